What follows belongs to an exercise in optimizing a design on an open flow for small area, a short achievable clock period and few clock cycles per item; a production flow would make more cautious choices.
Only simulation tests tie the RTL to the original design; equivalence was not proved.
The runs stand in the order in which they began. Some may have run side by side, so a run need not build on the results above it, and the first need not be the original design.
Some runs may be left out. An edit can pass the tests and still lose a function that they never use.
No activity file was given, so power comes from the tool's default toggle rates.

### design/flow/config.mk
export PLATFORM = sky130hd
export DESIGN_NAME = alu_mdu
export DESIGN_NICKNAME = alu_mdu
export VERILOG_FILES = /design/flow/design.v
export SDC_FILE = /design/flow/constraint.sdc
export NUM_CORES = 4
export LEC_CHECK = 0
export CAP_MARGIN = 20
export CORE_MARGIN = 2
export CORE_UTILIZATION = 40
export SETUP_SLACK_MARGIN = 0.4
export SLEW_MARGIN = 20
### design/flow/constraint.sdc
create_clock -name core_clock -period 7.0 [get_ports {clk}]
set_input_delay 1.4000 -clock core_clock [delete_from_list [all_inputs] [get_ports {clk}]]
set_output_delay 1.4000 -clock core_clock [all_outputs]
set_load 0.01 [all_outputs]
### design/flow/design.v
package alu_pkg;
    typedef enum logic [4:0] {
        ALU_ADD   = 5'd0,
        ALU_ADDU  = 5'd1,
        ALU_SUB   = 5'd2,
        ALU_SUBU  = 5'd3,
        ALU_AND   = 5'd4,
        ALU_OR    = 5'd5,
        ALU_XOR   = 5'd6,
        ALU_NOR   = 5'd7,
        ALU_SLT   = 5'd8,
        ALU_SLTU  = 5'd9,
        ALU_SLL   = 5'd10,
        ALU_SRL   = 5'd11,
        ALU_SRA   = 5'd12,
        ALU_SLLV  = 5'd13,
        ALU_SRLV  = 5'd14,
        ALU_SRAV  = 5'd15,
        ALU_LUI   = 5'd16,
        ALU_MFHI  = 5'd17,
        ALU_MFLO  = 5'd18,
        ALU_MTHI  = 5'd19,
        ALU_MTLO  = 5'd20,
        ALU_MULT  = 5'd21,
        ALU_MULTU = 5'd22,
        ALU_DIV   = 5'd23,
        ALU_DIVU  = 5'd24
    } alu_op_t;
    typedef enum logic [1:0] {
        MD_IDLE,
        MD_MUL,
        MD_DIV,
        MD_FIX
    } md_state_t;
    function automatic logic is_md_op(alu_op_t op);
        is_md_op = (op == alu_pkg::ALU_MULT) || (op == alu_pkg::ALU_MULTU) ||
                   (op == alu_pkg::ALU_DIV)  || (op == alu_pkg::ALU_DIVU);
    endfunction
endpackage
module muldiv_iter #(
    parameter int WIDTH = 32
) (
    input  logic             clk,
    input  logic             rst,
    input  logic             valid,
    input  alu_pkg::alu_op_t          op,
    input  logic [WIDTH-1:0] arg1,
    input  logic [WIDTH-1:0] arg2,
    output logic             ready,
    output logic [WIDTH-1:0] hi,
    output logic [WIDTH-1:0] lo
);
    localparam int CNT_W = $clog2(WIDTH);
    localparam logic [CNT_W-1:0] LAST = CNT_W'(WIDTH - 1);
    alu_pkg::md_state_t state_q, state_d;
    logic [CNT_W-1:0] cnt_q, cnt_d;
    logic [WIDTH-1:0] a_q, a_d;
    logic [2*WIDTH-1:0] p_q, p_d;
    logic neg_q, neg_d;
    logic rneg_q, rneg_d;
    logic div_q, div_d;
    logic [WIDTH-1:0] hi_q, hi_d;
    logic [WIDTH-1:0] lo_q, lo_d;
    logic op_signed, op_div;
    logic sgn1, sgn2;
    logic [WIDTH-1:0] abs1, abs2;
    logic [WIDTH:0] madd, dsub;
    logic [2*WIDTH-1:0] prod;
    logic [WIDTH-1:0] quo, rem;
    assign op_signed = (op == alu_pkg::ALU_MULT) || (op == alu_pkg::ALU_DIV);
    assign op_div    = (op == alu_pkg::ALU_DIV) || (op == alu_pkg::ALU_DIVU);
    assign sgn1 = op_signed & arg1[WIDTH-1];
    assign sgn2 = op_signed & arg2[WIDTH-1];
    assign abs1 = sgn1 ? -arg1 : arg1;
    assign abs2 = sgn2 ? -arg2 : arg2;
    assign madd = {1'b0, p_q[2*WIDTH-1:WIDTH]} +
                  (p_q[0] ? {1'b0, a_q} : '0);
    assign dsub = {p_q[2*WIDTH-1:WIDTH], p_q[WIDTH-1]} - {1'b0, a_q};
    assign prod = neg_q ? -p_q : p_q;
    assign quo  = neg_q ? -p_q[WIDTH-1:0] : p_q[WIDTH-1:0];
    assign rem  = rneg_q ? -p_q[2*WIDTH-1:WIDTH] : p_q[2*WIDTH-1:WIDTH];
    always_comb begin
        state_d = state_q;
        cnt_d   = cnt_q;
        a_d     = a_q;
        p_d     = p_q;
        neg_d   = neg_q;
        rneg_d  = rneg_q;
        div_d   = div_q;
        hi_d    = hi_q;
        lo_d    = lo_q;
        case (state_q)
            alu_pkg::MD_IDLE: begin
                if (valid && alu_pkg::is_md_op(op)) begin
                    state_d = op_div ? alu_pkg::MD_DIV : alu_pkg::MD_MUL;
                    cnt_d   = '0;
                    div_d   = op_div;
                    a_d     = op_div ? abs2 : abs1;
                    p_d     = {{WIDTH{1'b0}}, op_div ? abs1 : abs2};
                    neg_d   = (sgn1 ^ sgn2) && !(op_div && arg2 == '0);
                    rneg_d  = op_div && sgn1;
                end else if (valid && op == alu_pkg::ALU_MTHI) begin
                    hi_d = arg1;
                end else if (valid && op == alu_pkg::ALU_MTLO) begin
                    lo_d = arg1;
                end
            end
            alu_pkg::MD_MUL: begin
                p_d   = {madd, p_q[WIDTH-1:1]};
                cnt_d = cnt_q + CNT_W'(1);
                if (cnt_q == LAST) begin
                    state_d = alu_pkg::MD_FIX;
                    cnt_d   = '0;
                end
            end
            alu_pkg::MD_DIV: begin
                if (!dsub[WIDTH]) begin
                    p_d = {dsub[WIDTH-1:0], p_q[WIDTH-2:0], 1'b1};
                end else begin
                    p_d = {p_q[2*WIDTH-2:0], 1'b0};
                end
                cnt_d = cnt_q + CNT_W'(1);
                if (cnt_q == LAST) begin
                    state_d = alu_pkg::MD_FIX;
                    cnt_d   = '0;
                end
            end
            alu_pkg::MD_FIX: begin
                if (div_q) begin
                    hi_d = rem;
                    lo_d = quo;
                end else begin
                    hi_d = prod[2*WIDTH-1:WIDTH];
                    lo_d = prod[WIDTH-1:0];
                end
                state_d = alu_pkg::MD_IDLE;
            end
            default: state_d = alu_pkg::MD_IDLE;
        endcase
    end
    always_ff @(posedge clk or posedge rst) begin
        if (rst) begin
            state_q <= alu_pkg::MD_IDLE;
            cnt_q   <= '0;
            a_q     <= '0;
            p_q     <= '0;
            neg_q   <= 1'b0;
            rneg_q  <= 1'b0;
            div_q   <= 1'b0;
            hi_q    <= '0;
            lo_q    <= '0;
        end else begin
            state_q <= state_d;
            cnt_q   <= cnt_d;
            a_q     <= a_d;
            p_q     <= p_d;
            neg_q   <= neg_d;
            rneg_q  <= rneg_d;
            div_q   <= div_d;
            hi_q    <= hi_d;
            lo_q    <= lo_d;
        end
    end
    assign ready = (state_q == alu_pkg::MD_IDLE);
    assign hi    = hi_q;
    assign lo    = lo_q;
endmodule
module alu_mdu #(
    parameter int WIDTH = 32,
    localparam int SHAMT_W = $clog2(WIDTH)
) (
    input  logic               clk,
    input  logic               rst,
    input  alu_pkg::alu_op_t            ctrl,
    input  logic [WIDTH-1:0]   arg1,
    input  logic [WIDTH-1:0]   arg2,
    input  logic [SHAMT_W-1:0] shamt,
    input  logic               valid,
    output logic               ready,
    output logic [WIDTH-1:0]   result,
    output logic               zero,
    output logic               overflow,
    output logic [WIDTH-1:0]   hi,
    output logic [WIDTH-1:0]   lo
);
    logic [WIDTH-1:0] sum, diff;
    logic [SHAMT_W-1:0] vsh;
    logic s1, s2;
    assign sum  = arg1 + arg2;
    assign diff = arg1 - arg2;
    assign vsh  = arg1[SHAMT_W-1:0];
    assign s1   = arg1[WIDTH-1];
    assign s2   = arg2[WIDTH-1];
    assign zero = (arg1 == arg2);
    always_comb begin
        result   = '0;
        overflow = 1'b0;
        case (ctrl)
            alu_pkg::ALU_ADD: begin
                result   = sum;
                overflow = (s1 == s2) && (sum[WIDTH-1] != s1);
            end
            alu_pkg::ALU_ADDU: result = sum;
            alu_pkg::ALU_SUB: begin
                result   = diff;
                overflow = (s1 != s2) && (diff[WIDTH-1] != s1);
            end
            alu_pkg::ALU_SUBU: result = diff;
            alu_pkg::ALU_AND:  result = arg1 & arg2;
            alu_pkg::ALU_OR:   result = arg1 | arg2;
            alu_pkg::ALU_XOR:  result = arg1 ^ arg2;
            alu_pkg::ALU_NOR:  result = ~(arg1 | arg2);
            alu_pkg::ALU_SLT:
                result = {{(WIDTH-1){1'b0}},
                          $signed(arg1) < $signed(arg2)};
            alu_pkg::ALU_SLTU:
                result = {{(WIDTH-1){1'b0}}, arg1 < arg2};
            alu_pkg::ALU_SLL:  result = arg2 << shamt;
            alu_pkg::ALU_SRL:  result = arg2 >> shamt;
            alu_pkg::ALU_SRA:  result = $signed(arg2) >>> shamt;
            alu_pkg::ALU_SLLV: result = arg2 << vsh;
            alu_pkg::ALU_SRLV: result = arg2 >> vsh;
            alu_pkg::ALU_SRAV: result = $signed(arg2) >>> vsh;
            alu_pkg::ALU_LUI:  result = arg2 << (WIDTH / 2);
            alu_pkg::ALU_MFHI: result = hi;
            alu_pkg::ALU_MFLO: result = lo;
            default:  result = '0;
        endcase
    end
    muldiv_iter #(
        .WIDTH(WIDTH)
    ) u_md (
        .clk  (clk),
        .rst  (rst),
        .valid(valid),
        .op   (ctrl),
        .arg1 (arg1),
        .arg2 (arg2),
        .ready(ready),
        .hi   (hi),
        .lo   (lo)
    );
endmodule
### design/flow/run.sh
#!/bin/bash
# synth_recipe.tcl (not shown) runs the flow's synth.tcl, then flattens the netlist and writes it again
# the make line also repeats each setting of config.mk as NAME=value (left out here)
make -C /OpenROAD-flow-scripts/flow DESIGN_CONFIG=/design/flow/config.mk WORK_HOME=/design/flow/orfs CLKGATE_MAP_FILE= SYNTH_SCRIPT=/design/flow/synth_recipe.tcl finish
==> results of run 1 <==
-- worst max path at each step --
stage / cells after the start / to / startpoint / slack [ns]
after floorplan: 1 / u_md.a_q[0] / rst / 1.0
after global placement: 16 / result[28] / arg2[1] / -0.24
after detailed placement: 16 / result[28] / arg2[1] / -0.22
after CTS: 16 / result[29] / arg2[11] / 0.15
after global routing: 16 / result[27] / arg2[2] / 0.15
final: 17 / overflow / arg2[6] / 0.32
-- cell type report --
| cell class | instances | share of cell area, % |
|---|---|---|
| Timing Repair Buffer | 630 | 16.9 |
| Inverter | 152 | 1.79 |
| Tap cell | 846 | 3.28 |
| Sequential cell | 170 | 13.2 |
| Multi-Input combinational cell | 2888 | 62.9 |
| Clock inverter | 14 | 0.547 |
| Antenna cell | 1 | 0.00776 |
| Clock buffer | 18 | 1.36 |
-- cells in the final DEF, fill, tap and decap left out, types with 13 or more instances in the layout --
cell type	n
sky130_fd_sc_hd__a221oi_1	25
sky130_fd_sc_hd__dlygate4sd2_1	13
sky130_fd_sc_hd__mux2i_1	137
sky130_fd_sc_hd__o211ai_1	42
sky130_fd_sc_hd__dfrtp_1	170
sky130_fd_sc_hd__dlymetal6s2s_1	17
sky130_fd_sc_hd__o41ai_1	13
sky130_fd_sc_hd__mux2i_2	21
sky130_fd_sc_hd__xnor2_1	151
sky130_fd_sc_hd__nor3_1	59
sky130_fd_sc_hd__o31ai_1	27
sky130_fd_sc_hd__a211oi_1	53
sky130_fd_sc_hd__o21ai_0	307
sky130_fd_sc_hd__nand2_1	413
sky130_fd_sc_hd__nor2b_1	29
sky130_fd_sc_hd__nand3_1	95
sky130_fd_sc_hd__nand4_1	31
sky130_fd_sc_hd__xor2_1	53
sky130_fd_sc_hd__nor4_1	24
sky130_fd_sc_hd__and2_1	15
sky130_fd_sc_hd__clkdlybuf4s50_1	138
sky130_fd_sc_hd__ha_1	166
sky130_fd_sc_hd__a21oi_1	277
sky130_fd_sc_hd__inv_1	146
sky130_fd_sc_hd__o22ai_1	18
sky130_fd_sc_hd__buf_12	19
sky130_fd_sc_hd__nor2_1	295
sky130_fd_sc_hd__clkbuf_16	18
sky130_fd_sc_hd__o21ai_1	14
sky130_fd_sc_hd__o21bai_1	24
sky130_fd_sc_hd__mux4_2	63
sky130_fd_sc_hd__a22oi_1	75
sky130_fd_sc_hd__and3_1	24
sky130_fd_sc_hd__nand2b_1	35
sky130_fd_sc_hd__a22o_1	17
sky130_fd_sc_hd__a31oi_1	35
sky130_fd_sc_hd__buf_4	429
sky130_fd_sc_hd__or3_1	13
sky130_fd_sc_hd__a21o_1	56
sky130_fd_sc_hd__o21a_1	19
-- power by group through the flow --
stage	logic [mW]	clock network, mW	registers, mW
after floorplan	4.56	0	1.94
after global placement	7.08	0	2.27
after detailed placement	7.13	0	2.28
after CTS	7.16	1.07	2.27
after global routing	7.95	1.09	2.34
final	7.40	1.06	2.33
-- cells in the mapped netlist (11+ instances only) --
library cell and number:
sky130_fd_sc_hd__a32oi_1 11, sky130_fd_sc_hd__nand3_1 97, sky130_fd_sc_hd__mux2i_1 161, sky130_fd_sc_hd__a222oi_1 12
sky130_fd_sc_hd__a22o_1 17, sky130_fd_sc_hd__o211ai_1 42, sky130_fd_sc_hd__or4_1 11, sky130_fd_sc_hd__a221oi_1 32
sky130_fd_sc_hd__a211oi_1 54, sky130_fd_sc_hd__dfrtp_1 170, sky130_fd_sc_hd__nor2_1 302, sky130_fd_sc_hd__clkbuf_1 228
sky130_fd_sc_hd__nand2_1 415, sky130_fd_sc_hd__nand4_1 31, sky130_fd_sc_hd__buf_1 21, sky130_fd_sc_hd__mux2_2 12
sky130_fd_sc_hd__or3_1 13, sky130_fd_sc_hd__a31oi_1 40, sky130_fd_sc_hd__nor4_1 25, sky130_fd_sc_hd__a21o_1 58
sky130_fd_sc_hd__ha_1 177, sky130_fd_sc_hd__o21bai_1 25, sky130_fd_sc_hd__nor3_1 62, sky130_fd_sc_hd__nor2b_1 30
sky130_fd_sc_hd__o21ai_0 316, sky130_fd_sc_hd__o31ai_1 28, sky130_fd_sc_hd__a21oi_1 284, sky130_fd_sc_hd__mux4_2 63
sky130_fd_sc_hd__and2_1 15, sky130_fd_sc_hd__nand2b_1 36, sky130_fd_sc_hd__xor2_1 53, sky130_fd_sc_hd__o41ai_1 14
sky130_fd_sc_hd__and3_1 24, sky130_fd_sc_hd__inv_1 150, sky130_fd_sc_hd__o22ai_1 18, sky130_fd_sc_hd__a22oi_1 75
sky130_fd_sc_hd__xnor2_1 153, sky130_fd_sc_hd__buf_2 23, sky130_fd_sc_hd__o21a_1 19
-- logic make-up (layout without fill, tap and decap cells) --
group / Yosys count / in the layout
AOI/OAI and AO/OA: 1157 / 1157
buffers and inverters: 431 / 814
and+or+nand+nor: 1105 / 1105
other: 0 / 1
xor gates and xnor gates: 206 / 206
adders and majority gates: 181 / 181
DFF: 170 / 170
muxes: 239 / 239
-- metrics by stage --
| stage | total power [mW] | cells |
|---|---|---|
| floorplan | 6.49 | 3489 |
| global placement | 9.36 | 4670 |
| detailed placement | 9.41 | 4670 |
| CTS | 10.5 | 4705 |
| global route | 11.4 | 4718 |
| finish | 10.8 | 4719 |
-- repair_timing --
item | 4_1_cts | 5_1_grt
resized for setup | 55 | 99
cloned | 0 | 1
setup endpoints to repair | 32 | 29
setup buffers | 3 | 12
pin swaps | 14 | 26
-- routing by layer --
metal  share of wire, %  vias up  GRT usage [%]
met5              0.020        -              0
met4                7.0        4           25.8
met3                 12      371           13.1
met2                 40     2070           61.8
met1                 41    14900           61.0
li1                   -    13500              -
-- state kept, by name (all words and copies together) (netlist names) --
signal	cells
u_md.rneg_q	1
u_md.p_q	64
u_md.lo_q	32
u_md.hi_q	32
u_md.cnt_q	5
u_md.neg_q	1
u_md.div_q	1
u_md.a_q	32
u_md.state_q	2
-- critical path, stage by stage --
cell and delay [ns]:
sky130_fd_sc_hd__clkdlybuf4s50_1 0.46, sky130_fd_sc_hd__buf_4 0.18, sky130_fd_sc_hd__inv_1 0.08, sky130_fd_sc_hd__ha_1 0.34, sky130_fd_sc_hd__buf_4 0.18, sky130_fd_sc_hd__a21oi_1 0.12, sky130_fd_sc_hd__nor2b_1 0.12, sky130_fd_sc_hd__a221oi_2 0.31
sky130_fd_sc_hd__buf_4 0.18, sky130_fd_sc_hd__a31oi_4 0.10, sky130_fd_sc_hd__o21a_1 0.23, sky130_fd_sc_hd__a211o_1 0.27, sky130_fd_sc_hd__a21oi_2 0.21, sky130_fd_sc_hd__a311oi_1 0.14, sky130_fd_sc_hd__nor4b_2 0.27, sky130_fd_sc_hd__buf_4 0.16
sky130_fd_sc_hd__clkdlybuf4s50_1 0.53
==> results by group, run 1 <==
Route
  • Ratio of routed vias to standard cells: 6.53
  • DRT iter0 DRCs: 4135
  • Detailed-routing iteration count for the pre-antenna-repair pass: 9
  • WL/cell: 32.2 µm
  • DRT Wirelength: 152000 µm
  • Post-route DRC violation count: 0
  • Number of antenna-violating nets in the routed design: 0
  • Detailed-route via count: 30800

Synth
  • Synth warn: 2
  • Largest family of logic cells by synthesized area: compound AO/OA/AOI/OAI gates
  • Count of distinct cell types in the synthesized netlist: 93
  • Dominant synthesized flop cell: sky130_fd_sc_hd__dfrtp_1
  • Total standard cell area after synthesis: 25700 µm²
  • Synthesized area per cell: 7.36 µm²
  • Mux share of post-synthesis cell area: 12.5%
  • Share of synthesized flip-flops with an asynchronous set or reset: 100%
  • Cell type with the highest aggregate area in the netlist: sky130_fd_sc_hd__dfrtp_1
  • Number of nets produced by synthesis: 3747
  • Count of mapped cells out of synthesis: 3489
  • Share of the synthesized netlist area taken by xor and xnor gates: 7.02%
  • Simple-gate portion of the synthesized area: 19.7%
  • Adder and majority gate portion of the synthesized area: 8.93%
  • Flop and latch count out of synthesis: 170
  • Compound-Gate Fraction of Synth Area: 28.8%
  • Sequential-to-total area share from yosys stat: 16.6%
  • Number of enable-type register cells in the synthesized netlist: 0
  • Top area cells in the synthesized netlist: sky130_fd_sc_hd__dfrtp_1 17%, sky130_fd_sc_hd__ha_1 8.6%, sky130_fd_sc_hd__mux2i_1 6.3%, sky130_fd_sc_hd__o21ai_0 6.2%, sky130_fd_sc_hd__nand2_1 6.1%
  • Top-area cell type share of the netlist area: 16.6%

Run
  • Max-capacitance violation count: 0

Critical path
  • CP Launch Type: input port
  • Critical setup path kind: in2out
  • R2r worst-path depth: 14
  • Reg2Reg Setup Slack: 2.15 ns
  • Crit Path Max Fanout: 5
  • Endpoint kind of the worst setup timing path: output port
  • Worst path arrival time: 5.28 ns
  • Worst flop-to-flop path startpoint: u_md.p_q[31]
  • Data required time at the worst endpoint: 5.60 ns
  • Destination of the worst register-to-register timing path: u_md.p_q[33]

Pwr
  • Static power due to leakage: 14.1 nW
  • Portion of total power attributed to sequential cells: 21.6%
  • Combinational group share of total power: 68.6%
  • Switching share of power: 55.6%
  • Total internal power: 4.79 mW
  • Maximum resistive drop on vdd: 426 µV
  • Proportion of power drawn by the clock network: 9.8%
  • Net Sw Power: 6.00 mW
  • Pwr per Cell Area: 334 nW/µm²

CTS
  • Buffers from clock root to sink, at most: 2
  • CTS tree: done
  • Cell at the root of the clock tree: sky130_fd_sc_hd__clkbuf_16
  • Skew-Pair Late Insertion Delay: 0.51 ns
  • Depth of the CTS H-tree: 4
  • # hold bufs at CTS: 0
  • CTS Sinks: 170
  • Number of buffers created by CTS: 17
  • Clock transition at the registers of the reported paths: 0.08 ns

Timing
  • Slew Limit Fails: 0
  • Worst clock skew: 0.0253 ns
  • Final Critical Period: 6.68 ns
  • Post-route worst hold slack: 0.475 ns
  • Final-report hold violation count: 0
  • Actual transition at the worst max-transition pin: 1.04 ns
  • Sum of negative setup slack: 0 ns
  • Final Worst Setup Slack: 0.323 ns
  • Final number of setup-violating endpoints: 0
  • Highest clock rate: 0.150 GHz
  • Slew headroom: 30.5%
  • Setup repair after global routing missed its margin: true
  • Share of the cycle needed by the critical path after routing: 95.4%

Floorplanning
  • I/O pins: 176
  • Die extent in y: 257 µm
  • Placeable core region: 63300 µm²
  • Die outline area: 66300 µm²
  • Width of the die: 257 µm
  • Initial Util: 40.6%
  • Standard-cell row count: 92

Worst hold path
  • Hold Path Origin: u_md.a_q[23]
  • Hold Crit Class: reg2reg
  • Worst hold endpoint: u_md.a_q[23]
  • Hold depth: 2

Final layout
  • Area of the multi-input gates: 20300 µm²
  • Final standard cell area without fillers: 32300 µm²
  • Area Growth Syn to Fin: 25.6%
  • Total number of nets in the final design: 4117
  • # fillers: 6346
  • Final core utilization: 51.0%
  • Fraction of final layout cells with drive strength greater than 1: 18.2%
  • FF/Latch Area: 4250 µm²

Placed design
  • Total of buffers placed on input and output ports: 175
  • Final Wtd Congestion: 1.11
  • HPWL after DPL: 124000 µm
  • Post-placement worst setup slack: -0.224 ns
  • Cell area reported after detailed placement: 31000 µm²

GRT
  • Overall Global Routing Usage: 44.6%
  • Largest net degree at the start of global routing: 94
  • Number of antenna violations at the first check in global routing: 4
  • Via count of the first global-routing pass: 28200
  • Global-route wire length before repair: 212000 µm
  • Leftover overflow at the end of global routing: 0

Outcome
  • Result of the run: complete, no violations
Testbench counts, summed over its fixed seeds: cycles 81,600, ops 2,400.
==> inputs of run 2 (changes only) <==
==> design/flow/design.v (replaced) <==
package alu_pkg;
    typedef enum logic [4:0] {
        ALU_ADD   = 5'd0,
        ALU_ADDU  = 5'd1,
        ALU_SUB   = 5'd2,
        ALU_SUBU  = 5'd3,
        ALU_AND   = 5'd4,
        ALU_OR    = 5'd5,
        ALU_XOR   = 5'd6,
        ALU_NOR   = 5'd7,
        ALU_SLT   = 5'd8,
        ALU_SLTU  = 5'd9,
        ALU_SLL   = 5'd10,
        ALU_SRL   = 5'd11,
        ALU_SRA   = 5'd12,
        ALU_SLLV  = 5'd13,
        ALU_SRLV  = 5'd14,
        ALU_SRAV  = 5'd15,
        ALU_LUI   = 5'd16,
        ALU_MFHI  = 5'd17,
        ALU_MFLO  = 5'd18,
        ALU_MTHI  = 5'd19,
        ALU_MTLO  = 5'd20,
        ALU_MULT  = 5'd21,
        ALU_MULTU = 5'd22,
        ALU_DIV   = 5'd23,
        ALU_DIVU  = 5'd24
    } alu_op_t;
    typedef enum logic [2:0] {
        MD_IDLE = 3'd0,
        MD_MUL  = 3'd1,
        MD_DSET = 3'd2,
        MD_DIV  = 3'd3,
        MD_FIX  = 3'd4
    } md_state_t;
    function automatic logic is_md_op(alu_op_t op);
        is_md_op = (op == alu_pkg::ALU_MULT) || (op == alu_pkg::ALU_MULTU) ||
                   (op == alu_pkg::ALU_DIV)  || (op == alu_pkg::ALU_DIVU);
    endfunction
endpackage
module muldiv_iter #(
    parameter int WIDTH = 32
) (
    input  logic             clk,
    input  logic             rst,
    input  logic             valid,
    input  alu_pkg::alu_op_t op,
    input  logic [WIDTH-1:0] arg1,
    input  logic [WIDTH-1:0] arg2,
    output logic             ready,
    output logic [WIDTH-1:0] hi,
    output logic [WIDTH-1:0] lo
);
    alu_pkg::md_state_t state_q, state_d;
    logic [4:0]  cnt_q, cnt_d;      
    logic [32:0] a_q, a_d;          
    logic [32:0] m_q, m_d;          
    logic        negq_q, negq_d;    
    logic        negr_q, negr_d;    
    logic [31:0] hi_q, hi_d;
    logic [31:0] lo_q, lo_d;
    logic op_mul, op_div, op_signed;
    assign op_mul    = (op == alu_pkg::ALU_MULT) || (op == alu_pkg::ALU_MULTU);
    assign op_div    = (op == alu_pkg::ALU_DIV)  || (op == alu_pkg::ALU_DIVU);
    assign op_signed = (op == alu_pkg::ALU_MULT) || (op == alu_pkg::ALU_DIV);
    logic sgn1, sgn2;
    assign sgn1 = op_signed & arg1[31];
    assign sgn2 = op_signed & arg2[31];
    logic [34:0] mx_in;
    assign mx_in = {sgn2, sgn2, arg2, 1'b0};
    logic [16:0] dnz;               
    always_comb
        for (int i = 0; i < 17; i++)
            dnz[i] = !((mx_in[2*i+2] == mx_in[2*i+1]) && (mx_in[2*i+1] == mx_in[2*i]));
    logic [4:0] top;                
    always_comb begin
        top = 5'd0;
        for (int i = 0; i < 17; i++)
            if (dnz[i]) top = 5'(i);
    end
    logic [31:0] mag1, mag2;
    assign mag1 = sgn1 ? 32'(-arg1) : arg1;
    assign mag2 = sgn2 ? 32'(-arg2) : arg2;
    logic [34:0] mx;
    logic [2:0]  dig;
    assign mx  = {m_q[32], m_q, 1'b0};
    assign dig = mx[2*cnt_q +: 3];
    logic d_neg, d_one, d_two;
    assign d_neg = dig[2] & ~(dig[1] & dig[0]);
    assign d_one = dig[1] ^ dig[0];
    assign d_two = (dig == 3'b011) || (dig == 3'b100);
    logic [33:0] pmag;
    assign pmag = d_two ? {a_q, 1'b0} : d_one ? {a_q[32], a_q} : 34'd0;
    logic [63:0] pp;
    assign pp = {{30{pmag[33] ^ d_neg}}, pmag ^ {34{d_neg}}};
    logic [63:0] acc_next;
    assign acc_next = {hi_q[29:0], lo_q, 2'b00} + pp + {63'd0, d_neg};
    logic [5:0] lz_r, lz_d;
    always_comb begin
        lz_r = 6'd32;
        for (int i = 0; i < 32; i++)
            if (hi_q[i]) lz_r = 6'(31 - i);
        lz_d = 6'd32;
        for (int i = 0; i < 32; i++)
            if (a_q[i]) lz_d = 6'(31 - i);
    end
    logic [5:0] shd;
    assign shd = lz_d - lz_r;
    logic [32:0] dsub;
    assign dsub = {1'b0, hi_q} - {1'b0, a_q[31:0]};
    logic q_bit;
    assign q_bit = !dsub[32];
    logic [31:0] hi_fix, lo_fix;
    assign hi_fix = negr_q ? 32'(-hi_q) : hi_q;
    assign lo_fix = negq_q ? 32'(-lo_q) : lo_q;
    always_comb begin
        state_d = state_q;
        cnt_d   = cnt_q;
        a_d     = a_q;
        m_d     = m_q;
        negq_d  = negq_q;
        negr_d  = negr_q;
        hi_d    = hi_q;
        lo_d    = lo_q;
        case (state_q)
            alu_pkg::MD_IDLE: begin
                if (valid && op_mul) begin
                    a_d   = {sgn1, arg1};
                    m_d   = {sgn2, arg2};
                    cnt_d = top;
                    hi_d  = '0;
                    lo_d  = '0;
                    if (dnz != '0) state_d = alu_pkg::MD_MUL;
                end else if (valid && op_div) begin
                    a_d    = {1'b0, mag2};
                    negq_d = sgn1 ^ sgn2;
                    negr_d = sgn1;
                    if (arg2 == '0) begin
                        hi_d = arg1;
                        lo_d = '1;
                    end else begin
                        hi_d    = mag1;
                        lo_d    = '0;
                        state_d = alu_pkg::MD_DSET;
                    end
                end else if (valid && op == alu_pkg::ALU_MTHI) begin
                    hi_d = arg1;
                end else if (valid && op == alu_pkg::ALU_MTLO) begin
                    lo_d = arg1;
                end
            end
            alu_pkg::MD_MUL: begin
                hi_d  = acc_next[63:32];
                lo_d  = acc_next[31:0];
                cnt_d = cnt_q - 5'd1;
                if (cnt_q == 5'd0) state_d = alu_pkg::MD_IDLE;
            end
            alu_pkg::MD_DSET: begin
                if (shd[5]) begin
                    state_d = (negr_q) ? alu_pkg::MD_FIX : alu_pkg::MD_IDLE;
                    negq_d  = 1'b0;
                end else begin
                    a_d     = {1'b0, a_q[31:0] << shd[4:0]};
                    cnt_d   = shd[4:0];
                    state_d = alu_pkg::MD_DIV;
                end
            end
            alu_pkg::MD_DIV: begin
                if (q_bit) hi_d = dsub[31:0];
                lo_d  = {lo_q[30:0], q_bit};
                a_d   = {1'b0, 1'b0, a_q[31:1]};
                cnt_d = cnt_q - 5'd1;
                if (cnt_q == 5'd0)
                    state_d = (negq_q || negr_q) ? alu_pkg::MD_FIX : alu_pkg::MD_IDLE;
            end
            alu_pkg::MD_FIX: begin
                hi_d    = hi_fix;
                lo_d    = lo_fix;
                state_d = alu_pkg::MD_IDLE;
            end
            default: state_d = alu_pkg::MD_IDLE;
        endcase
    end
    always_ff @(posedge clk or posedge rst) begin
        if (rst) begin
            state_q <= alu_pkg::MD_IDLE;
            hi_q    <= '0;
            lo_q    <= '0;
        end else begin
            state_q <= state_d;
            hi_q    <= hi_d;
            lo_q    <= lo_d;
        end
    end
    always_ff @(posedge clk) begin
        cnt_q  <= cnt_d;
        a_q    <= a_d;
        m_q    <= m_d;
        negq_q <= negq_d;
        negr_q <= negr_d;
    end
    assign ready = (state_q == alu_pkg::MD_IDLE);
    assign hi    = hi_q;
    assign lo    = lo_q;
endmodule
module alu_mdu #(
    parameter int WIDTH = 32,
    localparam int SHAMT_W = $clog2(WIDTH)
) (
    input  logic               clk,
    input  logic               rst,
    input  alu_pkg::alu_op_t   ctrl,
    input  logic [WIDTH-1:0]   arg1,
    input  logic [WIDTH-1:0]   arg2,
    input  logic [SHAMT_W-1:0] shamt,
    input  logic               valid,
    output logic               ready,
    output logic [WIDTH-1:0]   result,
    output logic               zero,
    output logic               overflow,
    output logic [WIDTH-1:0]   hi,
    output logic [WIDTH-1:0]   lo
);
    logic sub;
    assign sub = (ctrl == alu_pkg::ALU_SUB) || (ctrl == alu_pkg::ALU_SUBU) ||
                 (ctrl == alu_pkg::ALU_SLT) || (ctrl == alu_pkg::ALU_SLTU);
    logic [WIDTH-1:0] b_in;
    logic [WIDTH:0]   sum;
    assign b_in = arg2 ^ {WIDTH{sub}};
    assign sum  = {1'b0, arg1} + {1'b0, b_in} + {{WIDTH{1'b0}}, sub};
    logic ovf, lt, ltu;
    assign ovf = (arg1[WIDTH-1] == b_in[WIDTH-1]) && (sum[WIDTH-1] != arg1[WIDTH-1]);
    assign lt  = sum[WIDTH-1] ^ ovf;
    assign ltu = !sum[WIDTH];
    assign zero = (arg1 == arg2);
    logic sh_var, sh_left, sh_arith;
    assign sh_var   = (ctrl == alu_pkg::ALU_SLLV) || (ctrl == alu_pkg::ALU_SRLV) ||
                      (ctrl == alu_pkg::ALU_SRAV);
    assign sh_left  = (ctrl == alu_pkg::ALU_SLL) || (ctrl == alu_pkg::ALU_SLLV);
    assign sh_arith = (ctrl == alu_pkg::ALU_SRA) || (ctrl == alu_pkg::ALU_SRAV);
    logic [SHAMT_W-1:0] sh_amt;
    assign sh_amt = sh_var ? arg1[SHAMT_W-1:0] : shamt;
    logic [WIDTH-1:0] sh_in, sh_out, sh_rev;
    always_comb
        for (int i = 0; i < WIDTH; i++)
            sh_in[i] = sh_left ? arg2[WIDTH-1-i] : arg2[i];
    assign sh_out = WIDTH'($signed({sh_arith & arg2[WIDTH-1], sh_in}) >>> sh_amt);
    always_comb
        for (int i = 0; i < WIDTH; i++)
            sh_rev[i] = sh_out[WIDTH-1-i];
    always_comb begin
        result   = '0;
        overflow = 1'b0;
        case (ctrl)
            alu_pkg::ALU_ADD: begin
                result   = sum[WIDTH-1:0];
                overflow = ovf;
            end
            alu_pkg::ALU_ADDU: result = sum[WIDTH-1:0];
            alu_pkg::ALU_SUB: begin
                result   = sum[WIDTH-1:0];
                overflow = ovf;
            end
            alu_pkg::ALU_SUBU: result = sum[WIDTH-1:0];
            alu_pkg::ALU_AND:  result = arg1 & arg2;
            alu_pkg::ALU_OR:   result = arg1 | arg2;
            alu_pkg::ALU_XOR:  result = arg1 ^ arg2;
            alu_pkg::ALU_NOR:  result = ~(arg1 | arg2);
            alu_pkg::ALU_SLT:  result = {{(WIDTH-1){1'b0}}, lt};
            alu_pkg::ALU_SLTU: result = {{(WIDTH-1){1'b0}}, ltu};
            alu_pkg::ALU_SLL:  result = sh_rev;
            alu_pkg::ALU_SRL:  result = sh_out;
            alu_pkg::ALU_SRA:  result = sh_out;
            alu_pkg::ALU_SLLV: result = sh_rev;
            alu_pkg::ALU_SRLV: result = sh_out;
            alu_pkg::ALU_SRAV: result = sh_out;
            alu_pkg::ALU_LUI:  result = {arg2[WIDTH/2-1:0], {(WIDTH/2){1'b0}}};
            alu_pkg::ALU_MFHI: result = hi;
            alu_pkg::ALU_MFLO: result = lo;
            default:  result = '0;
        endcase
    end
    muldiv_iter #(
        .WIDTH(WIDTH)
    ) u_md (
        .clk  (clk),
        .rst  (rst),
        .valid(valid),
        .op   (ctrl),
        .arg1 (arg1),
        .arg2 (arg2),
        .ready(ready),
        .hi   (hi),
        .lo   (lo)
    );
endmodule
==> run 2 against run 1 <==
Against the previous run: setup slack better by 0.16 ns; final area up 0.72%; non-clock buffer count down 18; register-to-register slack worse by 1.6 ns; utilization up 0.65 points; via count down 0.11%.
==> results by group, run 2 <==
GRT
  • Global-route wire length before repair: 192000 µm
  • Overall Global Routing Usage: 39.4%
  • Via count of the first global-routing pass: 27900
  • Leftover overflow at the end of global routing: 0
  • Number of antenna violations at the first check in global routing: 7
  • Largest net degree at the start of global routing: 57

Critical path
  • Worst path arrival time: 5.12 ns
  • R2r worst-path depth: 37
  • CP Launch Type: input port
  • Worst flop-to-flop path startpoint: u_md.cnt_q[1]
  • Reg2Reg Setup Slack: 0.56 ns
  • Critical path origin: ctrl[2]
  • Capture point of the critical path: result[20]
  • Crit Path Max Fanout: 10
  • Destination of the worst register-to-register timing path: u_md.hi_q[30]
  • Endpoint kind of the worst setup timing path: output port
  • Critical setup path kind: in2out
  • Data required time at the worst endpoint: 5.60 ns

Synth
  • Adder and majority gate portion of the synthesized area: 11.8%
  • Dominant synthesized flop cell: sky130_fd_sc_hd__edfxtp_1
  • Compound-Gate Fraction of Synth Area: 30.6%
  • Total standard cell area after synthesis: 25500 µm²
  • Largest family of logic cells by synthesized area: compound AO/OA/AOI/OAI gates
  • Flop and latch count out of synthesis: 140
  • Mux share of post-synthesis cell area: 8.42%
  • Cell type with the highest aggregate area in the netlist: sky130_fd_sc_hd__ha_1
  • Most repeated cell in the gate-level netlist after synthesis: sky130_fd_sc_hd__nor2_1
  • Leading post-synthesis cells by instance count: 346 x sky130_fd_sc_hd__nor2_1, 337 x sky130_fd_sc_hd__a21oi_1, 281 x sky130_fd_sc_hd__nand2_1
  • Synthesized area per cell: 7.35 µm²
  • Share of the synthesized netlist area taken by xor and xnor gates: 9.28%
  • Share of synthesized flip-flops with an asynchronous set or reset: 47.9%
  • Top-area cell type share of the netlist area: 11.6%
  • Number of enable-type register cells in the synthesized netlist: 73
  • Synth warn: 2
  • Count of distinct cell types in the synthesized netlist: 80
  • Count of mapped cells out of synthesis: 3466
  • Simple-gate portion of the synthesized area: 18.5%
  • Number of nets produced by synthesis: 3782
  • Top area cells in the synthesized netlist: sky130_fd_sc_hd__ha_1 12%, sky130_fd_sc_hd__edfxtp_1 8.6%, sky130_fd_sc_hd__xnor2_1 6.8%, sky130_fd_sc_hd__a21oi_1 6.6%, sky130_fd_sc_hd__dfrtp_1 6.6%
  • Sequential-to-total area share from yosys stat: 15.2%

Floorplanning
  • Die outline area: 65700 µm²
  • I/O pins: 176
  • Width of the die: 256 µm
  • Placeable core region: 63000 µm²
  • Standard-cell row count: 92
  • Initial Util: 40.5%
  • Die extent in y: 256 µm

Timing
  • Actual transition at the worst max-transition pin: 1.02 ns
  • Final-report hold violation count: 0
  • Worst clock skew: 0.0194 ns
  • Slew Limit Fails: 0
  • Highest clock rate: 0.153 GHz
  • Final number of setup-violating endpoints: 0
  • Final Critical Period: 6.52 ns
  • Setup repair after global routing missed its margin: true
  • Slew headroom: 31.6%
  • Share of the cycle needed by the critical path after routing: 93.1%

Placed design
  • HPWL after DPL: 104000 µm
  • Cell Count Post-Placement: 4628
  • Total of buffers placed on input and output ports: 175
  • Cell area reported after detailed placement: 30700 µm²
  • Final Wtd Congestion: 1.12

Route
  • Post-route DRC violation count: 0
  • Detailed-routing iteration count for the pre-antenna-repair pass: 9
  • Number of antenna-violating nets in the routed design: 0
  • WL/cell: 28.7 µm
  • Ratio of routed vias to standard cells: 6.55
  • Detailed-route via count: 30800
  • DRT Wirelength: 135000 µm
  • DRT iter0 DRCs: 4338

CTS
  • Depth of the CTS H-tree: 4
  • # hold bufs at CTS: 0
  • Buffers from clock root to sink, at most: 2
  • CTS Sinks: 140
  • CTS tree: done
  • Cell at the root of the clock tree: sky130_fd_sc_hd__clkbuf_16
  • Skew-Pair Late Insertion Delay: 0.52 ns
  • Number of buffers created by CTS: 17
  • Clock transition at the registers of the reported paths: 0.07 ns

Final layout
  • Final standard cell area without fillers: 32500 µm²
  • Area Growth Syn to Fin: 27.5%
  • Fraction of final layout cells with drive strength greater than 1: 18.7%
  • Total number of nets in the final design: 4151
  • Most common library cell in the layout ignoring fill and taps: sky130_fd_sc_hd__buf_4
  • Commonest cells after routing, fill and taps aside: 403 x sky130_fd_sc_hd__buf_4, 332 x sky130_fd_sc_hd__nor2_1, 310 x sky130_fd_sc_hd__a21oi_1
  • # fillers: 6130
  • Number of non-filler instances in the completed layout: 4700
  • Top flop regs: u_md.a_q x33, u_md.m_q x33

Worst hold path
  • Hold depth: 2
  • Hold Crit Class: reg2reg

Run
  • Max-capacitance violation count: 0

Outcome
  • Result of the run: complete, no violations
run 2: cell types whose count changed in the layout (fill, tap and decap cells not counted), moves of 25 or more:
cell,change
sky130_fd_sc_hd__nand2_1,-136
sky130_fd_sc_hd__a31oi_1,+53
sky130_fd_sc_hd__edfxtp_1,+73
sky130_fd_sc_hd__xnor2_1,+39
sky130_fd_sc_hd__buf_4,-26
sky130_fd_sc_hd__mux2i_1,-81
sky130_fd_sc_hd__o21ai_0,-74
sky130_fd_sc_hd__dfrtp_1,-103
sky130_fd_sc_hd__nor2_1,+37
sky130_fd_sc_hd__a221oi_1,+25
sky130_fd_sc_hd__ha_1,+66
sky130_fd_sc_hd__a21oi_1,+33
run 2: routing by layer:
layer  wire length, µm  vias to the layer above  track usage, %
li1                  -                    13700               -
met1             53800                    14600            52.5
met2             55000                     2081            56.4
met3             18700                      404            14.2
met4              7440                        6            18.5
met5                70                        -               0
run 2: logic make-up (layout without fill, tap and decap cells):
family / count (synthesis) / in the layout
AO/OA/AOI/OAI: 1220 / 1220
AND/OR/NAND/NOR: 1023 / 1023
buffers and inverters: 421 / 803
XOR/XNOR: 270 / 270
adder cells (fa/ha/maj): 239 / 239
multiplexers: 153 / 153
flip-flops: 140 / 140
other: 0 / 6
run 2: worst max-delay path, stage by stage:
cell and delay, ns:
sky130_fd_sc_hd__dlygate4sd2_1 0.27, sky130_fd_sc_hd__buf_4 0.14, sky130_fd_sc_hd__inv_1 0.06, sky130_fd_sc_hd__nor3b_4 0.20, sky130_fd_sc_hd__nor2b_2 0.18, sky130_fd_sc_hd__buf_4 0.14
sky130_fd_sc_hd__mux2i_4 0.29, sky130_fd_sc_hd__buf_12 0.18, sky130_fd_sc_hd__buf_12 0.14, sky130_fd_sc_hd__mux4_2 0.57, sky130_fd_sc_hd__mux2i_4 0.22, sky130_fd_sc_hd__mux2i_2 0.14
sky130_fd_sc_hd__a21oi_2 0.20, sky130_fd_sc_hd__a21oi_1 0.12, sky130_fd_sc_hd__a221oi_2 0.31, sky130_fd_sc_hd__buf_4 0.17, sky130_fd_sc_hd__o21ai_0 0.06, sky130_fd_sc_hd__dlygate4sd2_1 0.32
run 2: layout make-up:
class	count	area, µm²	area share [%]
diodes	6	15.0	0.0462
flip-flops and latches	140	3870	11.9
clock inverters	15	171	0.528
well taps	846	1060	3.26
inverters	159	601	1.85
repair buffers	612	5330	16.4
clock buffers	17	425	1.31
multi-input cells	2905	21000	64.7
run 2: timing repair:
item,4_1_cts,5_1_grt
gates cloned,3,2
setup buffers,12,17
gates resized for setup,126,156
setup endpoints to repair,49,61
endpoints found under the hold margin,0,0
pin swaps,40,81
run 2: how the worst min path moves through the flow:
stage / slack (ns) / end / start
3_5_place_dp: 0.57 / u_md.state_q[2] / u_md.negr_q
6_report: 0.59 / u_md.state_q[2] / u_md.negr_q
5_1_grt: 0.67 / u_md.state_q[2] / u_md.negr_q
2_1_floorplan: 0.53 / u_md.state_q[2] / u_md.negr_q
4_1_cts: 0.59 / u_md.state_q[2] / u_md.negr_q
3_3_place_gp: 0.57 / u_md.state_q[2] / u_md.negr_q
run 2: through the flow:
| step | TNS [ns] | worst slack, ns | hold slack (ns) | utilization (%) |
|---|---|---|---|---|
| 4_1_cts | 0 | 0.273 | 0.586 | 50.4 |
| 2_1_floorplan | 0 | 0.443 | 0.531 | - |
| 3_3_place_gp | -1.34 | -0.184 | 0.573 | 48.7 |
| 3_5_place_dp | -1.57 | -0.208 | 0.574 | 48.7 |
| 6_report | 0 | 0.481 | 0.593 | 51.6 |
| 5_1_grt | 0 | 0.270 | 0.669 | 51.6 |
Testbench counts for the RTL of run 2, summed over its fixed seeds: cycles 26,256, ops 2,400.
Power of run 2 is not shown: the default activity estimate is doubtful for this run.
==> inputs of run 3 (changes only) <==
==> design/flow/design.v (replaced) <==
package alu_pkg;
    typedef enum logic [4:0] {
        ALU_ADD   = 5'd0,
        ALU_ADDU  = 5'd1,
        ALU_SUB   = 5'd2,
        ALU_SUBU  = 5'd3,
        ALU_AND   = 5'd4,
        ALU_OR    = 5'd5,
        ALU_XOR   = 5'd6,
        ALU_NOR   = 5'd7,
        ALU_SLT   = 5'd8,
        ALU_SLTU  = 5'd9,
        ALU_SLL   = 5'd10,
        ALU_SRL   = 5'd11,
        ALU_SRA   = 5'd12,
        ALU_SLLV  = 5'd13,
        ALU_SRLV  = 5'd14,
        ALU_SRAV  = 5'd15,
        ALU_LUI   = 5'd16,
        ALU_MFHI  = 5'd17,
        ALU_MFLO  = 5'd18,
        ALU_MTHI  = 5'd19,
        ALU_MTLO  = 5'd20,
        ALU_MULT  = 5'd21,
        ALU_MULTU = 5'd22,
        ALU_DIV   = 5'd23,
        ALU_DIVU  = 5'd24
    } alu_op_t;
    typedef enum logic [2:0] {
        MD_IDLE = 3'd0,
        MD_MUL  = 3'd1,
        MD_DSET = 3'd2,
        MD_DIV  = 3'd3,
        MD_FIX  = 3'd4
    } md_state_t;
    function automatic logic is_md_op(alu_op_t op);
        is_md_op = (op == alu_pkg::ALU_MULT) || (op == alu_pkg::ALU_MULTU) ||
                   (op == alu_pkg::ALU_DIV)  || (op == alu_pkg::ALU_DIVU);
    endfunction
endpackage
module md_add #(
    parameter int W = 32
) (
    input  logic [W-1:0] a,
    input  logic [W-1:0] b,
    input  logic         cin,
    output logic [W-1:0] s,
    output logic         co
);
    localparam int N = W + 1;
    localparam int L = $clog2(N);
    logic [(L+1)*N-1:0] g, p;
    logic [N-1:0] x;
    assign x          = {a ^ b, 1'b0};
    assign g[N-1:0]   = {a & b, cin};
    assign p[N-1:0]   = x;
    for (genvar l = 0; l < L; l++) begin : g_lvl
        for (genvar i = 0; i < N; i++) begin : g_bit
            if (((i >> l) & 1) == 1) begin : g_op
                localparam int J = ((i >> l) << l) - 1;
                assign g[(l+1)*N+i] = g[l*N+i] | (p[l*N+i] & g[l*N+J]);
                assign p[(l+1)*N+i] = p[l*N+i] & p[l*N+J];
            end else begin : g_pass
                assign g[(l+1)*N+i] = g[l*N+i];
                assign p[(l+1)*N+i] = p[l*N+i];
            end
        end
    end
    assign s  = x[N-1:1] ^ g[L*N +: W];
    assign co = g[L*N+W];
endmodule
module md_btop (
    input  logic [32:0] m,
    output logic [4:0]  top
);
    logic [34:0] mx;
    assign mx = {m[32], m, 1'b0};
    always_comb begin
        top = 5'd0;
        for (int i = 0; i < 17; i++)
            if (!((mx[2*i+2] == mx[2*i+1]) && (mx[2*i+1] == mx[2*i]))) top = 5'(i);
    end
endmodule
module md_bpp (
    input  logic [32:0] a,
    input  logic [2:0]  dig,
    output logic [33:0] pp,
    output logic        neg
);
    logic d_one, d_two;
    assign neg   = dig[2] & ~(dig[1] & dig[0]);
    assign d_one = dig[1] ^ dig[0];
    assign d_two = (dig == 3'b011) || (dig == 3'b100);
    assign pp    = (d_two ? {a, 1'b0} : d_one ? {a[32], a} : 34'd0) ^ {34{neg}};
endmodule
module muldiv_iter #(
    parameter int WIDTH = 32
) (
    input  logic             clk,
    input  logic             rst,
    input  logic             valid,
    input  alu_pkg::alu_op_t op,
    input  logic [WIDTH-1:0] arg1,
    input  logic [WIDTH-1:0] arg2,
    output logic             ready,
    output logic [WIDTH-1:0] hi,
    output logic [WIDTH-1:0] lo
);
    alu_pkg::md_state_t state_q, state_d;
    logic [4:0]  cnt_q, cnt_d;      
    logic [4:0]  dp_q, dp_d;        
    logic [32:0] a_q, a_d;          
    logic [32:0] m_q, m_d;          
    logic        negq_q, negq_d;    
    logic        negr_q, negr_d;    
    logic [31:0] hi_q, hi_d;
    logic [31:0] lo_q, lo_d;
    logic idle;
    assign idle = (state_q == alu_pkg::MD_IDLE);
    logic op_mul, op_div, op_signed, b_zero;
    assign op_mul    = (op == alu_pkg::ALU_MULT) || (op == alu_pkg::ALU_MULTU);
    assign op_div    = (op == alu_pkg::ALU_DIV)  || (op == alu_pkg::ALU_DIVU);
    assign op_signed = (op == alu_pkg::ALU_MULT) || (op == alu_pkg::ALU_DIV);
    assign b_zero    = (arg2 == '0);
    logic sgn1, sgn2;
    assign sgn1 = op_signed & arg1[31];
    assign sgn2 = op_signed & arg2[31];
    logic [4:0] top1, top2;
    md_btop u_top1 (.m({sgn1, arg1}), .top(top1));
    md_btop u_top2 (.m({sgn2, arg2}), .top(top2));
    logic swap;
    assign swap = (top1 < top2);
    logic [33:0] pp1, pp0;
    logic        ng1, ng0;
    md_bpp u_pp1 (.a(a_q), .dig(dp_q[4:2]), .pp(pp1), .neg(ng1));
    md_bpp u_pp0 (.a(a_q), .dig(dp_q[2:0]), .pp(pp0), .neg(ng0));
    logic        mul, s1, s2, fr, fq;
    assign mul = (state_q == alu_pkg::MD_MUL);
    assign s1  = op_div & sgn1 & !b_zero;
    assign s2  = sgn2;
    assign fr  = negr_q;
    assign fq  = negq_q & (lo_q != '0);
    logic [63:0] cx, cy, cz, cs, cc, acc2;
    logic        acc_co;
    always_comb begin
        if (mul) begin
            cx = {hi_q[27:0], lo_q, 1'b0, ng1, 1'b0, ng0};
            cy = {{28{pp1[33]}}, pp1, 2'b00};
            cz = {{30{pp0[33]}}, pp0};
        end else if (idle) begin
            cx = {arg1 ^ {32{s1}}, arg2 ^ {32{s2}}};
            cy = '0;
            cz = {31'd0, s1, 31'd0, s2};
        end else begin
            cx = {hi_q ^ {32{fr}}, lo_q ^ {32{fq}}};
            cy = '0;
            cz = {31'd0, fr, 31'd0, fq};
        end
    end
    assign cs = cx ^ cy ^ cz;
    assign cc = {(cx[62:0] & cy[62:0]) | (cx[62:0] & cz[62:0]) | (cy[62:0] & cz[62:0]), 1'b0};
    md_add #(.W(64)) u_macc (.a(cs), .b(cc), .cin(1'b0), .s(acc2), .co(acc_co));
    logic [32:0] msel;
    logic [3:0]  psel;
    assign msel = swap ? {sgn1, arg1} : {sgn2, arg2};
    assign psel = swap ? top1[4:1] : top2[4:1];
    logic [36:0] mx_sel, mx;
    assign mx_sel = {msel[32], msel[32], msel[32], msel, 1'b0};
    assign mx     = {m_q[32], m_q[32], m_q[32], m_q, 1'b0};
    logic [3:0] cnt_m1;
    assign cnt_m1 = cnt_q[3:0] - 4'd1;
    logic [5:0] lz_r, lz_d;
    always_comb begin
        lz_r = 6'd32;
        for (int i = 0; i < 32; i++)
            if (hi_q[i]) lz_r = 6'(31 - i);
        lz_d = 6'd32;
        for (int i = 0; i < 32; i++)
            if (a_q[i]) lz_d = 6'(31 - i);
    end
    logic [5:0] shd;
    assign shd = lz_d - lz_r;
    logic [32:0] dsub1;
    logic [31:0] dsub2, rem1;
    logic        q1, q2;
    md_add #(.W(33)) u_dsub1 (.a({1'b0, hi_q}), .b(~a_q), .cin(1'b1), .s(dsub1), .co(q1));
    assign rem1 = q1 ? dsub1[31:0] : hi_q;
    md_add #(.W(32)) u_dsub2 (.a(rem1), .b(~a_q[32:1]), .cin(1'b1), .s(dsub2), .co(q2));
    logic [32:0] a_al;              
    assign a_al = {1'b0, a_q[31:0], 1'b0} << {shd[4:1], 1'b0};
    always_comb begin
        state_d = state_q;
        cnt_d   = cnt_q;
        dp_d    = dp_q;
        a_d     = a_q;
        m_d     = m_q;
        negq_d  = negq_q;
        negr_d  = negr_q;
        hi_d    = hi_q;
        lo_d    = lo_q;
        case (state_q)
            alu_pkg::MD_IDLE: begin
                if (valid && op_mul) begin
                    a_d     = swap ? {sgn2, arg2} : {sgn1, arg1};
                    m_d     = swap ? {sgn1, arg1} : {sgn2, arg2};
                    cnt_d   = {1'b0, psel};
                    dp_d    = mx_sel[4*psel +: 5];
                    hi_d    = '0;
                    lo_d    = '0;
                    state_d = alu_pkg::MD_MUL;
                end else if (valid && op_div) begin
                    a_d    = {1'b0, acc2[31:0]};
                    negq_d = sgn1 ^ sgn2;
                    negr_d = sgn1;
                    hi_d   = acc2[63:32];
                    if (b_zero) begin
                        lo_d = '1;
                    end else begin
                        lo_d    = '0;
                        state_d = alu_pkg::MD_DSET;
                    end
                end else if (valid && op == alu_pkg::ALU_MTHI) begin
                    hi_d = arg1;
                end else if (valid && op == alu_pkg::ALU_MTLO) begin
                    lo_d = arg1;
                end
            end
            alu_pkg::MD_MUL: begin
                hi_d  = acc2[63:32];
                lo_d  = acc2[31:0];
                cnt_d = cnt_q - 5'd1;
                dp_d  = mx[4*cnt_m1 +: 5];
                if (cnt_q == 5'd0) state_d = alu_pkg::MD_IDLE;
            end
            alu_pkg::MD_DSET: begin
                if (shd[5]) begin
                    state_d = negr_q ? alu_pkg::MD_FIX : alu_pkg::MD_IDLE;
                    negq_d  = 1'b0;
                end else begin
                    a_d     = a_al;
                    cnt_d   = {1'b0, shd[4:1]};
                    state_d = alu_pkg::MD_DIV;
                end
            end
            alu_pkg::MD_DIV: begin
                hi_d  = q2 ? dsub2 : rem1;
                lo_d  = {lo_q[29:0], q1, q2};
                a_d   = {2'b00, a_q[32:2]};
                cnt_d = cnt_q - 5'd1;
                if (cnt_q == 5'd0)
                    state_d = (negq_q || negr_q) ? alu_pkg::MD_FIX : alu_pkg::MD_IDLE;
            end
            alu_pkg::MD_FIX: begin
                hi_d    = acc2[63:32];
                lo_d    = acc2[31:0];
                state_d = alu_pkg::MD_IDLE;
            end
            default: state_d = alu_pkg::MD_IDLE;
        endcase
    end
    always_ff @(posedge clk or posedge rst) begin
        if (rst) begin
            state_q <= alu_pkg::MD_IDLE;
            hi_q    <= '0;
            lo_q    <= '0;
        end else begin
            state_q <= state_d;
            hi_q    <= hi_d;
            lo_q    <= lo_d;
        end
    end
    always_ff @(posedge clk) begin
        cnt_q  <= cnt_d;
        dp_q   <= dp_d;
        a_q    <= a_d;
        m_q    <= m_d;
        negq_q <= negq_d;
        negr_q <= negr_d;
    end
    assign ready = idle;
    assign hi    = hi_q;
    assign lo    = lo_q;
endmodule
module alu_mdu #(
    parameter int WIDTH = 32,
    localparam int SHAMT_W = $clog2(WIDTH)
) (
    input  logic               clk,
    input  logic               rst,
    input  alu_pkg::alu_op_t   ctrl,
    input  logic [WIDTH-1:0]   arg1,
    input  logic [WIDTH-1:0]   arg2,
    input  logic [SHAMT_W-1:0] shamt,
    input  logic               valid,
    output logic               ready,
    output logic [WIDTH-1:0]   result,
    output logic               zero,
    output logic               overflow,
    output logic [WIDTH-1:0]   hi,
    output logic [WIDTH-1:0]   lo
);
    logic [4:0] c;
    assign c = ctrl;
    logic [WIDTH-1:0] sum, dif;
    logic             co_s, co_d;
    md_add #(.W(WIDTH)) u_add (.a(arg1), .b(arg2),  .cin(1'b0), .s(sum), .co(co_s));
    md_add #(.W(WIDTH)) u_sub (.a(arg1), .b(~arg2), .cin(1'b1), .s(dif), .co(co_d));
    logic ovf_a, ovf_s, lt, ltu;
    assign ovf_a = (arg1[WIDTH-1] == arg2[WIDTH-1]) && (sum[WIDTH-1] != arg1[WIDTH-1]);
    assign ovf_s = (arg1[WIDTH-1] != arg2[WIDTH-1]) && (dif[WIDTH-1] != arg1[WIDTH-1]);
    assign lt  = dif[WIDTH-1] ^ ovf_s;
    assign ltu = !co_d;
    assign zero     = (arg1 == arg2);
    assign overflow = (c == alu_pkg::ALU_ADD) ? ovf_a : (c == alu_pkg::ALU_SUB) ? ovf_s : 1'b0;
    logic [WIDTH-1:0] lgc;
    assign lgc = c[1] ? (c[0] ? ~(arg1 | arg2) : (arg1 ^ arg2))
                      : (c[0] ? (arg1 | arg2) : (arg1 & arg2));
    logic sh_var, sh_left, sh_arith, sh_lui;
    assign sh_var   = (c == alu_pkg::ALU_SLLV) || (c == alu_pkg::ALU_SRLV) ||
                      (c == alu_pkg::ALU_SRAV);
    assign sh_lui   = (c == alu_pkg::ALU_LUI);
    assign sh_left  = (c == alu_pkg::ALU_SLL) || (c == alu_pkg::ALU_SLLV) || sh_lui;
    assign sh_arith = (c == alu_pkg::ALU_SRA) || (c == alu_pkg::ALU_SRAV);
    logic [SHAMT_W-1:0] sh_amt;
    assign sh_amt = sh_lui ? SHAMT_W'(WIDTH / 2) : sh_var ? arg1[SHAMT_W-1:0] : shamt;
    logic [WIDTH-1:0] sh_in, sh_out, sh_res;
    always_comb
        for (int i = 0; i < WIDTH; i++)
            sh_in[i] = sh_left ? arg2[WIDTH-1-i] : arg2[i];
    assign sh_out = WIDTH'($signed({sh_arith & arg2[WIDTH-1], sh_in}) >>> sh_amt);
    always_comb
        for (int i = 0; i < WIDTH; i++)
            sh_res[i] = sh_left ? sh_out[WIDTH-1-i] : sh_out[i];
    logic sel_sum, sel_lgc, sel_slt, sel_sh, sel_hl;
    assign sel_sum = (c[4:2] == 3'b000);
    assign sel_lgc = (c[4:2] == 3'b001);
    assign sel_slt = (c[4:1] == 4'b0100);
    assign sel_sh  = (c >= alu_pkg::ALU_SLL) && (c <= alu_pkg::ALU_LUI);
    assign sel_hl  = (c == alu_pkg::ALU_MFHI) || (c == alu_pkg::ALU_MFLO);
    logic [WIDTH-1:0] hl;
    assign hl = c[0] ? hi : lo;
    assign result = ({WIDTH{sel_sum & ~c[1]}} & sum) |
                    ({WIDTH{sel_sum & c[1]}} & dif) |
                    ({WIDTH{sel_lgc}} & lgc) |
                    ({WIDTH{sel_sh}}  & sh_res) |
                    ({WIDTH{sel_hl}}  & hl) |
                    {{(WIDTH-1){1'b0}}, sel_slt & (c[0] ? ltu : lt)};
    muldiv_iter #(
        .WIDTH(WIDTH)
    ) u_md (
        .clk  (clk),
        .rst  (rst),
        .valid(valid),
        .op   (ctrl),
        .arg1 (arg1),
        .arg2 (arg2),
        .ready(ready),
        .hi   (hi),
        .lo   (lo)
    );
endmodule
==> design/flow/flow/run.sh (new file) <==
#!/bin/bash
# The standard layout, except that the port buffers are plain
# sky130_fd_sc_hd__buf_2 cells instead of the delay cells buffer_ports picks
# by default. Every port still gets its buffer; nothing else changes.
set -euo pipefail
export BUFFER_PORTS_ARGS="-buffer_cell sky130_fd_sc_hd__buf_2"
bash standard.sh > standard.log 2>&1
==> design/flow/standard.sh (new file) <==
#!/bin/bash
# synth_recipe.tcl (not shown) runs the flow's synth.tcl, then flattens the netlist and writes it again
# the make line also repeats each setting of config.mk as NAME=value (left out here)
make -C /OpenROAD-flow-scripts/flow DESIGN_CONFIG=/design/flow/config.mk WORK_HOME=/design/flow/orfs CLKGATE_MAP_FILE= SYNTH_SCRIPT=/design/flow/synth_recipe.tcl "${@:-finish}"
removed: design/flow/run.sh
==> run 3 against run 2 <==
Against the previous run: non-clock buffer count grew 123; first-iteration DRC count rose by 39%; synthesized cell count up 28%; maximum frequency is 2.0% lower; cell count is 25% higher; die area is 25% higher; routed wire length is 37% higher; count of clock-buffer cells in the layout did not move; critical path type unchanged.
==> results by group, run 3 <==
Outcome
  • Result of the run: complete, no violations

Critical path
  • Reg2Reg Setup Slack: 0.46 ns
  • Crit Path Max Fanout: 6
  • Destination of the worst register-to-register timing path: u_md.hi_q[29]
  • Worst flop-to-flop path startpoint: u_md.hi_q[9]
  • CP Launch Type: input port
  • Endpoint kind of the worst setup timing path: output port
  • R2r worst-path depth: 32
  • Critical setup path kind: in2out
  • Critical path origin: arg1[0]
  • Data required time at the worst endpoint: 5.60 ns
  • Worst path arrival time: 5.25 ns

Floorplanning
  • I/O pins: 176
  • Initial Util: 40.5%
  • Die outline area: 82500 µm²
  • Width of the die: 287 µm
  • Die extent in y: 287 µm
  • Placeable core region: 79300 µm²
  • Standard-cell row count: 103

Timing
  • Highest clock rate: 0.150 GHz
  • Slew headroom: 20.9%
  • Final Worst Setup Slack: 0.350 ns
  • Final-report hold violation count: 0
  • Slew Limit Fails: 0
  • Final number of setup-violating endpoints: 0
  • Post-route worst hold slack: 0.612 ns
  • Share of the cycle needed by the critical path after routing: 95.0%
  • Worst clock skew: 0.0176 ns
  • Final Critical Period: 6.65 ns
  • Actual transition at the worst max-transition pin: 1.18 ns
  • Setup repair after global routing missed its margin: true

Worst hold path
  • Hold Path Origin: u_md.hi_q[0]
  • Hold depth: 2
  • Hold Crit Class: reg2reg
  • Worst hold endpoint: u_md.hi_q[0]

Final layout
  • # fillers: 8071
  • Most common library cell in the layout ignoring fill and taps: sky130_fd_sc_hd__nor2_1
  • Top flop regs: u_md.a_q x33, u_md.m_q x33
  • Area Growth Syn to Fin: 21.3%
  • Fraction of final layout cells with drive strength greater than 1: 20.7%
  • Final standard cell area without fillers: 38900 µm²
  • FF/Latch Area: 4020 µm²
  • Total number of nets in the final design: 5210
  • Area of the multi-input gates: 26600 µm²
  • Commonest cells after routing, fill and taps aside: 568 x sky130_fd_sc_hd__nor2_1, 530 x sky130_fd_sc_hd__buf_4, 396 x sky130_fd_sc_hd__a21oi_1

Route
  • Detailed-route via count: 38300
  • DRT iter0 DRCs: 6030
  • DRT Wirelength: 185000 µm
  • WL/cell: 31.5 µm
  • Ratio of routed vias to standard cells: 6.51
  • Detailed-routing iteration count for the pre-antenna-repair pass: 7
  • Number of antenna-violating nets in the routed design: 0
  • Post-route DRC violation count: 0

Placed design
  • HPWL after DPL: 146000 µm
  • Final Wtd Congestion: 1.08
  • Post-placement worst setup slack: -0.0199 ns
  • Total of buffers placed on input and output ports: 175
  • Cell area reported after detailed placement: 37100 µm²

GRT
  • Largest net degree at the start of global routing: 67
  • Leftover overflow at the end of global routing: 0
  • Number of antenna violations at the first check in global routing: 19
  • Overall Global Routing Usage: 43.3%
  • Via count of the first global-routing pass: 34400
  • Global-route wire length before repair: 255000 µm

CTS
  • Cell at the root of the clock tree: sky130_fd_sc_hd__clkbuf_16
  • Buffers from clock root to sink, at most: 2
  • Clock transition at the registers of the reported paths: 0.07 ns
  • # hold bufs at CTS: 0
  • Depth of the CTS H-tree: 4
  • CTS tree: done
  • Skew-Pair Late Insertion Delay: 0.51 ns
  • Number of buffers created by CTS: 17
  • CTS Sinks: 145

Synth
  • Synth warn: 3
  • Dominant synthesized flop cell: sky130_fd_sc_hd__edfxtp_1
  • Total standard cell area after synthesis: 32100 µm²
  • Cell type with the highest aggregate area in the netlist: sky130_fd_sc_hd__ha_1
  • Leading post-synthesis cells by instance count: 576 x sky130_fd_sc_hd__nor2_1, 419 x sky130_fd_sc_hd__a21oi_1, 319 x sky130_fd_sc_hd__nand2_1
  • Share of synthesized flip-flops with an asynchronous set or reset: 46.2%
  • Flop and latch count out of synthesis: 145
  • Sequential-to-total area share from yosys stat: 12.5%
  • Top-area cell type share of the netlist area: 9.71%
  • Most repeated cell in the gate-level netlist after synthesis: sky130_fd_sc_hd__nor2_1
  • Synthesized area per cell: 7.25 µm²
  • Number of enable-type register cells in the synthesized netlist: 78
  • Number of nets produced by synthesis: 4835
  • Top area cells in the synthesized netlist: sky130_fd_sc_hd__ha_1 9.7%, sky130_fd_sc_hd__mux2i_1 8.5%, sky130_fd_sc_hd__edfxtp_1 7.3%, sky130_fd_sc_hd__nor2_1 6.7%, sky130_fd_sc_hd__xnor2_1 6.6%
  • Count of mapped cells out of synthesis: 4424
  • Count of distinct cell types in the synthesized netlist: 89

Run
  • Max-capacitance violation count: 0
-- run 3: how the worst max path moves through the flow --
stage,endpoint,slack [ns]
2_1_floorplan,u_md.hi_q[25],0.40
3_3_place_gp,u_md.hi_q[25],-0.001
3_5_place_dp,u_md.hi_q[25],-0.02
4_1_cts,result[0],0.39
5_1_grt,u_md.hi_q[21],0.23
6_report,result[31],0.35
-- run 3: layout make-up --
class	count	area share (%)
clock buffers	17	1.09
repair buffers	735	14.0
diodes	17	0.109
inverters	254	2.51
clock inverters	15	0.338
flip-flops and latches	145	10.3
well taps	1050	3.38
multi-input cells	3646	68.2
-- run 3: routing by layer --
| metal | part of all wire, % | vias to the layer above | track usage (%) |
|---|---|---|---|
| met5 | 0.052 | - | 0 |
| met4 | 5.8 | 10 | 20.6 |
| met3 | 14 | 542 | 15.2 |
| met2 | 40 | 2801 | 61.3 |
| met1 | 40 | 18300 | 58.2 |
| li1 | - | 16600 | - |
-- run 3: cell families (layout without fill, tap and decap cells) --
family	after synthesis	count (layout)	share of synthesized area, %
AOI/OAI and AO/OA	1379	1380	27.3
xor gates and xnor gates	371	371	10.1
adders and majority gates	334	334	15.0
buffers and inverters	635	1021	7.55
DFF	145	145	12.5
muxes	308	308	10.2
other	1	18	0.0117
and+or+nand+nor	1251	1252	17.2
-- run 3: per-stage QoR --
| step | cells | setup TNS (ns) | util (%) |
|---|---|---|---|
| after CTS | 5827 | 0 | 47.9 |
| after floorplan | 4424 | 0 | - |
| after global routing | 5864 | 0 | 49.1 |
| after detailed placement | 5776 | -0.0199 | 46.8 |
| after global placement | 5776 | -0.00123 | 46.8 |
| final | 5879 | 0 | 49.1 |
-- run 3: worst max-delay path, cell delays in order --
cell                        delay (ns)
sky130_fd_sc_hd__buf_2            0.34
sky130_fd_sc_hd__inv_1            0.11
sky130_fd_sc_hd__ha_1             0.26
sky130_fd_sc_hd__o21ba_2          0.24
sky130_fd_sc_hd__nor2_4           0.15
sky130_fd_sc_hd__o311ai_4         0.11
sky130_fd_sc_hd__and4_4           0.20
sky130_fd_sc_hd__o31a_4           0.41
sky130_fd_sc_hd__o2111ai_4        0.22
sky130_fd_sc_hd__a31o_4           0.21
sky130_fd_sc_hd__a311oi_2         0.09
sky130_fd_sc_hd__buf_4            0.17
sky130_fd_sc_hd__fa_2             0.60
sky130_fd_sc_hd__o22ai_2          0.08
sky130_fd_sc_hd__nor2_1           0.14
sky130_fd_sc_hd__o221ai_1         0.12
sky130_fd_sc_hd__a211o_1          0.26
sky130_fd_sc_hd__buf_2            0.14
-- run 3: what timing repair did --
action | 4_1_cts | 5_1_grt
resized for setup | 47 | 128
gates cloned | 1 | 3
endpoints found under the setup margin | 22 | 47
pin swaps | 22 | 81
endpoints found under the hold margin | 0 | 0
setup buffers | 18 | 32
Testbench counts for the RTL of run 3, summed over its fixed seeds: cycles 13,674, ops 2,400.
Power of run 3 is not shown: default switching activity piles up to over one toggle a cycle in this logic, so the estimate is an artifact.
==> inputs of run 4 (changes only) <==
--- a/design/flow/design.v
+++ b/design/flow/design.v
@@ -47,3 +47,4 @@
     output logic [W-1:0] s,
-    output logic         co
+    output logic         co,
+    output logic         cm             
 );
@@ -70,2 +71,3 @@
     assign co = g[L*N+W];
+    assign cm = g[L*N+W-1];
 endmodule
@@ -161,3 +163,3 @@
     assign cc = {(cx[62:0] & cy[62:0]) | (cx[62:0] & cz[62:0]) | (cy[62:0] & cz[62:0]), 1'b0};
-    md_add #(.W(64)) u_macc (.a(cs), .b(cc), .cin(1'b0), .s(acc2), .co(acc_co));
+    md_add #(.W(64)) u_macc (.a(cs), .b(cc), .cin(1'b0), .s(acc2), .co(acc_co), .cm());
     logic [32:0] msel;
@@ -183,7 +185,22 @@
     logic [32:0] dsub1;
-    logic [31:0] dsub2, rem1;
-    logic        q1, q2;
-    md_add #(.W(33)) u_dsub1 (.a({1'b0, hi_q}), .b(~a_q), .cin(1'b1), .s(dsub1), .co(q1));
-    assign rem1 = q1 ? dsub1[31:0] : hi_q;
-    md_add #(.W(32)) u_dsub2 (.a(rem1), .b(~a_q[32:1]), .cin(1'b1), .s(dsub2), .co(q2));
+    logic [31:0] dsub2a;
+    logic [33:0] t3x, t3y, t3z, t3s, t3c, dsub2b;
+    logic        q1, q2a, q2b, q2;
+    logic [31:0] rem2;
+    md_add #(.W(33)) u_dsub1 (.a({1'b0, hi_q}), .b(~a_q), .cin(1'b1), .s(dsub1),
+                              .co(q1), .cm());
+    md_add #(.W(32)) u_dsub2a (.a(hi_q), .b(~a_q[32:1]), .cin(1'b1), .s(dsub2a),
+                               .co(q2a), .cm());
+    assign t3x = {2'b00, hi_q};
+    assign t3y = ~{1'b0, a_q};
+    assign t3z = ~{2'b00, a_q[32:1]};
+    assign t3s = t3x ^ t3y ^ t3z;
+    assign t3c = (t3x & t3y) | (t3x & t3z) | (t3y & t3z);
+    logic        t3co;
+    md_add #(.W(34)) u_dsub2b (.a(t3s), .b({t3c[32:0], 1'b1}), .cin(1'b1), .s(dsub2b),
+                               .co(t3co), .cm());
+    assign q2b  = ~dsub2b[33];
+    assign q2   = q1 ? q2b : q2a;
+    assign rem2 = q1 ? (q2b ? dsub2b[31:0] : dsub1[31:0])
+                     : (q2a ? dsub2a : hi_q);
     logic [32:0] a_al;              
@@ -245,3 +262,3 @@
             alu_pkg::MD_DIV: begin
-                hi_d  = q2 ? dsub2 : rem1;
+                hi_d  = rem2;
                 lo_d  = {lo_q[29:0], q1, q2};
@@ -304,10 +321,10 @@
     logic [WIDTH-1:0] sum, dif;
-    logic             co_s, co_d;
-    md_add #(.W(WIDTH)) u_add (.a(arg1), .b(arg2),  .cin(1'b0), .s(sum), .co(co_s));
-    md_add #(.W(WIDTH)) u_sub (.a(arg1), .b(~arg2), .cin(1'b1), .s(dif), .co(co_d));
-    logic ovf_a, ovf_s, lt, ltu;
-    assign ovf_a = (arg1[WIDTH-1] == arg2[WIDTH-1]) && (sum[WIDTH-1] != arg1[WIDTH-1]);
-    assign ovf_s = (arg1[WIDTH-1] != arg2[WIDTH-1]) && (dif[WIDTH-1] != arg1[WIDTH-1]);
-    assign lt  = dif[WIDTH-1] ^ ovf_s;
-    assign ltu = !co_d;
+    logic             co_s, co_d, cm_s, cm_d;
+    md_add #(.W(WIDTH)) u_add (.a(arg1), .b(arg2),  .cin(1'b0), .s(sum), .co(co_s), .cm(cm_s));
+    md_add #(.W(WIDTH)) u_sub (.a(arg1), .b(~arg2), .cin(1'b1), .s(dif), .co(co_d), .cm(cm_d));
+    logic ovf_a, ovf_s, sdiff, ltu;
+    assign ovf_a = cm_s ^ co_s;
+    assign ovf_s = cm_d ^ co_d;
+    assign sdiff = arg1[WIDTH-1] ^ arg2[WIDTH-1];
+    assign ltu   = !co_d;
     assign zero     = (arg1 == arg2);
@@ -346,3 +363,3 @@
                     ({WIDTH{sel_hl}}  & hl) |
-                    {{(WIDTH-1){1'b0}}, sel_slt & (c[0] ? ltu : lt)};
+                    {{(WIDTH-1){1'b0}}, sel_slt & ((sdiff & ~c[0]) ? arg1[WIDTH-1] : ltu)};
     muldiv_iter #(
==> run 4 against run 3 <==
Against the previous run: still clean on timing, DRC and antenna; first-iteration DRC count increased by 0.15%; register-to-register slack improved by 0.03 ns; clock skew increased by 0.00086 ns; routed wire length increased by 1.9%; setup slack got worse by 0.038 ns; final area decreased by 0.18%; non-clock buffer count decreased by 98; cell count increased by 1.1%; critical path depth decreased by 1; count of clock-buffer cells in the layout increased by 1; critical endpoint is now result[0].
==> results by group, run 4 <==
Outcome
  • Result of the run: complete, no violations

Critical path
  • Worst path arrival time: 5.29 ns
  • Data required time at the worst endpoint: 5.60 ns
  • Cells traversed along the worst timing path: buf_2 > inv_1 > ha_1 > o21ba_2 > o21bai_1 > or3_1 > a311oi_4 > o31ai_2 > a21oi_2 > o21bai_2 > fa_1 > mux2i_2 > a31oi_1 > nor3_1 > nor2_1 > o221ai_1 > buf_2
  • Standard cell with the maximum stage delay on the critical path: sky130_fd_sc_hd__ha_1
  • CP Launch Type: input port
  • CP delay by family, top: compound AO/OA/AOI/OAI gates
  • Critical Path Max Stage Delay: 0.57 ns
  • Total buffers and inverters traversed by the critical path: 3
  • Crit Path Max Fanout: 7
  • Critical setup path kind: in2out
  • Endpoint kind of the worst setup timing path: output port
  • Most numerous cell on the critical path: sky130_fd_sc_hd__buf_2

GRT
  • Largest net degree at the start of global routing: 69
  • Global-route wire length before repair: 264000 µm
  • Via count of the first global-routing pass: 35600
  • Number of antenna violations at the first check in global routing: 27
  • Leftover overflow at the end of global routing: 0
  • Overall Global Routing Usage: 42.9%

Placed design
  • Total of buffers placed on input and output ports: 175
  • HPWL after DPL: 149000 µm
  • Final Wtd Congestion: 1.10

Floorplanning
  • I/O pins: 176
  • Die outline area: 85700 µm²
  • Die extent in y: 293 µm
  • Initial Util: 40.5%
  • Placeable core region: 82400 µm²
  • Standard-cell row count: 105
  • Width of the die: 293 µm

Synth
  • Cell type with the highest aggregate area in the netlist: sky130_fd_sc_hd__ha_1
  • Total standard cell area after synthesis: 33400 µm²
  • Synthesized area per cell: 7.31 µm²
  • Most repeated cell in the gate-level netlist after synthesis: sky130_fd_sc_hd__nor2_1
  • Share of synthesized flip-flops with an asynchronous set or reset: 46.2%
  • Synth warn: 3
  • Top area cells in the synthesized netlist: sky130_fd_sc_hd__ha_1 11%, sky130_fd_sc_hd__xnor2_1 7.3%, sky130_fd_sc_hd__a21oi_1 7.3%, sky130_fd_sc_hd__fa_1 7.2%, sky130_fd_sc_hd__edfxtp_1 7.0%
  • Leading post-synthesis cells by instance count: 553 x sky130_fd_sc_hd__nor2_1, 486 x sky130_fd_sc_hd__a21oi_1, 341 x sky130_fd_sc_hd__nand2_1
  • Top-area cell type share of the netlist area: 10.6%
  • Number of nets produced by synthesis: 5040
  • Count of distinct cell types in the synthesized netlist: 97
  • Count of mapped cells out of synthesis: 4560
  • Sequential-to-total area share from yosys stat: 12.0%
  • Flop and latch count out of synthesis: 145
  • Dominant synthesized flop cell: sky130_fd_sc_hd__edfxtp_1
  • Number of enable-type register cells in the synthesized netlist: 78

Run
  • Max-capacitance violation count: 0

Timing
  • Actual transition at the worst max-transition pin: 1.13 ns
  • Slew headroom: 24.5%
  • Final-report hold violation count: 0
  • Highest clock rate: 0.150 GHz
  • Share of the cycle needed by the critical path after routing: 95.5%
  • Final Critical Period: 6.69 ns
  • Worst clock skew: 0.0184 ns
  • Slew Limit Fails: 0
  • Post-route worst hold slack: 0.643 ns
  • Setup repair after global routing missed its margin: true
  • Final number of setup-violating endpoints: 0

Final layout
  • Fraction of final layout cells with drive strength greater than 1: 16.6%
  • Total number of nets in the final design: 5331
  • Most common library cell in the layout ignoring fill and taps: sky130_fd_sc_hd__nor2_1
  • Top flop regs: u_md.a_q x33, u_md.m_q x33
  • Commonest cells after routing, fill and taps aside: 548 x sky130_fd_sc_hd__nor2_1, 480 x sky130_fd_sc_hd__a21oi_1, 448 x sky130_fd_sc_hd__buf_4
  • Area Growth Syn to Fin: 16.5%

Route
  • DRT iter0 DRCs: 6039
  • Detailed-route via count: 39400
  • Ratio of routed vias to standard cells: 6.63
  • DRT Wirelength: 189000 µm
  • Post-route DRC violation count: 0
  • Detailed-routing iteration count for the pre-antenna-repair pass: 10
  • WL/cell: 31.8 µm
  • Number of antenna-violating nets in the routed design: 0

CTS
  • Buffers from clock root to sink, at most: 2
  • Skew-Pair Late Insertion Delay: 0.52 ns
  • # hold bufs at CTS: 0
  • Cell at the root of the clock tree: sky130_fd_sc_hd__clkbuf_16
  • CTS Sinks: 145
  • Depth of the CTS H-tree: 4
  • CTS tree: done
  • Number of buffers created by CTS: 17
  • Clock transition at the registers of the reported paths: 0.07 ns

Worst hold path
  • Hold Crit Class: reg2reg
[run 4: what timing repair did]
| item | in CTS | in global routing |
|---|---|---|
| resized for setup | 17 | 50 |
| pin swaps | 4 | 21 |
| setup buffers | 1 | 10 |
| endpoints found under the setup margin | 10 | 29 |
[run 4: cell families after synthesis]
| kind of cell | share of synthesized area (%) |
|---|---|
| XOR/XNOR | 10.5 |
| multiplexers | 6.97 |
| AO/OA/AOI/OAI | 28.1 |
| other | 0.0112 |
| adder cells (fa/ha/maj) | 17.8 |
| AND/OR/NAND/NOR | 17.4 |
| flip-flops | 12.0 |
| buffers and inverters | 7.11 |
[run 4: worst paths after layout]
kind	start	end	slack, ns	cells after the start
worst max-delay path	arg2[21]	result[0]	0.31	17
worst min-delay path	u_md.cnt_q[4]	u_md.cnt_q[4]	0.64	2
worst max register to register	u_md.lo_q[6]	u_md.hi_q[0]	0.49	22
worst min register to register	u_md.cnt_q[4]	u_md.cnt_q[4]	0.64	2
max in group asynchronous	rst	u_md.lo_q[18]	4.88	3
min in group asynchronous	rst	u_md.hi_q[10]	0.89	2
[run 4: cell type report]
type	count	area, µm²
multi-input combinational	3809	27400
clock inverter	14	179
sequential	145	4020
tap	1070	1340
timing repair buffer	637	4540
clock buffer	18	429
inverter	241	918
fill	8451	43500
antenna	7	17.5
[run 4: worst min-delay path: cells and delay by family (launching register included)]
kind | cells | cell delay, ns
and+or+nand+nor | 1 | 0.08
DFF | 1 | 0.37
xor gates and xnor gates | 1 | 0.09
[run 4: per-stage QoR]
| stage | cells | setup TNS, ns | util (%) | setup slack (ns) | instance area [µm²] |
|---|---|---|---|---|---|
| 6_report | 5941 | 0 | 47.2 | 0.312 | 38900 |
| 5_1_grt | 5934 | 0 | 47.1 | 0.297 | 38800 |
| 4_1_cts | 5923 | 0 | 46.8 | 0.382 | 38500 |
| 3_5_place_dp | 5890 | -0.00950 | 45.9 | -0.00950 | 37800 |
| 3_3_place_gp | 5889 | -0.00518 | 45.9 | -0.00518 | 37800 |
| 2_1_floorplan | 4560 | 0 | - | 0.533 | 33400 |
[run 4: layer usage]
| metal | vias to the layer above | track usage, % | share of wire [%] |
|---|---|---|---|
| li1 | 17000 | - | - |
| met1 | 19000 | 58.2 | 40 |
| met2 | 2804 | 59.7 | 40 |
| met3 | 588 | 14.6 | 14 |
| met4 | 30 | 22.0 | 6.1 |
| met5 | - | 0.0567 | 0.097 |
Testbench counts for the RTL of run 4, summed over its fixed seeds: cycles 13,674, ops 2,400.
Power of run 4 is left out for the same reason.
==> inputs of run 5 (changes only) <==
--- a/design/flow/design.v
+++ b/design/flow/design.v
@@ -73,2 +73,34 @@
 endmodule
+module md_add_ks #(
+    parameter int W = 32
+) (
+    input  logic [W-1:0] a,
+    input  logic [W-1:0] b,
+    input  logic         cin,
+    output logic [W-1:0] s,
+    output logic         co,
+    output logic         cm
+);
+    localparam int N = W + 1;
+    localparam int L = $clog2(N);
+    logic [(L+1)*N-1:0] g, p;
+    logic [N-1:0] x;
+    assign x          = {a ^ b, 1'b0};
+    assign g[N-1:0]   = {a & b, cin};
+    assign p[N-1:0]   = x;
+    for (genvar l = 0; l < L; l++) begin : g_lvl
+        for (genvar i = 0; i < N; i++) begin : g_bit
+            if (i >= (1 << l)) begin : g_op
+                assign g[(l+1)*N+i] = g[l*N+i] | (p[l*N+i] & g[l*N+i-(1<<l)]);
+                assign p[(l+1)*N+i] = p[l*N+i] & p[l*N+i-(1<<l)];
+            end else begin : g_pass
+                assign g[(l+1)*N+i] = g[l*N+i];
+                assign p[(l+1)*N+i] = p[l*N+i];
+            end
+        end
+    end
+    assign s  = x[N-1:1] ^ g[L*N +: W];
+    assign co = g[L*N+W];
+    assign cm = g[L*N+W-1];
+endmodule
 module md_btop (
@@ -85,13 +117,19 @@
 endmodule
+module md_bdec (
+    input  logic [4:0] dp,
+    output logic [5:0] dc
+);
+    assign dc[5] = dp[4] & ~(dp[3] & dp[2]);
+    assign dc[4] = dp[3] ^ dp[2];
+    assign dc[3] = (dp[4:2] == 3'b011) || (dp[4:2] == 3'b100);
+    assign dc[2] = dp[2] & ~(dp[1] & dp[0]);
+    assign dc[1] = dp[1] ^ dp[0];
+    assign dc[0] = (dp[2:0] == 3'b011) || (dp[2:0] == 3'b100);
+endmodule
 module md_bpp (
     input  logic [32:0] a,
-    input  logic [2:0]  dig,
-    output logic [33:0] pp,
-    output logic        neg
+    input  logic [2:0]  dc,             
+    output logic [33:0] pp
 );
-    logic d_one, d_two;
-    assign neg   = dig[2] & ~(dig[1] & dig[0]);
-    assign d_one = dig[1] ^ dig[0];
-    assign d_two = (dig == 3'b011) || (dig == 3'b100);
-    assign pp    = (d_two ? {a, 1'b0} : d_one ? {a[32], a} : 34'd0) ^ {34{neg}};
+    assign pp = (dc[0] ? {a, 1'b0} : dc[1] ? {a[32], a} : 34'd0) ^ {34{dc[2]}};
 endmodule
@@ -112,3 +150,3 @@
     logic [4:0]  cnt_q, cnt_d;      
-    logic [4:0]  dp_q, dp_d;        
+    logic [5:0]  dp_q, dp_d;        
     logic [32:0] a_q, a_d;          
@@ -117,2 +155,4 @@
     logic        negr_q, negr_d;    
+    logic        ufix_q, ufix_d;    
+    logic        qnz_q, qnz_d;      
     logic [31:0] hi_q, hi_d;
@@ -130,4 +170,4 @@
     logic [4:0] top1, top2;
-    md_btop u_top1 (.m({sgn1, arg1}), .top(top1));
-    md_btop u_top2 (.m({sgn2, arg2}), .top(top2));
+    md_btop u_top1 (.m({arg1[31], arg1}), .top(top1));
+    md_btop u_top2 (.m({arg2[31], arg2}), .top(top2));
     logic swap;
@@ -136,10 +176,12 @@
     logic        ng1, ng0;
-    md_bpp u_pp1 (.a(a_q), .dig(dp_q[4:2]), .pp(pp1), .neg(ng1));
-    md_bpp u_pp0 (.a(a_q), .dig(dp_q[2:0]), .pp(pp0), .neg(ng0));
+    md_bpp u_pp1 (.a(a_q), .dc(dp_q[5:3]), .pp(pp1));
+    md_bpp u_pp0 (.a(a_q), .dc(dp_q[2:0]), .pp(pp0));
+    assign ng1 = dp_q[5];
+    assign ng0 = dp_q[2];
     logic        mul, s1, s2, fr, fq;
     assign mul = (state_q == alu_pkg::MD_MUL);
-    assign s1  = op_div & sgn1 & !b_zero;
-    assign s2  = sgn2;
+    assign s1  = arg1[31];
+    assign s2  = arg2[31];
     assign fr  = negr_q;
-    assign fq  = negq_q & (lo_q != '0);
+    assign fq  = negq_q & qnz_q;
     logic [63:0] cx, cy, cz, cs, cc, acc2;
@@ -158,3 +200,3 @@
             cy = '0;
-            cz = {31'd0, fr, 31'd0, fq};
+            cz = {ufix_q ? a_q[31:0] : {31'd0, fr}, 31'd0, fq};
         end
@@ -166,3 +208,3 @@
     logic [3:0]  psel;
-    assign msel = swap ? {sgn1, arg1} : {sgn2, arg2};
+    assign msel = swap ? {arg1[31], arg1} : {arg2[31], arg2};
     assign psel = swap ? top1[4:1] : top2[4:1];
@@ -173,2 +215,5 @@
     assign cnt_m1 = cnt_q[3:0] - 4'd1;
+    logic [5:0] dc_sel, dc_nxt;
+    md_bdec u_dec_sel (.dp(mx_sel[4*psel +: 5]), .dc(dc_sel));
+    md_bdec u_dec_nxt (.dp(mx[4*cnt_m1 +: 5]),   .dc(dc_nxt));
     logic [5:0] lz_r, lz_d;
@@ -215,2 +260,4 @@
         negr_d  = negr_q;
+        ufix_d  = ufix_q;
+        qnz_d   = qnz_q;
         hi_d    = hi_q;
@@ -221,5 +268,8 @@
                     a_d     = swap ? {sgn2, arg2} : {sgn1, arg1};
-                    m_d     = swap ? {sgn1, arg1} : {sgn2, arg2};
+                    m_d     = msel;
+                    ufix_d  = !op_signed && (swap ? arg1[31] : arg2[31]);
+                    negq_d  = 1'b0;
+                    negr_d  = 1'b0;
                     cnt_d   = {1'b0, psel};
-                    dp_d    = mx_sel[4*psel +: 5];
+                    dp_d    = dc_sel;
                     hi_d    = '0;
@@ -228,8 +278,12 @@
                 end else if (valid && op_div) begin
-                    a_d    = {1'b0, acc2[31:0]};
+                    a_d    = {1'b0, op_signed ? acc2[31:0] : arg2};
                     negq_d = sgn1 ^ sgn2;
+                    ufix_d = 1'b0;
+                    qnz_d  = 1'b0;
                     negr_d = sgn1;
-                    hi_d   = acc2[63:32];
+                    hi_d   = op_signed ? acc2[63:32] : arg1;
                     if (b_zero) begin
-                        lo_d = '1;
+                        lo_d    = '1;
+                        negq_d  = 1'b0;
+                        state_d = sgn1 ? alu_pkg::MD_FIX : alu_pkg::MD_IDLE;
                     end else begin
@@ -248,4 +302,4 @@
                 cnt_d = cnt_q - 5'd1;
-                dp_d  = mx[4*cnt_m1 +: 5];
-                if (cnt_q == 5'd0) state_d = alu_pkg::MD_IDLE;
+                dp_d  = dc_nxt;
+                if (cnt_q == 5'd0) state_d = ufix_q ? alu_pkg::MD_FIX : alu_pkg::MD_IDLE;
             end
@@ -264,2 +318,3 @@
                 lo_d  = {lo_q[29:0], q1, q2};
+                qnz_d = qnz_q | q1 | q2;
                 a_d   = {2'b00, a_q[32:2]};
@@ -295,2 +350,4 @@
         negr_q <= negr_d;
+        ufix_q <= ufix_d;
+        qnz_q  <= qnz_d;
     end
@@ -322,4 +379,4 @@
     logic             co_s, co_d, cm_s, cm_d;
-    md_add #(.W(WIDTH)) u_add (.a(arg1), .b(arg2),  .cin(1'b0), .s(sum), .co(co_s), .cm(cm_s));
-    md_add #(.W(WIDTH)) u_sub (.a(arg1), .b(~arg2), .cin(1'b1), .s(dif), .co(co_d), .cm(cm_d));
+    md_add_ks #(.W(WIDTH)) u_add (.a(arg1), .b(arg2),  .cin(1'b0), .s(sum), .co(co_s), .cm(cm_s));
+    md_add_ks #(.W(WIDTH)) u_sub (.a(arg1), .b(~arg2), .cin(1'b1), .s(dif), .co(co_d), .cm(cm_d));
     logic ovf_a, ovf_s, sdiff, ltu;
@@ -334,10 +391,8 @@
                       : (c[0] ? (arg1 | arg2) : (arg1 & arg2));
-    logic sh_var, sh_left, sh_arith, sh_lui;
-    assign sh_var   = (c == alu_pkg::ALU_SLLV) || (c == alu_pkg::ALU_SRLV) ||
-                      (c == alu_pkg::ALU_SRAV);
-    assign sh_lui   = (c == alu_pkg::ALU_LUI);
-    assign sh_left  = (c == alu_pkg::ALU_SLL) || (c == alu_pkg::ALU_SLLV) || sh_lui;
-    assign sh_arith = (c == alu_pkg::ALU_SRA) || (c == alu_pkg::ALU_SRAV);
+    logic sh_var, sh_left, sh_arith;
+    assign sh_var   = c[3] & c[2] & (c[1] | c[0]);                  
+    assign sh_left  = c[3] & (c[2] ? (~c[1] & c[0]) : (c[1] & ~c[0]));   
+    assign sh_arith = c[3] & c[2] & ~(c[1] ^ c[0]);               
     logic [SHAMT_W-1:0] sh_amt;
-    assign sh_amt = sh_lui ? SHAMT_W'(WIDTH / 2) : sh_var ? arg1[SHAMT_W-1:0] : shamt;
+    assign sh_amt = sh_var ? arg1[SHAMT_W-1:0] : shamt;
     logic [WIDTH-1:0] sh_in, sh_out, sh_res;
@@ -354,3 +409,3 @@
     assign sel_slt = (c[4:1] == 4'b0100);
-    assign sel_sh  = (c >= alu_pkg::ALU_SLL) && (c <= alu_pkg::ALU_LUI);
+    assign sel_sh  = (c >= alu_pkg::ALU_SLL) && (c <= alu_pkg::ALU_SRAV);
     assign sel_hl  = (c == alu_pkg::ALU_MFHI) || (c == alu_pkg::ALU_MFLO);
@@ -362,2 +417,3 @@
                     ({WIDTH{sel_sh}}  & sh_res) |
+                    ({WIDTH{c == alu_pkg::ALU_LUI}} & {arg2[WIDTH/2-1:0], {(WIDTH/2){1'b0}}}) |
                     ({WIDTH{sel_hl}}  & hl) |
--- a/design/flow/config.mk
+++ b/design/flow/config.mk
@@ -9,3 +9,3 @@
 export CORE_MARGIN = 2
-export CORE_UTILIZATION = 40
+export CORE_UTILIZATION = 65
 export SETUP_SLACK_MARGIN = 0.4
==> run 5 against run 4 <==
Against the previous run: still clean on timing, DRC and antenna; hold slack got worse by 0.030 ns; first-iteration DRC count increased by 43%; largest cell class unchanged; register-to-register slack improved by 0.02 ns; maximum frequency shrank 0.35%.
==> results by group, run 5 <==
Final layout
  • Number of non-filler instances in the completed layout: 5177
  • Final core utilization: 72.3%
  • FF/Latch Area: 4080 µm²
  • # fillers: 4129
  • Commonest cells after routing, fill and taps aside: 431 x sky130_fd_sc_hd__nor2_1, 427 x sky130_fd_sc_hd__a21oi_1, 400 x sky130_fd_sc_hd__o21ai_0
  • Total number of nets in the final design: 4955
  • Area of the multi-input gates: 26900 µm²
  • Most common library cell in the layout ignoring fill and taps: sky130_fd_sc_hd__nor2_1
  • Register with the most flip-flops: u_md.a_q
  • Fraction of final layout cells with drive strength greater than 1: 14.0%
  • Largest register FFs: 33
  • Area Growth Syn to Fin: 9.99%
  • Final standard cell area without fillers: 36200 µm²

GRT
  • Number of antenna violations at the first check in global routing: 21
  • Largest net degree at the start of global routing: 159
  • Global-route wire length before repair: 242000 µm
  • Via count of the first global-routing pass: 36200
  • Overall Global Routing Usage: 62.7%
  • Leftover overflow at the end of global routing: 0

Timing
  • Slew Limit Fails: 0
  • Highest clock rate: 0.149 GHz
  • Setup repair after global routing missed its margin: true
  • Sum of negative setup slack: 0 ns
  • Final Critical Period: 6.71 ns
  • Share of the cycle needed by the critical path after routing: 95.9%
  • Worst clock skew: 0.0120 ns
  • Final number of setup-violating endpoints: 0
  • Slew headroom: 4.58%
  • Final-report hold violation count: 0
  • Actual transition at the worst max-transition pin: 1.42 ns

Synth
  • Count of distinct cell types in the synthesized netlist: 94
  • Share of synthesized flip-flops with an asynchronous set or reset: 45.6%
  • Most repeated cell in the gate-level netlist after synthesis: sky130_fd_sc_hd__a21oi_1
  • Number of enable-type register cells in the synthesized netlist: 80
  • Leading post-synthesis cells by instance count: 437 x sky130_fd_sc_hd__a21oi_1, 435 x sky130_fd_sc_hd__nor2_1, 409 x sky130_fd_sc_hd__o21ai_0
  • Top area cells in the synthesized netlist: sky130_fd_sc_hd__ha_1 11%, sky130_fd_sc_hd__edfxtp_1 7.3%, sky130_fd_sc_hd__fa_1 6.8%, sky130_fd_sc_hd__a21oi_1 6.7%, sky130_fd_sc_hd__o21ai_0 6.2%
  • Dominant synthesized flop cell: sky130_fd_sc_hd__edfxtp_1
  • Top-area cell type share of the netlist area: 11.1%
  • Number of nets produced by synthesis: 4885
  • Sequential-to-total area share from yosys stat: 12.4%
  • Synthesized area per cell: 7.47 µm²
  • Count of mapped cells out of synthesis: 4404
  • Cell type with the highest aggregate area in the netlist: sky130_fd_sc_hd__ha_1
  • Synth warn: 3
  • Total standard cell area after synthesis: 32900 µm²
  • Flop and latch count out of synthesis: 147

Placed design
  • Cell Count Post-Placement: 5109
  • HPWL after DPL: 125000 µm
  • Cell area reported after detailed placement: 35100 µm²
  • Total of buffers placed on input and output ports: 175
  • Final Wtd Congestion: 1.18

Critical path
  • Most numerous cell on the critical path: sky130_fd_sc_hd__a21oi_1
  • Endpoint kind of the worst setup timing path: output port
  • R2r worst-path depth: 20
  • Reg2Reg Setup Slack: 0.51 ns
  • Destination of the worst register-to-register timing path: u_md.hi_q[13]
  • Worst flop-to-flop path startpoint: u_md.state_q[0]
  • Critical path origin: arg1[2]
  • Capture point of the critical path: overflow
  • Data required time at the worst endpoint: 5.60 ns
  • Crit Path Max Fanout: 4
  • Critical setup path kind: in2out
  • Standard cell with the maximum stage delay on the critical path: sky130_fd_sc_hd__o41ai_2
  • Cells traversed along the worst timing path: buf_2 > inv_1 > ha_4 > inv_1 > o21ai_0 > a21oi_1 > o41ai_2 > a21oi_2 > a2111oi_0 > buf_4 > o41ai_4 > a21oi_1 > o41ai_2 > a21oi_1 > o21bai_1 > xnor2_1 > o21ai_1 > buf_2
  • Worst path arrival time: 5.31 ns
  • CP Launch Type: input port
  • Critical Path Max Stage Delay: 0.45 ns

Floorplanning
  • Die outline area: 52400 µm²
  • Standard-cell row count: 82
  • Width of the die: 229 µm
  • Die extent in y: 229 µm
  • Initial Util: 65.7%
  • I/O pins: 176
  • Placeable core region: 50100 µm²

CTS
  • Buffers from clock root to sink, at most: 2
  • Skew-Pair Late Insertion Delay: 0.50 ns
  • Cell at the root of the clock tree: sky130_fd_sc_hd__clkbuf_16
  • Number of buffers created by CTS: 17
  • CTS Sinks: 147
  • Clock transition at the registers of the reported paths: 0.08 ns
  • CTS tree: done
  • Depth of the CTS H-tree: 4
  • # hold bufs at CTS: 0

Route
  • Number of antenna-violating nets in the routed design: 0
  • Detailed-routing iteration count for the pre-antenna-repair pass: 17
  • DRT Wirelength: 169000 µm
  • WL/cell: 32.6 µm
  • Ratio of routed vias to standard cells: 7.70
  • Detailed-route via count: 39800
  • Post-route DRC violation count: 0
  • DRT iter0 DRCs: 8615

Worst hold path
  • Hold Crit Class: reg2reg

Outcome
  • Result of the run: complete, no violations

Run
  • Max-capacitance violation count: 0
run 5: cell types whose count changed in the layout (fill, tap and decap cells not counted), sizes merged, moves of 39 or more:
cell and change:
a31oi -69, nand2 +56, nor2 -118, a211oi -49, xor2 +47, a21oi -52, o21ai +133, xnor2 -68
nor3 -39, a22oi +54, buf -215
run 5: cell families after synthesis:
group           Yosys count  share of synthesized area, %
fa+ha+maj               404                          17.9
compound gates         1504                          28.7
buf+inv                 596                          7.05
flops                   147                          12.4
xor+xnor                377                          10.1
other cells               1                        0.0114
mux                     232                          8.64
simple gates           1143                          15.2
run 5: repair_timing:
action,in CTS,in global routing
endpoints found under the setup margin,7,17
resized for setup,24,32
pin swaps,2,9
setup buffers,3,13
hold endpoints to repair,0,0
run 5: per-layer routing:
layer | GRT usage [%] | part of all wire [%] | vias to the layer above
met3 | 38.4 | 20 | 1360
li1 | - | - | 16100
met5 | 2.11 | 0.10 | -
met4 | 45.7 | 10 | 14
met2 | 79.8 | 36 | 4299
met1 | 75.5 | 33 | 18100
run 5: area by class of cell:
class	count	share of cell area [%]
sequential	147	11.3
multi-input combinational	3661	74.4
timing repair buffer	422	7.88
clock buffer	17	1.18
tap	672	2.32
antenna	18	0.125
inverter	225	2.41
clock inverter	15	0.391
run 5: how the worst min path moves through the flow:
stage	to	cells after the start	start	slack, ns
after floorplan	u_md.qnz_q	2	u_md.qnz_q	0.54
after detailed placement	u_md.qnz_q	2	u_md.qnz_q	0.59
after global routing	u_md.qnz_q	2	u_md.qnz_q	0.65
after global placement	u_md.cnt_q[4]	2	u_md.cnt_q[4]	0.59
final	u_md.qnz_q	2	u_md.qnz_q	0.61
after CTS	u_md.qnz_q	2	u_md.qnz_q	0.61
run 5: stage by stage:
| stage | hold slack, ns | setup slack (ns) |
|---|---|---|
| 2_1_floorplan | 0.539 | 0.439 |
| 3_3_place_gp | 0.586 | 0.0740 |
| 3_5_place_dp | 0.592 | -0.00490 |
| 4_1_cts | 0.609 | 0.387 |
| 5_1_grt | 0.654 | 0.320 |
| 6_report | 0.613 | 0.289 |
run 5: critical path, delay by kind of cell:
family / cells / cell delay, ns
AO/OA/AOI/OAI: 11 / 2.63
adder cells (fa/ha/maj): 1 / 0.28
XOR/XNOR: 1 / 0.09
buffers and inverters: 5 / 0.90
Testbench counts for the RTL of run 5, summed over its fixed seeds: cycles 12,929, ops 2,400.
Power of run 5 is left out for the same reason.
==> inputs of run 6 (changes only) <==
--- a/design/flow/design.v
+++ b/design/flow/design.v
@@ -182,4 +182,4 @@
     assign mul = (state_q == alu_pkg::MD_MUL);
-    assign s1  = arg1[31];
-    assign s2  = arg2[31];
+    assign s1  = op_div & sgn1;
+    assign s2  = sgn2;
     assign fr  = negr_q;
@@ -278,3 +278,3 @@
                 end else if (valid && op_div) begin
-                    a_d    = {1'b0, op_signed ? acc2[31:0] : arg2};
+                    a_d    = {1'b0, acc2[31:0]};
                     negq_d = sgn1 ^ sgn2;
@@ -283,3 +283,3 @@
                     negr_d = sgn1;
-                    hi_d   = op_signed ? acc2[63:32] : arg1;
+                    hi_d   = acc2[63:32];
                     if (b_zero) begin
==> run 6 against run 5 <==
Against the previous run: die area increased by 2.2%; via count decreased by 1.4%; sequential share of layout area is 0.27 points lower; critical path type unchanged; final area increased by 2.5%; still clean on timing, DRC and antenna; global-route usage down 3.9 points; critical path depth down 2; setup slack improved by 0.091 ns; register-to-register slack gained 0.22 ns; critical endpoint is now result[28]; cell count increased by 1.1%; first-iteration DRC count fell by 1.0%.
==> results by group, run 6 <==
Outcome
  • Result of the run: complete, no violations

Final layout
  • Area Growth Syn to Fin: 10.2%
  • Largest register FFs: 33
  • Total number of nets in the final design: 5022
  • Fraction of final layout cells with drive strength greater than 1: 14.4%
  • # fillers: 4138
  • Most common library cell in the layout ignoring fill and taps: sky130_fd_sc_hd__nor2_1
  • Register with the most flip-flops: u_md.a_q
  • Commonest cells after routing, fill and taps aside: 505 x sky130_fd_sc_hd__nor2_1, 464 x sky130_fd_sc_hd__a21oi_1, 336 x sky130_fd_sc_hd__nand2_1
  • Number of non-filler instances in the completed layout: 5236

Route
  • DRT Wirelength: 163000 µm
  • Number of antenna-violating nets in the routed design: 0
  • Ratio of routed vias to standard cells: 7.50
  • WL/cell: 31.1 µm
  • Detailed-routing iteration count for the pre-antenna-repair pass: 17
  • Detailed-route via count: 39300
  • DRT iter0 DRCs: 8526
  • Post-route DRC violation count: 0

Timing
  • Setup repair after global routing missed its margin: true
  • Post-route worst hold slack: 0.687 ns
  • Final number of setup-violating endpoints: 0
  • Slew headroom: 24.4%
  • Sum of negative setup slack: 0 ns
  • Worst clock skew: 0.0214 ns
  • Highest clock rate: 0.151 GHz
  • Share of the cycle needed by the critical path after routing: 94.6%
  • Slew Limit Fails: 0
  • Final-report hold violation count: 0
  • Final Critical Period: 6.62 ns
  • Actual transition at the worst max-transition pin: 1.13 ns

GRT
  • Number of antenna violations at the first check in global routing: 6
  • Via count of the first global-routing pass: 35500
  • Leftover overflow at the end of global routing: 0
  • Global-route wire length before repair: 233000 µm
  • Overall Global Routing Usage: 58.8%
  • Largest net degree at the start of global routing: 110

Floorplanning
  • I/O pins: 176
  • Die extent in y: 231 µm
  • Initial Util: 65.7%
  • Standard-cell row count: 83
  • Die outline area: 53600 µm²
  • Placeable core region: 51200 µm²
  • Width of the die: 231 µm

CTS
  • # hold bufs at CTS: 0
  • Number of buffers created by CTS: 17
  • Clock transition at the registers of the reported paths: 0.07 ns
  • CTS tree: done
  • Skew-Pair Late Insertion Delay: 0.50 ns
  • Depth of the CTS H-tree: 4
  • Buffers from clock root to sink, at most: 2
  • Cell at the root of the clock tree: sky130_fd_sc_hd__clkbuf_16
  • CTS Sinks: 147

Critical path
  • Worst path arrival time: 5.22 ns
  • Critical setup path kind: in2out
  • Critical path origin: arg1[10]
  • Worst flop-to-flop path startpoint: u_md.a_q[8]
  • Data required time at the worst endpoint: 5.60 ns
  • CP Launch Type: input port
  • Crit Path Max Fanout: 10
  • Endpoint kind of the worst setup timing path: output port

Worst hold path
  • Hold Crit Class: reg2reg
  • Hold Path Origin: u_md.cnt_q[4]

Synth
  • Synthesized area per cell: 7.55 µm²
  • Synth warn: 3
  • Leading post-synthesis cells by instance count: 512 x sky130_fd_sc_hd__nor2_1, 471 x sky130_fd_sc_hd__a21oi_1, 339 x sky130_fd_sc_hd__nand2_1
  • Top-area cell type share of the netlist area: 10.9%
  • Most repeated cell in the gate-level netlist after synthesis: sky130_fd_sc_hd__nor2_1
  • Total standard cell area after synthesis: 33600 µm²
  • Number of nets produced by synthesis: 4934
  • Top area cells in the synthesized netlist: sky130_fd_sc_hd__ha_1 11%, sky130_fd_sc_hd__edfxtp_1 7.1%, sky130_fd_sc_hd__a21oi_1 7.0%, sky130_fd_sc_hd__fa_1 6.6%, sky130_fd_sc_hd__xnor2_1 6.4%
  • Share of synthesized flip-flops with an asynchronous set or reset: 45.6%
  • Flop and latch count out of synthesis: 147
  • Sequential-to-total area share from yosys stat: 12.1%
  • Number of enable-type register cells in the synthesized netlist: 80
  • Dominant synthesized flop cell: sky130_fd_sc_hd__edfxtp_1
  • Count of distinct cell types in the synthesized netlist: 92
  • Cell type with the highest aggregate area in the netlist: sky130_fd_sc_hd__ha_1
  • Count of mapped cells out of synthesis: 4453

Run
  • Max-capacitance violation count: 0

Placed design
  • Total of buffers placed on input and output ports: 175
  • HPWL after DPL: 123000 µm
  • Cell Count Post-Placement: 5193
  • Final Wtd Congestion: 1.17
run 6: worst paths after layout:
kind | end | slack [ns] | cells past startpoint
worst max-delay path | result[28] | 0.38 | 16
worst min-delay path | u_md.cnt_q[4] | 0.69 | 2
worst max register to register | u_md.hi_q[5] | 0.73 | 15
worst min register to register | u_md.cnt_q[4] | 0.69 | 2
max in group asynchronous | u_md.state_q[0] | 5.05 | 3
min in group asynchronous | u_md.lo_q[2] | 1.24 | 3
run 6: kinds of logic after synthesis:
group / Yosys count / share of synthesized area (%)
XOR/XNOR: 391 / 10.2
buffers and inverters: 597 / 6.83
adder cells (fa/ha/maj): 404 / 17.5
flip-flops: 147 / 12.1
other: 1 / 0.0112
AND/OR/NAND/NOR: 1211 / 15.8
AO/OA/AOI/OAI: 1414 / 26.9
multiplexers: 288 / 10.6
run 6: per-stage QoR:
step                area (µm²)  setup slack [ns]  util (%)
floorplan                33700             0.377         -
global placement         36100             0.271      70.5
detailed placement       36100             0.175      70.5
CTS                      36700             0.414      71.8
global route             37100             0.375      72.4
finish                   37100             0.379      72.4
run 6: metal layers:
metal / up-vias / global-route usage (%) / wire, µm
met5: - / 5.06 / 558
met4: 26 / 37.4 / 14700
met3: 1107 / 31.0 / 31100
met2: 3954 / 76.8 / 59500
met1: 17900 / 74.0 / 56800
li1: 16300 / - / -
run 6: final cells by class:
class	instances	area, µm²	share of cell area [%]
clock inverter	15	208	0.560
multi-input combinational	3709	27700	74.7
tap	680	851	2.30
inverter	236	892	2.41
clock buffer	17	425	1.15
timing repair buffer	430	2920	7.87
sequential	147	4080	11.0
antenna	2	5.00	0.0135
run 6: worst max-delay path, cell delays in order:
cell	delay (ns)
sky130_fd_sc_hd__clkbuf_4	0.28
sky130_fd_sc_hd__clkinvlp_4	0.20
sky130_fd_sc_hd__ha_4	0.28
sky130_fd_sc_hd__inv_1	0.12
sky130_fd_sc_hd__nand3_1	0.19
sky130_fd_sc_hd__nor4_2	0.33
sky130_fd_sc_hd__a21boi_1	0.22
sky130_fd_sc_hd__buf_4	0.19
sky130_fd_sc_hd__o211ai_1	0.16
sky130_fd_sc_hd__a2111oi_2	0.46
sky130_fd_sc_hd__buf_4	0.19
sky130_fd_sc_hd__o31ai_1	0.09
sky130_fd_sc_hd__o211a_1	0.23
sky130_fd_sc_hd__o21ai_0	0.49
sky130_fd_sc_hd__a31o_1	0.24
sky130_fd_sc_hd__buf_2	0.14
run 6: timing repair:
action | CTS | global route
pin swaps | 1 | 14
gates resized for setup | 9 | 51
endpoints found under the setup margin | 8 | 24
setup buffers | 0 | 9
Testbench counts for the RTL of run 6, summed over its fixed seeds: cycles 12,929, ops 2,400.
Power of run 6 is left out for the same reason.

-- port drivers added, routing unchanged --
Ports are ideal in the flow. The routed layouts listed here were re-timed in OpenROAD.
Step 1 sets driving cells, clkbuf_16 on the clock port and buf_2 on the other inputs (assumed; they add their load-dependent delay and slew).
Step 2 times the ports against the registers' clock, not the clock port: input delays grow and output delays shrink by t, the midpoint of the rising clock arrivals with the driver on.
Slacks: ideal ports / drivers / drivers and shift; pairs: ideal ports / drivers.
| run | shift t [ns] | setup WS [ns] | worst hold slack (ns) | cell pins on the clock port's net |
|---|---|---|---|---|
| run 1 | 0.555 | 0.323 / 0.293 / 0.293 | 0.475 / 0.475 / 0.475 | 1 |
| run 2 | 0.579 | 0.481 / 0.460 / 0.460 | 0.593 / 0.593 / 0.593 | 1 |
| run 3 | 0.572 | 0.350 / 0.319 / -0.037 | 0.612 / 0.612 / 0.612 | 1 |
| run 4 | 0.578 | 0.312 / 0.288 / -0.101 | 0.643 / 0.643 / 0.643 | 1 |
| run 5 | 0.561 | 0.289 / 0.261 / -0.080 | 0.613 / 0.613 / 0.613 | 1 |
| run 6 | 0.556 | 0.379 / 0.356 / 0.100 | 0.687 / 0.687 / 0.687 | 1 |
Met with ideal ports but missed after step 2: setup timing in run 3, run 4 and run 5. For run 4, which loses most, drivers alone change the setup slack by -0.024 ns; drivers and shift together by -0.413 ns.
